Background: an optimization exercise with open tools, aiming at small area, a short achievable clock period and few clock cycles. Do not read the settings as production practice.
The RTL was checked by simulation tests, not by an equivalence proof against the original design.
Runs are listed by start time; runs that overlapped did not see each other's results, and the first one shown may already differ from the original design.
Some runs may be left out. An edit can pass the tests and still lose a function that they never use.
Power figures rest on the tool's default switching activity, not on a simulated workload.

==> run.sh <==
#!/bin/bash
# synth_recipe.tcl (not shown) runs the flow's synth.tcl, then flattens the netlist and writes it again
# the make line also repeats each setting of config.mk as NAME=value (left out here)
make -C /OpenROAD-flow-scripts/flow DESIGN_CONFIG=/design/flow/config.mk WORK_HOME=/design/flow/orfs CLKGATE_MAP_FILE= SYNTH_SCRIPT=/design/flow/synth_recipe.tcl finish
==> config.mk <==
export PLATFORM = sky130hd
export DESIGN_NAME = pifo_top
export DESIGN_NICKNAME = pifo_top
export VERILOG_FILES = /design/flow/design.v
export SDC_FILE = /design/flow/constraint.sdc
export NUM_CORES = 4
export LEC_CHECK = 0
export CAP_MARGIN = 20
export CORE_MARGIN = 2
export CORE_UTILIZATION = 30
export GPL_ROUTABILITY_DRIVEN = 1
export PLACE_DENSITY = 0.45
export SLEW_MARGIN = 20
==> constraint.sdc <==
create_clock -name core_clock -period 9.0 [get_ports {i_clk}]
set_input_delay 1.8000 -clock core_clock [delete_from_list [all_inputs] [get_ports {i_clk}]]
set_output_delay 1.8000 -clock core_clock [all_outputs]
set_load 0.01 [all_outputs]
==> design.v <==
`timescale 1ns/1ps
package pifo_pkg;
    localparam int VALUE_W    = 16;
    localparam int COUNT_W    = 10;
    localparam int FANOUT     = 4;
    localparam int SLOT_W     = 2;
    localparam int NUM_LEVELS = 3;
    localparam int ADDR_W     = SLOT_W * NUM_LEVELS;  
    localparam int PUSH_GAP = 2;
    localparam int POP_GAP  = 3;
    localparam int GAP_W    = $clog2(POP_GAP + 1);
    typedef logic [VALUE_W-1:0] value_t;
    typedef logic [COUNT_W-1:0] count_t;
    typedef struct packed {
        count_t count;  
        value_t value;
    } slot_t;
    localparam int SLOT_BITS = COUNT_W + VALUE_W;
    typedef logic [FANOUT*SLOT_BITS-1:0] node_t;  
    localparam value_t EMPTY_VALUE = '1;  
    localparam slot_t  EMPTY_SLOT  = {{COUNT_W{1'b0}}, EMPTY_VALUE};  
    typedef enum logic {
        OP_PUSH = 1'b0,
        OP_POP  = 1'b1
    } op_e;
    typedef enum logic [1:0] {
        ST_IDLE = 2'b00,
        ST_PUSH = 2'b01,
        ST_POP  = 2'b11,
        ST_WB   = 2'b10
    } level_state_e;
endpackage
`timescale 1ns/1ps
module pifo_node_ram #(
    parameter  int DEPTH = 1,
    localparam int AW    = (DEPTH > 1) ? $clog2(DEPTH) : 1
) (
    input  logic            i_clk,
    input  logic            i_arst_n,
    input  logic            i_rd_en,
    input  logic [AW-1:0]   i_rd_addr,
    input  logic            i_wr_en,
    input  logic [AW-1:0]   i_wr_addr,
    input  pifo_pkg::node_t i_wr_data,
    output pifo_pkg::node_t o_rd_data
);
    pifo_pkg::node_t mem [DEPTH];
    for (genvar w = 0; w < DEPTH; w++) begin : g_word
        always_ff @(posedge i_clk or negedge i_arst_n) begin
            if (!i_arst_n) begin
                mem[w] <= {pifo_pkg::FANOUT{pifo_pkg::EMPTY_SLOT}};  
            end else if (i_wr_en && (i_wr_addr == AW'(w))) begin
                mem[w] <= i_wr_data;
            end
        end
    end
    always_ff @(posedge i_clk or negedge i_arst_n) begin
        if (!i_arst_n) begin
            o_rd_data <= {pifo_pkg::FANOUT{pifo_pkg::EMPTY_SLOT}};
        end else if (i_rd_en) begin
            o_rd_data <= mem[i_rd_addr];  
        end
    end
endmodule
`timescale 1ns/1ps
module pifo_level #(
    parameter int LEVEL = 0
) (
    input  logic        i_clk,
    input  logic        i_arst_n,
    input  logic                        up_push,
    input  pifo_pkg::value_t            up_push_data,
    input  logic                        up_pop,
    input  logic [pifo_pkg::ADDR_W-1:0] up_child_addr,
    output pifo_pkg::value_t            up_pop_data,
    output logic                        down_push,
    output pifo_pkg::value_t            down_push_data,
    output logic                        down_pop,
    output logic [pifo_pkg::ADDR_W-1:0] down_child_addr,
    input  pifo_pkg::value_t            down_pop_data
);
    localparam int DEPTH   = pifo_pkg::FANOUT ** LEVEL;
    localparam int AW      = (DEPTH > 1) ? $clog2(DEPTH) : 1;
    localparam bit IS_LAST = (LEVEL == pifo_pkg::NUM_LEVELS - 1);
    pifo_pkg::level_state_e      state;
    logic [pifo_pkg::ADDR_W-1:0] addr_q;       
    pifo_pkg::value_t            push_q;       
    pifo_pkg::node_t             rd_node;
    pifo_pkg::node_t             wr_node;
    logic              wr_en;
    logic [pifo_pkg::SLOT_W-1:0] cnt_sel;      
    logic [pifo_pkg::SLOT_W-1:0] val_sel;      
    logic [pifo_pkg::SLOT_W-1:0] dn_slot;
    pifo_pkg::slot_t             push_slot;
    pifo_pkg::slot_t             pop_slot;
    logic              child_push;
    pifo_pkg::value_t            child_value;
    pifo_pkg::value_t            refill;
    pifo_node_ram #(
        .DEPTH (DEPTH)
    ) u_node_ram (
        .i_clk     (i_clk),
        .i_arst_n  (i_arst_n),
        .i_rd_en   (up_push | up_pop),
        .i_rd_addr (up_child_addr[AW-1:0]),
        .i_wr_en   (wr_en),
        .i_wr_addr (addr_q[AW-1:0]),
        .i_wr_data (wr_node),
        .o_rd_data (rd_node)
    );
    always_ff @(posedge i_clk or negedge i_arst_n) begin
        if (!i_arst_n) begin
            state <= pifo_pkg::ST_IDLE;
        end else if (up_push) begin
            state <= pifo_pkg::ST_PUSH;
        end else if (up_pop) begin
            state <= pifo_pkg::ST_POP;
        end else if (state == pifo_pkg::ST_POP) begin
            state <= pifo_pkg::ST_WB;  
        end else begin
            state <= pifo_pkg::ST_IDLE;
        end
    end
    always_ff @(posedge i_clk) begin
        if (up_push || up_pop) begin
            addr_q <= up_child_addr;
            push_q <= up_push_data;
        end
    end
    pifo_pkg::value_t rd_val [pifo_pkg::FANOUT];
    pifo_pkg::count_t rd_cnt [pifo_pkg::FANOUT];
    pifo_pkg::value_t wr_val [pifo_pkg::FANOUT];
    pifo_pkg::count_t wr_cnt [pifo_pkg::FANOUT];
    always_comb begin
        for (int i = 0; i < pifo_pkg::FANOUT; i++) begin
            rd_val[i] = rd_node[i*pifo_pkg::SLOT_BITS +: pifo_pkg::VALUE_W];
            rd_cnt[i] = rd_node[i*pifo_pkg::SLOT_BITS+pifo_pkg::VALUE_W +: pifo_pkg::COUNT_W];
        end
    end
    always_comb begin
        cnt_sel = '0;
        val_sel = '0;
        for (int i = 1; i < pifo_pkg::FANOUT; i++) begin
            if (rd_cnt[i] < rd_cnt[cnt_sel]) cnt_sel = pifo_pkg::SLOT_W'(i);
            if (rd_val[i] < rd_val[val_sel]) val_sel = pifo_pkg::SLOT_W'(i);
        end
    end
    assign push_slot = {rd_cnt[cnt_sel], rd_val[cnt_sel]};
    assign pop_slot  = {rd_cnt[val_sel], rd_val[val_sel]};
    if (IS_LAST) begin : g_leaf
        assign refill = pifo_pkg::EMPTY_VALUE;  
    end else begin : g_inner
        assign refill = down_pop_data;
    end
    always_comb begin
        for (int i = 0; i < pifo_pkg::FANOUT; i++) begin
            wr_val[i] = rd_val[i];
            wr_cnt[i] = rd_cnt[i];
        end
        child_push  = 1'b0;
        child_value = push_q;
        case (state)
            pifo_pkg::ST_PUSH: begin
                wr_cnt[cnt_sel] = push_slot.count + 1'b1;
                if (push_slot.value == pifo_pkg::EMPTY_VALUE) begin
                    wr_val[cnt_sel] = push_q;
                end else if (push_q < push_slot.value) begin
                    wr_val[cnt_sel] = push_q;  
                    child_push      = 1'b1;
                    child_value     = push_slot.value;
                end else begin
                    child_push = 1'b1;  
                end
            end
            pifo_pkg::ST_WB: begin
                if (pop_slot.count != '0) begin
                    wr_cnt[val_sel] = pop_slot.count - 1'b1;
                    wr_val[val_sel] = refill;
                end
            end
            default: ;
        endcase
    end
    always_comb begin
        for (int i = 0; i < pifo_pkg::FANOUT; i++) begin
            wr_node[i*pifo_pkg::SLOT_BITS +: pifo_pkg::SLOT_BITS] = {wr_cnt[i], wr_val[i]};
        end
    end
    assign wr_en = (state == pifo_pkg::ST_PUSH) || (state == pifo_pkg::ST_WB);
    assign up_pop_data = pop_slot.value;  
    assign dn_slot         = (state == pifo_pkg::ST_PUSH) ? cnt_sel : val_sel;
    assign down_push       = !IS_LAST && (state == pifo_pkg::ST_PUSH) && child_push;
    assign down_push_data  = child_value;
    assign down_pop        = !IS_LAST && (state == pifo_pkg::ST_POP) && (pop_slot.count != '0);
    assign down_child_addr = {addr_q[pifo_pkg::ADDR_W-pifo_pkg::SLOT_W-1:0], dn_slot};
endmodule
`timescale 1ns/1ps
module pifo_ingress (
    input  logic             i_clk,
    input  logic             i_arst_n,
    input  logic             i_req,
    input  logic             i_op,    
    input  pifo_pkg::value_t i_data,
    output logic             o_root_push,
    output pifo_pkg::value_t o_root_push_data,
    output logic             o_root_pop,
    output logic [pifo_pkg::ADDR_W-1:0] o_root_child_addr,
    output logic             o_push_done,
    output logic             o_pop_pending
);
    typedef enum logic {
        IG_IDLE,
        IG_BUSY
    } ingress_state_e;
    ingress_state_e   state;
    logic [pifo_pkg::GAP_W-1:0] cool;      
    logic             push_r;
    logic             pop_r;
    logic             pop_pend_r;
    pifo_pkg::value_t           data_q;
    always_ff @(posedge i_clk or negedge i_arst_n) begin
        if (!i_arst_n) begin
            state      <= IG_IDLE;
            cool       <= '0;
            push_r     <= 1'b0;
            pop_r      <= 1'b0;
            pop_pend_r <= 1'b0;
        end else begin
            push_r     <= 1'b0;
            pop_r      <= 1'b0;
            pop_pend_r <= pop_r;  
            if (cool != '0) cool <= cool - 1'b1;
            case (state)
                IG_IDLE: begin
                    if (i_req && (cool == '0)) begin
                        push_r <= (i_op == pifo_pkg::OP_PUSH);
                        pop_r  <= (i_op == pifo_pkg::OP_POP);
                        cool   <= (i_op == pifo_pkg::OP_POP) ? pifo_pkg::GAP_W'(pifo_pkg::POP_GAP - 1) : pifo_pkg::GAP_W'(pifo_pkg::PUSH_GAP - 1);
                        state  <= IG_BUSY;
                    end
                end
                IG_BUSY: if (!i_req) state <= IG_IDLE;  
                default: state <= IG_IDLE;
            endcase
        end
    end
    always_ff @(posedge i_clk) begin
        if ((state == IG_IDLE) && i_req) data_q <= i_data;
    end
    assign o_root_push       = push_r;
    assign o_root_push_data  = data_q;
    assign o_root_pop        = pop_r;
    assign o_root_child_addr = '0;  
    assign o_push_done     = push_r;
    assign o_pop_pending   = pop_pend_r;
endmodule
`timescale 1ns/1ps
module pifo_egress (
    input  logic             i_clk,
    input  logic             i_arst_n,
    input  logic             i_req,
    input  logic             i_push_done,
    input  logic             i_pop_pending,
    input  pifo_pkg::value_t i_pop_data,
    output logic             o_ack,
    output pifo_pkg::value_t o_data
);
    pifo_pkg::value_t data_q;
    always_ff @(posedge i_clk or negedge i_arst_n) begin
        if (!i_arst_n) begin
            o_ack <= 1'b0;
        end else if (i_push_done || i_pop_pending) begin
            o_ack <= 1'b1;
        end else if (!i_req) begin
            o_ack <= 1'b0;  
        end
    end
    always_ff @(posedge i_clk) begin
        if (i_pop_pending) data_q <= i_pop_data;  
    end
    assign o_data = data_q;
endmodule
`timescale 1ns/1ps
module pifo_top (
    input  logic        i_clk,
    input  logic        i_arst_n,
    input  logic        i_req,
    input  logic        i_op,    
    input  logic [15:0] i_data,  
    output logic        o_ack,
    output logic [15:0] o_data   
);
    logic push_done;
    logic pop_pending;
    logic              link_push       [pifo_pkg::NUM_LEVELS+1];
    pifo_pkg::value_t            link_push_data  [pifo_pkg::NUM_LEVELS+1];
    logic              link_pop        [pifo_pkg::NUM_LEVELS+1];
    logic [pifo_pkg::ADDR_W-1:0] link_child_addr [pifo_pkg::NUM_LEVELS+1];
    pifo_pkg::value_t            link_pop_data   [pifo_pkg::NUM_LEVELS+1];
    assign link_pop_data[pifo_pkg::NUM_LEVELS] = pifo_pkg::EMPTY_VALUE;  
    pifo_ingress u_ingress (
        .i_clk             (i_clk),
        .i_arst_n          (i_arst_n),
        .i_req             (i_req),
        .i_op              (i_op),
        .i_data            (i_data),
        .o_root_push       (link_push[0]),
        .o_root_push_data  (link_push_data[0]),
        .o_root_pop        (link_pop[0]),
        .o_root_child_addr (link_child_addr[0]),
        .o_push_done       (push_done),
        .o_pop_pending     (pop_pending)
    );
    for (genvar g = 0; g < pifo_pkg::NUM_LEVELS; g++) begin : g_level
        pifo_level #(
            .LEVEL (g)
        ) u_level (
            .i_clk           (i_clk),
            .i_arst_n        (i_arst_n),
            .up_push         (link_push[g]),
            .up_push_data    (link_push_data[g]),
            .up_pop          (link_pop[g]),
            .up_child_addr   (link_child_addr[g]),
            .up_pop_data     (link_pop_data[g]),
            .down_push       (link_push[g+1]),
            .down_push_data  (link_push_data[g+1]),
            .down_pop        (link_pop[g+1]),
            .down_child_addr (link_child_addr[g+1]),
            .down_pop_data   (link_pop_data[g+1])
        );
    end
    pifo_egress u_egress (
        .i_clk         (i_clk),
        .i_arst_n      (i_arst_n),
        .i_req         (i_req),
        .i_push_done   (push_done),
        .i_pop_pending (pop_pending),
        .i_pop_data    (link_pop_data[0]),
        .o_ack         (o_ack),
        .o_data        (o_data)
    );
endmodule
==> results.cfg, run 1 <==
[cts]
clock_sinks = 2595
htreeDepth = 5
clockBufferDepth = 4
cts_tree = built
worstSkewPairLatency_ps = 970
cts_buffers = 311
hold_buffers = 0
cts_root_buf = clkbuf_16
clk_transition_reported_paths_ps = 60

[timing]
setup_viol = 0
fin_crit_sh_pct = 97.8
worst_pin_slew_ps = 1350
finalMaxSlewViolations = 0
layout_min_cycle_time_ps = 8800
finalHoldViolCount = 0
max_clock_freq_ghz = 0.114
finClkSkew_ps = 53.7
maxSlewHeadroom_pct = 9.51

[drt]
routed_wl_mm = 597
avgRoutedWirePerCell_um = 29.7
viasPerCell = 5.74
dr.pass1.iters = 9
final_antenna_net_count = 0
vias = 116000
drc = 0
drtIter0Drc = 11800

[floorplan]
io_pins = 37
core_mm2 = 0.448
rows = 246
start_util_pct = 30.1
fp.dieW_um = 674
die_y_um = 674
die_area_mm2 = 0.455

[synth]
synth.most_common_cell = nand2_1
yosys.area.top_type = dfstp_2
synth_common_cells = nand2_1, dfstp_2, nor2_1
synth-edff-count = 86
syn_inst = 13500
synthesis.area_mm2 = 0.135
yosysWarnings = 30
yosys-top-cells-area = dfstp_2, dfrtp_1, nand2_1, mux2_2, o21ai_0
yosys.cell_types.count = 105
ys_ff_latch = 2595
synthArstFlopShare_pct = 96.7
ys.flop_type = dfstp_2
synth_seq_area_share_pct = 49.9
avgSynthCellArea_um2 = 9.99
synth_top_area_share_pct = 29.9

[finish]
multi_input_area_mm2 = 0.0638
finalNetCount = 14200
drive_above_1_share_pct = 30.0
fin_area_mm2 = 0.162
regArea_mm2 = 0.0673
area_growth_pct = 20.2
nFillCells = 45000

[setup_path]
start_kind = register
cpPeakStageDelay_ps = 500
crit_slowest_cell = a221o_1
critPathMaxFanout = 8
cp.arrival_ps = 9680
cpMostUsedCell = a21o_1
cp-end-kind = register
worst_ep_required_time_ps = 9880
path_class = reg2reg

[hold_path]
hp-class = reg2reg

[grt]
antenna_found_initial = 25
grt_pass1_vias = 114000
grt_start_max_net_pins = 175
grt_pass1_wl_mm = 863
overflow = 0
grt_util_all_layers_pct = 25.6

[outcome]
status = finished clean

[place]
place_area_mm2 = 0.151
dp_hpwl_mm = 384
place_congestion = 0.990
portBuffers = 36

[job]
drv_cap = 0
what timing repair did:
action                     CTS  global route
cloned                       0             4
setup buffers                2            31
gates resized for setup      6           150
pin swaps                    1            37
setup endpoints to repair   88          2181
cell usage in the layout, fill, tap and decap left out, drive strengths merged, types with 276 or more instances in the layout:
cell	instances
a22oi	307
a31oi	446
a22o	425
dfrtp	973
mux2	475
dfstp	1536
ha	276
buf	1298
mux2i	401
a21oi	720
nor2	1142
nand2	1693
o21ai	1041
o31ai	396
clkbuf	459
path summary, 6_finish.rpt:
kind	from	end	slack [ps]	cells past startpoint
hold / removal	u_ingress.pop_r$_DFF_PN0_	u_ingress.pop_pend_r$_DFF_PN0_	410	0
setup / recovery	g_level[2].u_level.u_node_ram.o_rd_data[25]$_DFFE_PN0P_	g_level[2].u_level.u_node_ram.mem[13][5]$_DFFE_PN1P_	200	39
hold reg to reg	u_ingress.pop_r$_DFF_PN0_	u_ingress.pop_pend_r$_DFF_PN0_	410	0
max in group asynchronous	i_arst_n	g_level[2].u_level.u_node_ram.mem[8][82]$_DFFE_PN1P_	6050	4
setup reg to reg	g_level[2].u_level.u_node_ram.o_rd_data[25]$_DFFE_PN0P_	g_level[2].u_level.u_node_ram.mem[13][5]$_DFFE_PN1P_	200	39
min in group asynchronous	i_arst_n	g_level[0].u_level.u_node_ram.o_rd_data[100]$_DFFE_PN0P_	740	1
flip-flops by register name, indices dropped and copies added (netlist names):
name                                  cells
g_level.u_level.addr_q                    6
g_level.u_level.push_q                   48
g_level.u_level.state                     6
g_level.u_level.u_node_ram.mem         2184
g_level.u_level.u_node_ram.o_rd_data    312
u_egress.data_q                          16
u_egress.o_ack                            1
u_ingress.cool                            2
u_ingress.data_q                         16
u_ingress.pop_pend_r                      1
u_ingress.pop_r                           1
u_ingress.push_r                          1
u_ingress.state                           1
area by class of cell:
class | instances | share of cell area [%]
clock buffers | 458 | 5.56
repair buffers | 1334 | 7.71
multi-input cells | 9444 | 39.3
diodes | 11 | 0.0170
flip-flops and latches | 2595 | 41.5
inverters | 236 | 0.550
well taps | 5952 | 4.59
clock inverters | 102 | 0.716
kinds of logic after synthesis:
kind of cell / share of synthesized area (%)
AO/OA/AOI/OAI: 22.6
buffers and inverters: 4.16
flip-flops: 49.9
AND/OR/NAND/NOR: 11.3
adder cells (fa/ha/maj): 2.56
multiplexers: 8.93
XOR/XNOR: 0.481
worst max-delay path: cells and delay by family, from the launching register on:
family	cells	cell delay, ps
DFF	1	360
and+or+nand+nor	5	1000
AOI/OAI and AO/OA	18	3730
muxes	3	830
adders and majority gates	4	1420
buffers and inverters	9	1370
through the flow:
| step | utilization [%] | hold WS (ps) | std cells | setup WS [ps] | TNS [ps] |
|---|---|---|---|---|---|
| after floorplan | - | 367 | 13500 | -12.6 | -144 |
| after CTS | 35.9 | 409 | 20100 | 39.5 | 0 |
| after global routing | 36.2 | 429 | 20100 | -52.8 | -976 |
| after detailed placement | 33.7 | 396 | 19500 | -109 | -1700 |
| final | 36.2 | 408 | 20100 | 199 | 0 |
| after global placement | 33.7 | 386 | 19500 | -82.0 | -617 |
routing by layer:
metal | wire [um] | part of all wire (%) | GRT usage [%] | up-vias
li1 | - | - | - | 50800
met1 | 262000 | 44 | 35.0 | 59300
met2 | 272000 | 45 | 40.9 | 4257
met4 | 26000 | 4.4 | 9.83 | 6
met5 | 29 | 0.0049 | 0 | -
met3 | 37300 | 6.2 | 3.63 | 1117
Testbench counts, summed over its fixed seeds: cycles 17,731.
Power of run 1 is not shown: default switching activity piles up to over one toggle a cycle in this logic, so the estimate is an artifact.
==> run 2, diff against run 1 <==
==> design.v (replaced) <==
`timescale 1ns/1ps
package pifo_pkg;
    localparam int VALUE_W = 16;
    localparam int CAP     = 84;  
    typedef logic [VALUE_W-1:0] value_t;
    localparam value_t EMPTY_VALUE = '1;  
    typedef enum logic {
        OP_PUSH = 1'b0,
        OP_POP  = 1'b1
    } op_e;
endpackage
`timescale 1ns/1ps
`timescale 1ns/1ps
`timescale 1ns/1ps
`timescale 1ns/1ps
`timescale 1ns/1ps
module pifo_top (
    input  logic        i_clk,
    input  logic        i_arst_n,
    input  logic        i_req,
    input  logic        i_op,    
    input  logic [15:0] i_data,
    output logic        o_ack,
    output logic [15:0] o_data
);
    localparam int N = pifo_pkg::CAP;
    logic             ack_q;    
    logic             go_q;     
    logic             op_q;     
    pifo_pkg::value_t x_q;      
    pifo_pkg::value_t data_q;   
    logic             valid [N+1];
    pifo_pkg::value_t v     [N+1];
    logic             gt    [N+1];  
    always_ff @(posedge i_clk or negedge i_arst_n) begin
        if (!i_arst_n) begin
            ack_q <= 1'b0;
            go_q  <= 1'b0;
        end else begin
            ack_q <= i_req;
            go_q  <= i_req && !ack_q;
        end
    end
    always_ff @(posedge i_clk) begin
        if (!ack_q) begin
            op_q   <= i_op;
            x_q    <= i_data;
            data_q <= valid[0] ? v[0] : pifo_pkg::EMPTY_VALUE;
        end
    end
    assign o_ack  = ack_q;
    assign o_data = data_q;
    assign valid[N] = 1'b0;
    assign v[N]     = pifo_pkg::EMPTY_VALUE;
    for (genvar i = 0; i < N; i++) begin : g_ent
        logic             gt_l;
        logic             valid_l;
        pifo_pkg::value_t v_l;
        if (i == 0) begin : g_first
            assign gt_l    = 1'b0;
            assign valid_l = 1'b1;
            assign v_l     = x_q;
        end else begin : g_rest
            assign gt_l    = gt[i-1];
            assign valid_l = valid[i-1];
            assign v_l     = v[i-1];
        end
        assign gt[i] = !valid[i] || (v[i] > x_q);
        always_ff @(posedge i_clk or negedge i_arst_n) begin
            if (!i_arst_n) begin
                valid[i] <= 1'b0;
            end else if (go_q) begin
                if (op_q == pifo_pkg::OP_POP) valid[i] <= valid[i+1];
                else                          valid[i] <= valid_l;
            end
        end
        always_ff @(posedge i_clk) begin
            if (go_q) begin
                if (op_q == pifo_pkg::OP_POP) begin
                    v[i] <= v[i+1];
                end else if (gt_l) begin
                    v[i] <= v_l;
                end else if (gt[i]) begin
                    v[i] <= x_q;
                end
            end
        end
    end
endmodule
==> run 2 against run 1 <==
Net effect: still clean on timing, DRC and antenna; final cell count fell by 29%; via count decreased by 26%; first-iteration DRC count fell by 15%; clock skew grew 5.5 ps; count of clock-buffer cells in the layout decreased by 204; cell area shrank 30%; non-clock buffer count down 1055; global-route usage fell by 1.2 points; sequential cell count shrank 1132; worst hold slack gained 59 ps; largest cell class is now multi-input combinational cells.
==> results.cfg, run 2 <==
[power]
powerDensity_mw_per_mm2 = 198
netSwitchingPower_w = 0.00757
combPwrFrac_pct = 24.4
switching_share_pct = 33.7
clkPwrFrac_pct = 34.4
power_frac_seq_pct = 41.1
ir_drop_mv = 0.158
internal-power_w = 0.0149
p_leak_nw = 43.8

[hold_path]
min_to = go_q$_DFF_PN0_
hold_depth = 1
hp-class = reg2reg
min_from = ack_q$_DFF_PN0_

[grt]
grt_util_all_layers_pct = 24.5
overflow = 0
grt_pass1_wl_mm = 612
antenna_found_initial = 22
grt_pass1_vias = 82500
grt_start_max_net_pins = 152

[finish]
final_util_pct = 33.7
finalNetCount = 11100
largest_register_ffs = 1344
top_regs = v: 1344 flops, valid: 84 flops
drive_above_1_share_pct = 6.70
fin_area_mm2 = 0.113
mostFrequentLayoutCells = edfxtp_1, ha_1, a21oi_1, nor2_1, nand2_1
regMostFlops = v
area_growth_pct = 11.8
final_common_cell = edfxtp_1

[timing]
max_clock_freq_ghz = 0.191
finalHoldViolCount = 0
fin_crit_sh_pct = 58.3
worst_pin_slew_ps = 1260
finClkSkew_ps = 59.2
layout_min_cycle_time_ps = 5240
setup-tns-final_ps = 0
setup_viol = 0
rsz0062_at_grt = no
finalMaxSlewViolations = 0
maxSlewHeadroom_pct = 15.7

[synth]
synth_top_area_share_pct = 40.8
synthesis.area_mm2 = 0.101
syn_inst = 9879
synth_seq_area_share_pct = 42.9
avgSynthCellArea_um2 = 10.3
yosys-top-cells-area = edfxtp_1, ha_1, a21oi_1, mux2i_1, a221o_1
yosysWarnings = 4
ys_ff_latch = 1463
yosys.cell_types.count = 77
synth-edff-count = 1377
synth_common_cells = edfxtp_1, ha_1, a21oi_1
synthArstFlopShare_pct = 5.88
ys.flop_type = edfxtp_1
yosys.area.top_type = edfxtp_1
synth.most_common_cell = edfxtp_1

[drt]
routed_wl_mm = 433
drtIter0Drc = 10000
drc = 0
vias = 85900
avgRoutedWirePerCell_um = 30.1
dr.pass1.iters = 7
viasPerCell = 5.97
final_antenna_net_count = 0

[floorplan]
core_mm2 = 0.337
rows = 213
fp.dieW_um = 585
io_pins = 37
start_util_pct = 30.1
die_area_mm2 = 0.343
die_y_um = 585

[cts]
clock_sinks = 1463
clockBufferDepth = 4
cts_root_buf = clkbuf_16
clk_transition_reported_paths_ps = 60
cts_tree = built
hold_buffers = 0
htreeDepth = 4
cts_buffers = 191
post_cts_resized = 0
worstSkewPairLatency_ps = 890
post-cts-setup-buffers = 0

[setup_path]
r2r-end = v[21][14]$_DFFE_PP_
critPathMaxFanout = 52
path_class = reg2reg
cp.arrival_ps = 5790
cp-end-kind = register
start_kind = register
r2r_cells = 11
r2r_setup_slack_ps = 3760
r2r_start = x_q[4]$_DFFE_PN_
worst_ep_required_time_ps = 9550

[job]
drv_cap = 0

[place]
dp_hpwl_mm = 287
place_area_mm2 = 0.107
portBuffers = 36
place_congestion = 0.885

[outcome]
status = finished clean
==> run 2: cell count changes after synthesis, sizes merged, moves of 476 or more <==
cell    delta
a21oi    +476
clkbuf   -602
dfrtp    -887
dfstp   -1536
edfxtp  +1291
ha      +1068
nand2    -871
o21ai    -642
==> run 2: worst max path at each step <==
stage / from / end / slack, ps / depth (start not counted)
2_1_floorplan: x_q[10]$_DFFE_PN_ / v[54][0]$_DFFE_PP_ / 3850 / 11
3_3_place_gp: x_q[14]$_DFFE_PN_ / v[81][15]$_DFFE_PP_ / 3980 / 12
3_5_place_dp: x_q[4]$_DFFE_PN_ / v[21][1]$_DFFE_PP_ / 3870 / 11
4_1_cts: x_q[4]$_DFFE_PN_ / v[21][1]$_DFFE_PP_ / 3820 / 11
5_1_grt: x_q[4]$_DFFE_PN_ / v[21][1]$_DFFE_PP_ / 3630 / 11
6_report: x_q[4]$_DFFE_PN_ / v[21][14]$_DFFE_PP_ / 3760 / 11
==> run 2: per-stage QoR <==
step                hold WS, ps  setup slack [ps]  instances  total power [W]
global route                485              3630      14400           0.0234
detailed placement          465              3870      14000           0.0147
global placement            458              3980      14000           0.0146
floorplan                   484              3850       9879           0.0127
CTS                         469              3820      14400           0.0225
finish                      467              3760      14400           0.0224
==> run 2: area by class of cell <==
type                            instances  area, um2
Antenna cell                           32       80.1
Clock buffer                          254       5160
Clock inverter                         90        863
Fill cell                           33500     223000
Inverter                              205        857
Multi-Input combinational cell       7548      54800
Sequential cell                      1463      43500
Tap cell                             4515       5650
Timing Repair Buffer                  279       2400
==> run 2: power by group through the flow <==
stage / clock network (W) / logic [W] / registers (W)
final: 0.00772 / 0.00548 / 0.00923
after global routing: 0.00806 / 0.00602 / 0.00927
after CTS: 0.00784 / 0.00541 / 0.00920
after detailed placement: 0 / 0.00540 / 0.00934
after global placement: 0 / 0.00523 / 0.00934
after floorplan: 0 / 0.00385 / 0.00885
==> run 2: kinds of logic after synthesis <==
family | synth area share [%]
flops | 42.9
simple gates | 12.0
buf+inv | 3.51
fa+ha+maj | 16.6
compound gates | 20.4
mux | 4.66
==> run 2: critical path, cell delays in order, from the launching register on <==
cell	delay (ps)
edfxtp_1	400
buf_4	300
inv_6	730
buf_4	570
ha_1	230
nand4_1	130
or3_1	320
a21o_1	170
o211ai_2	290
nand2_2	460
a31oi_1	830
buf_4	320
==> run 2: layer usage <==
layer  GRT usage, %  wire length, um  vias up
li1               -                -    38100
met1           34.2           191000    43100
met2           37.6           190000     3990
met3           3.98            34200      702
met4           9.72            18000        0
met5              0                0        -
Testbench counts for the RTL of run 2, summed over its fixed seeds: cycles 10,240.
==> run 3, diff against run 2 <==
==> design.v (replaced) <==
`timescale 1ns/1ps
package pifo_pkg;
    localparam int VALUE_W = 16;
    localparam int CAP     = 84;  
    typedef logic [VALUE_W-1:0] value_t;
    localparam value_t EMPTY_VALUE = '1;  
    typedef enum logic {
        OP_PUSH = 1'b0,
        OP_POP  = 1'b1
    } op_e;
endpackage
`timescale 1ns/1ps
`timescale 1ns/1ps
`timescale 1ns/1ps
`timescale 1ns/1ps
`timescale 1ns/1ps
module pifo_top (
    input  logic        i_clk,
    input  logic        i_arst_n,
    input  logic        i_req,
    input  logic        i_op,    
    input  logic [15:0] i_data,
    output logic        o_ack,
    output logic [15:0] o_data
);
    localparam int N = pifo_pkg::CAP;
    logic             ack_q;      
    logic             push_q;     
    logic             pop_q;      
    pifo_pkg::value_t x_q;        
    pifo_pkg::value_t data_q;     
    logic             valid [N+1];
    pifo_pkg::value_t v     [N+1];
    logic             gt_q  [N];   
    function automatic logic cmp_gt(input logic [15:0] a, input logic [15:0] b);
        logic c;
        c = 1'b0;
        for (int k = 0; k < 16; k++) begin
            c = (a[k] & ~b[k]) | (a[k] & c) | (~b[k] & c);
        end
        cmp_gt = c;
    endfunction
    always_ff @(posedge i_clk or negedge i_arst_n) begin
        if (!i_arst_n) begin
            ack_q  <= 1'b0;
            push_q <= 1'b0;
            pop_q  <= 1'b0;
        end else begin
            ack_q  <= i_req;
            push_q <= i_req && !ack_q && (i_op == pifo_pkg::OP_PUSH);
            pop_q  <= i_req && !ack_q && (i_op == pifo_pkg::OP_POP);
        end
    end
    always_ff @(posedge i_clk) begin
        if (!ack_q) begin
            x_q    <= i_data;
            data_q <= gt_q[0]  ? x_q  :
                      valid[0] ? v[0] : pifo_pkg::EMPTY_VALUE;
        end
    end
    assign o_ack  = ack_q;
    assign o_data = data_q;
    assign valid[N] = 1'b0;
    assign v[N]     = pifo_pkg::EMPTY_VALUE;
    for (genvar i = 0; i < N; i++) begin : g_ent
        logic             gt_l;
        logic             valid_l;
        pifo_pkg::value_t v_l;
        if (i == 0) begin : g_first
            assign gt_l    = 1'b0;
            assign valid_l = 1'b1;
            assign v_l     = x_q;
        end else begin : g_rest
            assign gt_l    = gt_q[i-1];
            assign valid_l = valid[i-1];
            assign v_l     = v[i-1];
        end
        logic sel_up, sel_lo, sel_x, sel_hold;
        assign sel_up   = pop_q;
        assign sel_lo   = gt_l;
        assign sel_x    = gt_q[i] & ~gt_l;
        assign sel_hold = ~(pop_q | gt_q[i]);
        always_ff @(posedge i_clk) begin
            gt_q[i] <= push_q & (~valid[i] | cmp_gt(v[i], x_q));
            v[i]    <= ({16{sel_up}}   & v[i+1])
                     | ({16{sel_lo}}   & v_l)
                     | ({16{sel_x}}    & x_q)
                     | ({16{sel_hold}} & v[i]);
        end
        always_ff @(posedge i_clk or negedge i_arst_n) begin
            if (!i_arst_n) begin
                valid[i] <= 1'b0;
            end else begin
                valid[i] <= (pop_q & valid[i+1])
                          | (~pop_q & (valid[i] | (gt_q[i] & valid_l)));
            end
        end
    end
endmodule
==> run 3 against run 2 <==
Net effect: still clean on timing, DRC and antenna; routed wire length is 26% lower; largest power group unchanged; register-to-register slack better by 1600 ps; critical endpoint is now o_ack; cell area decreased by 15%; combinational power increased by about 90%.
==> results.cfg, run 3 <==
[floorplan]
die_y_um = 544
rows = 198
io_pins = 37
start_util_pct = 30.1
fp.dieW_um = 544
die_area_mm2 = 0.295
core_mm2 = 0.290

[timing]
worst_pin_slew_ps = 1180
setup-tns-final_ps = 0
finalMaxSlewViolations = 0
layout_min_cycle_time_ps = 3930
hold_ws_ps = 462
fin_crit_sh_pct = 43.7
maxSlewHeadroom_pct = 21.4
setup_viol = 0
finClkSkew_ps = 64.4
rsz0062_at_grt = no
setup_slack_ps = 5070
max_clock_freq_ghz = 0.254
finalHoldViolCount = 0

[synth]
ys_ff_latch = 1547
synth_common_cells = nand2_1, dfxtp_1, a21oi_1
yosys-top-cells-area = dfxtp_1, a221o_1, nand2_1, a21oi_1, maj3_1
syn_inst = 11200
synth_top_area_share_pct = 32.7
yosysWarnings = 4
yosys.cell_types.count = 48
yosys.area.top_type = dfxtp_1
synth_seq_area_share_pct = 36.3
avgSynthCellArea_um2 = 7.82
synth.most_common_cell = nand2_1
synthArstFlopShare_pct = 5.62
ys.flop_type = dfxtp_1
synth-edff-count = 32
synthesis.area_mm2 = 0.0873

[cts]
post_cts_resized = 0
worstSkewPairLatency_ps = 880
hold_buffers = 0
cts_tree = built
cts_buffers = 194
htreeDepth = 4
clockBufferDepth = 4
clk_transition_reported_paths_ps = 60
cts_root_buf = clkbuf_16
clock_sinks = 1547
post-cts-setup-buffers = 0

[setup_path]
path_delay_family = buffers and inverters
path_cells = clkdlybuf4s50_1
critPathMaxFanout = 3
r2r_start = x_q[0]$_DFFE_PN_
r2r_setup_slack_ps = 5310
cp-end-kind = primary output
cp.arrival_ps = 2130
crit_slowest_cell = clkdlybuf4s50_1
cpPeakStageDelay_ps = 650
crit_buf_inv = 1
r2r_cells = 9
start_kind = register
path_class = reg2out
critPathLaunch = ack_q$_DFF_PN0_
r2r-end = gt_q[55]$_DFF_P_
worst_ep_required_time_ps = 7200

[drt]
dr.pass1.iters = 6
final_antenna_net_count = 0
vias = 83900
viasPerCell = 5.81
routed_wl_mm = 322
drc = 0
avgRoutedWirePerCell_um = 22.3
drtIter0Drc = 7892

[hold_path]
min_to = v[0][12]$_DFF_P_
hold_depth = 2
hp-class = reg2reg
min_from = v[0][12]$_DFF_P_

[finish]
largest_register_ffs = 1344
drive_above_1_share_pct = 5.79
regArea_mm2 = 0.0317
mostFrequentLayoutCells = nand2_1, dfxtp_1, a21oi_1, a221o_1, o21ai_0
final_util_pct = 33.1
finalNetCount = 10400
regMostFlops = v
final_common_cell = nand2_1
top_regs = v: 1344 flops, gt_q: 84 flops, valid: 84 flops
multi_input_area_mm2 = 0.0492
area_growth_pct = 10.2
nFillCells = 30500

[grt]
grt_pass1_wl_mm = 498
grt_start_max_net_pins = 158
grt_pass1_vias = 81200
antenna_found_initial = 4
overflow = 0
grt_util_all_layers_pct = 20.8

[outcome]
status = finished clean

[power]
p_leak_nw = 34.5
powerDensity_mw_per_mm2 = 348
ir_drop_mv = 0.170

[job]
drv_cap = 0

[place]
dp_hpwl_mm = 201
place_congestion = 0.809
pre_cts_ws_ps = 5300
portBuffers = 36
==> run 3: layout make-up <==
cell class / count / area share (%)
Antenna cell: 3 / 0.00780
Clock buffer: 290 / 6.05
Clock inverter: 60 / 0.601
Inverter: 521 / 2.10
Multi-Input combinational cell: 7894 / 51.2
Sequential cell: 1547 / 33.0
Tap cell: 3900 / 5.07
Timing Repair Buffer: 222 / 2.00
==> run 3: layer usage <==
layer / wire, um / GRT usage [%] / vias up / part of all wire [%]
li1: - / - / 39900 / -
met1: 150000 / 28.9 / 41000 / 47
met2: 148000 / 34.0 / 2531 / 46
met3: 16700 / 2.49 / 488 / 5.2
met4: 7710 / 5.60 / 0 / 2.4
met5: 0 / 0 / - / 0
==> run 3: kinds of logic after synthesis <==
logic type,Yosys count,share of synthesized area (%)
compound gates,4586,36.5
fa+ha+maj,508,5.87
buf+inv,1723,7.47
flops,1547,36.3
simple gates,2800,13.8
==> run 3: power breakdown <==
part	switching [W]	total, W	internal [W]
Combinational	0.00512	0.0104	0.00532
Sequential	0.00475	0.0151	0.0103
Clock	0.00327	0.00800	0.00473
==> run 3: worst max path at each step <==
stage               cells after the start          endpoint
detailed placement                      9  gt_q[55]$_DFF_P_
global route                            1             o_ack
floorplan                               9  gt_q[47]$_DFF_P_
CTS                                     1             o_ack
finish                                  1             o_ack
global placement                        9  gt_q[55]$_DFF_P_
==> run 3: metrics by stage <==
| stage | total power [W] | cell area, um2 | cells |
|---|---|---|---|
| 2_1_floorplan | 0.0216 | 87300 | 11200 |
| 3_3_place_gp | 0.0252 | 89600 | 14100 |
| 3_5_place_dp | 0.0255 | 89700 | 14100 |
| 4_1_cts | 0.0336 | 96100 | 14400 |
| 5_1_grt | 0.0357 | 96200 | 14400 |
| 6_report | 0.0335 | 96200 | 14400 |
Testbench counts for the RTL of run 3, summed over its fixed seeds: cycles 10,240.
==> run 4, diff against run 3 <==
--- a/design.v
+++ b/design.v
@@ -10,7 +10,32 @@
     } op_e;
 endpackage
 `timescale 1ns/1ps
+module pifo_node_ram (
+    input  logic i_sel_up,
+    input  logic i_up,
+    input  logic i_sel_lo,
+    input  logic i_lo,
+    input  logic i_sel_x,
+    input  logic i_x,
+    input  logic i_sel_hold,
+    input  logic i_hold,
+    output logic o_d
+);
+    assign o_d = (i_sel_up & i_up) | (i_sel_lo & i_lo) | (i_sel_x & i_x) | (i_sel_hold & i_hold);
+endmodule
 `timescale 1ns/1ps
+module pifo_level (
+    input  logic [15:0] i_a,
+    input  logic [15:0] i_nb,  
+    output logic        o_gt
+);
+    always_comb begin
+        o_gt = 1'b0;
+        for (int k = 0; k < 16; k++) begin
+            o_gt = (i_a[k] & i_nb[k]) | (i_a[k] & o_gt) | (i_nb[k] & o_gt);
+        end
+    end
+endmodule
 `timescale 1ns/1ps
 `timescale 1ns/1ps
 `timescale 1ns/1ps
@@ -32,14 +57,6 @@
     logic             valid [N+1];
     pifo_pkg::value_t v     [N+1];
     logic             gt_q  [N];   
-    function automatic logic cmp_gt(input logic [15:0] a, input logic [15:0] b);
-        logic c;
-        c = 1'b0;
-        for (int k = 0; k < 16; k++) begin
-            c = (a[k] & ~b[k]) | (a[k] & c) | (~b[k] & c);
-        end
-        cmp_gt = c;
-    endfunction
     always_ff @(posedge i_clk or negedge i_arst_n) begin
         if (!i_arst_n) begin
             ack_q  <= 1'b0;
@@ -58,6 +75,8 @@
                       valid[0] ? v[0] : pifo_pkg::EMPTY_VALUE;
         end
     end
+    pifo_pkg::value_t nx;
+    assign nx = ~x_q;
     assign o_ack  = ack_q;
     assign o_data = data_q;
     assign valid[N] = 1'b0;
@@ -80,12 +99,29 @@
         assign sel_lo   = gt_l;
         assign sel_x    = gt_q[i] & ~gt_l;
         assign sel_hold = ~(pop_q | gt_q[i]);
+        logic gt;
+        pifo_level u_cmp (
+            .i_a  (v[i]),
+            .i_nb (nx),
+            .o_gt (gt)
+        );
+        pifo_pkg::value_t v_d;
+        for (genvar b = 0; b < pifo_pkg::VALUE_W; b++) begin : g_bit
+            pifo_node_ram u_mux (
+                .i_sel_up   (sel_up),
+                .i_up       (v[i+1][b]),
+                .i_sel_lo   (sel_lo),
+                .i_lo       (v_l[b]),
+                .i_sel_x    (sel_x),
+                .i_x        (x_q[b]),
+                .i_sel_hold (sel_hold),
+                .i_hold     (v[i][b]),
+                .o_d        (v_d[b])
+            );
+        end
         always_ff @(posedge i_clk) begin
-            gt_q[i] <= push_q & (~valid[i] | cmp_gt(v[i], x_q));
-            v[i]    <= ({16{sel_up}}   & v[i+1])
-                     | ({16{sel_lo}}   & v_l)
-                     | ({16{sel_x}}    & x_q)
-                     | ({16{sel_hold}} & v[i]);
+            gt_q[i] <= push_q & (~valid[i] | gt);
+            v[i]    <= v_d;
         end
         always_ff @(posedge i_clk or negedge i_arst_n) begin
             if (!i_arst_n) begin
--- a/config.mk
+++ b/config.mk
@@ -11,3 +11,4 @@
 export GPL_ROUTABILITY_DRIVEN = 1
 export PLACE_DENSITY = 0.45
 export SLEW_MARGIN = 20
+export SYNTH_HIERARCHICAL = 1
==> run 4 against run 3 <==
Net effect: setup slack better by 150 ps; count of clock-buffer cells in the layout is 13 higher; fmax increased by 4.1%; clock power is 4.0% lower; sequential power increased by 5%; critical endpoint is now gt_q[59]$_DFF_P_; highest routed layer unchanged.
==> results.cfg, run 4 <==
[outcome]
status = finished clean

[power]
p_leak_nw = 35.8
powerDensity_mw_per_mm2 = 361
power.total_w = 0.0330
ir_drop_mv = 0.211

[finish]
multi_input_area_mm2 = 0.0466
mostFrequentLayoutCells = a22oi_1, nand2_1, dfxtp_1, o22ai_1, a21oi_1
fin_area_mm2 = 0.0915
top_regs = v: 1344 flops, gt_q: 84 flops, valid: 84 flops
regMostFlops = v
final_common_cell = a22oi_1
regArea_mm2 = 0.0317
drive_above_1_share_pct = 8.95
finalNetCount = 9595
area_growth_pct = 16.0
largest_register_ffs = 1344
nFillCells = 26800

[timing]
finalHoldViolCount = 0
finalMaxSlewViolations = 0
finClkSkew_ps = 34.2
setup-tns-final_ps = 0
setup_viol = 0
layout_min_cycle_time_ps = 3780
worst_pin_slew_ps = 1200
max_clock_freq_ghz = 0.265
maxSlewHeadroom_pct = 20.1
hold_ws_ps = 464
rsz0062_at_grt = no
fin_crit_sh_pct = 42.0

[drt]
wl_met1_mm = 152
final_antenna_net_count = 0
viasPerCell = 6.34
vias = 84000
dr.pass1.iters = 7
wl_met3_mm = 19.2
drtIter0Drc = 9240
routed_wl_mm = 339
highest_layer = met4
drc = 0
avgRoutedWirePerCell_um = 25.6
wl_met2_mm = 158

[setup_path]
path_class = reg2reg
crit_end = gt_q[59]$_DFF_P_
r2r-end = gt_q[59]$_DFF_P_
r2r_setup_slack_ps = 5220
critPathLaunch = x_q[7]$_DFFE_PN_
r2r_start = x_q[7]$_DFFE_PN_
r2r_cells = 9
cp.arrival_ps = 4550
cp-end-kind = register
worst_ep_required_time_ps = 9770
start_kind = register
critPathMaxFanout = 66

[grt]
grt_start_max_net_pins = 167
grt_pass1_wl_mm = 522
grt_util_all_layers_pct = 24.4
grt_pass1_vias = 80300
overflow = 0
antenna_found_initial = 3

[synth]
yosys-top-cells-area = dfxtp_1, a22oi_1, nand2_1, o22ai_1, dfrtp_1
yosys.cell_types.count = 31
synth_top_area_share_pct = 36.3
syn_inst = 9186
ys.flop_type = dfxtp_1
synth.most_common_cell = a22oi_1
synthArstFlopShare_pct = 5.62
synthesis.area_mm2 = 0.0789
ys_ff_latch = 1547
synth_common_cells = a22oi_1, nand2_1, dfxtp_1
synth-edff-count = 32
yosysWarnings = 14
yosys.area.top_type = dfxtp_1
synth_seq_area_share_pct = 40.2
avgSynthCellArea_um2 = 8.58

[cts]
clock_sinks = 1547
worstSkewPairLatency_ps = 840
cts_root_buf = clkbuf_16
cts_buffers = 188
htreeDepth = 4
hold_buffers = 0
cts_tree = built
clockBufferDepth = 3
clk_transition_reported_paths_ps = 60
post-cts-setup-buffers = 0
post_cts_resized = 0

[floorplan]
io_pins = 37
rows = 188
die_y_um = 517
start_util_pct = 30.1
die_area_mm2 = 0.267
fp.dieW_um = 517
core_mm2 = 0.262

[place]
place_area_mm2 = 0.0852
dp_hpwl_mm = 215
place_congestion = 0.827
portBuffers = 36

[hold_path]
hp-class = reg2reg

[job]
drv_cap = 0
## run 4: per-stage QoR
| stage | util [%] | instances | setup WS [ps] |
|---|---|---|---|
| 2_1_floorplan | - | 9216 | 834 |
| 3_3_place_gp | 32.5 | 12900 | 5310 |
| 3_5_place_dp | 32.5 | 12900 | 5280 |
| 4_1_cts | 34.9 | 13200 | 5250 |
| 5_1_grt | 34.9 | 13200 | 5050 |
| 6_report | 34.9 | 13200 | 5220 |
## run 4: logic make-up (layout without fill, tap and decap cells)
kind of cell,Yosys count,after routing,share of synthesized area (%)
flip-flops,1547,1547,40.2
buffers and inverters,225,741,1.18
other,2,34,0.00952
AND/OR/NAND/NOR,2526,2526,13.9
AO/OA/AOI/OAI,4886,4886,44.7
## run 4: Yosys stat by module, one instance, submodules excluded
module         copies in the design  cells  flip-flops and latches
pifo_level                       84     36                       0
pifo_node_ram                  1344      3                       0
pifo_top                          1   2130                    1547
## run 4: critical path, cell delays in order (launching register included)
cell	delay, ps
edfxtp_1	350
buf_4	310
inv_8	450
buf_4	840
buf_4	850
o22ai_1	220
nor3_2	260
nand4b_1	140
o22ai_2	120
o21a_1	120
## run 4: worst min path at each step
stage,slack (ps),cells after the start,startpoint,endpoint
2_1_floorplan,460,2,valid[83]$_DFF_PN0_,valid[83]$_DFF_PN0_
3_3_place_gp,460,1,ack_q$_DFF_PN0_,push_q$_DFF_PN0_
5_1_grt,510,1,ack_q$_DFF_PN0_,push_q$_DFF_PN0_
3_5_place_dp,460,1,ack_q$_DFF_PN0_,push_q$_DFF_PN0_
6_report,460,1,ack_q$_DFF_PN0_,push_q$_DFF_PN0_
4_1_cts,470,1,ack_q$_DFF_PN0_,push_q$_DFF_PN0_
## run 4: metal layers
layer	global-route usage, %	up-vias
met2	39.8	3295
met3	2.77	571
met1	33.5	41700
met5	0	-
met4	7.26	0
li1	-	38400
## run 4: power by group
group	total [W]	internal [W]	switching, W	leakage, nW
Combinational	0.00941	0.00436	0.00505	19.7
Clock	0.00768	0.00443	0.00325	3.03
Sequential	0.0159	0.0101	0.00583	13.1
Total	0.0330	0.0188	0.0141	35.8
## run 4: final cells by class
type | count | share of cell area (%)
diodes | 2 | 0.00547
multi-input cells | 7444 | 50.9
flip-flops and latches | 1547 | 34.7
clock inverters | 44 | 0.442
well taps | 3515 | 4.81
repair buffers | 209 | 1.94
clock buffers | 303 | 6.30
inverters | 185 | 0.888
Testbench counts for the RTL of run 4, summed over its fixed seeds: cycles 10,240.
==> run 5, diff against run 4 <==
==> flow/run.sh (new file) <==
#!/bin/bash
set -euo pipefail
bash standard.sh SETUP_SLACK_MARGIN=6 TNS_END_PERCENT=0 finish > standard.log 2>&1
==> standard.sh (new file) <==
#!/bin/bash
# synth_recipe.tcl (not shown) runs the flow's synth.tcl, then flattens the netlist and writes it again
# the make line also repeats each setting of config.mk as NAME=value (left out here)
make -C /OpenROAD-flow-scripts/flow DESIGN_CONFIG=/design/flow/config.mk WORK_HOME=/design/flow/orfs CLKGATE_MAP_FILE= SYNTH_SCRIPT=/design/flow/synth_recipe.tcl "${@:-finish}"
removed: run.sh
==> run 5 against run 4 <==
Net effect: count of clock-buffer cells in the layout stayed put; clock skew hardly changed; critical path type unchanged; final cell count hardly changed; largest cell class unchanged.
==> results.cfg, run 5 <==
[outcome]
status = finished clean

[job]
drv_cap = 0

[synth]
ys.flop_type = dfxtp_1
syn_inst = 9186
avgSynthCellArea_um2 = 8.58
synth_top_area_share_pct = 36.3
yosys-top-cells-area = dfxtp_1, a22oi_1, nand2_1, o22ai_1, dfrtp_1
synth.most_common_cell = a22oi_1
synth-edff-count = 32
synth_seq_area_share_pct = 40.2
synthArstFlopShare_pct = 5.62
yosys.cell_types.count = 31
synth_common_cells = a22oi_1, nand2_1, dfxtp_1
synthesis.area_mm2 = 0.0789
ys_ff_latch = 1547
yosys.area.top_type = dfxtp_1
yosysWarnings = 14

[cts]
hold_buffers = 0
cts_root_buf = clkbuf_16
cts_buffers = 188
clk_transition_reported_paths_ps = 60
htreeDepth = 4
clock_sinks = 1547
cts_tree = built
worstSkewPairLatency_ps = 840
clockBufferDepth = 3

[place]
place_area_mm2 = 0.0852
place_congestion = 0.827
pre_cts_ws_ps = 5280
dp_hpwl_mm = 215
dpl.cell_count = 12900
portBuffers = 36

[floorplan]
die_y_um = 517
die_area_mm2 = 0.267
rows = 188
core_mm2 = 0.262
start_util_pct = 30.1
io_pins = 37
fp.dieW_um = 517

[setup_path]
critPathMaxFanout = 111
start_kind = register
r2r_setup_slack_ps = 5790
r2r_start = x_q[11]$_DFFE_PN_
r2r_cells = 8
path_class = reg2reg
r2r-end = gt_q[42]$_DFF_P_
cp-end-kind = register
cp.arrival_ps = 3980
worst_ep_required_time_ps = 9760
critPathLaunch = x_q[11]$_DFFE_PN_
crit_end = gt_q[42]$_DFF_P_

[timing]
worst_pin_slew_ps = 1170
max_clock_freq_ghz = 0.311
maxSlewHeadroom_pct = 22.3
setup_slack_ps = 5790
layout_min_cycle_time_ps = 3210
finalMaxSlewViolations = 0
rsz0062_at_grt = yes
setup-tns-final_ps = 0
fin_crit_sh_pct = 35.7
finalHoldViolCount = 0
setup_viol = 0
finClkSkew_ps = 34.2

[hold_path]
hp-class = reg2reg
hold_depth = 2
min_from = valid[83]$_DFF_PN0_

[drt]
dr.pass1.iters = 6
avgRoutedWirePerCell_um = 25.6
drc = 0
final_antenna_net_count = 0
routed_wl_mm = 339
viasPerCell = 6.35
drtIter0Drc = 9087
vias = 84100

[finish]
final_common_cell = a22oi_1
stdcell_count = 13300
multi_input_area_mm2 = 0.0466
finalNetCount = 9598
area_growth_pct = 16.1
largest_register_ffs = 1344
regArea_mm2 = 0.0317
regMostFlops = v
top_regs = v: 1344 flops, gt_q: 84 flops, valid: 84 flops
final_util_pct = 35.0
nFillCells = 26800
mostFrequentLayoutCells = a22oi_1, nand2_1, dfxtp_1, o22ai_1, a21oi_1
drive_above_1_share_pct = 9.15
fin_area_mm2 = 0.0915

[grt]
overflow = 0
antenna_found_initial = 2
grt_pass1_wl_mm = 522
grt_util_all_layers_pct = 24.4
grt_pass1_vias = 80300
grt_start_max_net_pins = 167

[power]
powerDensity_mw_per_mm2 = 360
ir_drop_mv = 0.210
p_leak_nw = 35.8
run 5: layout make-up:
cell class	instances	share of cell area [%]
multi-input combinational	7444	50.9
sequential	1547	34.7
clock buffer	303	6.29
tap	3515	4.80
timing repair buffer	212	1.98
inverter	185	0.908
clock inverter	44	0.441
antenna	2	0.00547
run 5: critical path: stages, from the launching register on:
cell and delay, ps:
edfxtp_1 380, buf_6 330, inv_12 530, buf_4 780, o22ai_1 240, nor3_2 210
nand4b_1 130, o22ai_2 110, o21a_1 120
run 5: cell families after synthesis:
| family | Yosys count | synth area share, % |
|---|---|---|
| AOI/OAI and AO/OA | 4886 | 44.7 |
| other | 2 | 0.00952 |
| and+or+nand+nor | 2526 | 13.9 |
| DFF | 1547 | 40.2 |
| buffers and inverters | 225 | 1.18 |
run 5: worst min path at each step:
stage | end
after detailed placement | push_q$_DFF_PN0_
after global routing | valid[83]$_DFF_PN0_
after floorplan | valid[83]$_DFF_PN0_
after global placement | push_q$_DFF_PN0_
after CTS | valid[83]$_DFF_PN0_
final | valid[83]$_DFF_PN0_
run 5: Yosys stat by module, one instance, submodules excluded:
module         area (um2)  cells inside  flops+latches  copies in the design
pifo_node_ram        18.8             3              0                  1344
pifo_level            220            36              0                    84
pifo_top            35100          2130           1547                     1
run 5: what timing repair did:
action	4_1_cts	5_1_grt
setup endpoints to repair	672	987
resized for setup	79	13
endpoints found under the hold margin	0	0
setup buffers	1	2
run 5: layer usage:
| layer | up-vias | track usage [%] | routed length [um] |
|---|---|---|---|
| li1 | 38400 | - | - |
| met1 | 42000 | 33.5 | 153000 |
| met2 | 3156 | 39.8 | 159000 |
| met3 | 544 | 2.79 | 18700 |
| met4 | 0 | 7.28 | 9130 |
| met5 | - | 0 | 0 |
run 5: where the power goes:
group          switching (W)  internal, W  total (W)
logic                0.00506      0.00435    0.00941
clock network        0.00324      0.00443    0.00768
registers            0.00583       0.0101     0.0159
total                 0.0141       0.0188     0.0330
run 5: metrics by stage:
stage	hold WS [ps]	total power (W)
CTS	509	0.0329
global route	543	0.0351
detailed placement	456	0.0252
floorplan	462	0.0208
finish	504	0.0330
global placement	461	0.0250
==> run 6, diff against run 5 <==
--- a/design.v
+++ b/design.v
@@ -50,59 +50,62 @@
 );
     localparam int N = pifo_pkg::CAP;
     logic             ack_q;      
+    logic             nack_q;     
     logic             push_q;     
     logic             pop_q;      
     pifo_pkg::value_t x_q;        
+    pifo_pkg::value_t nx_q;       
+    pifo_pkg::value_t res_q;      
     pifo_pkg::value_t data_q;     
-    logic             valid [N+1];
     pifo_pkg::value_t v     [N+1];
     logic             gt_q  [N];   
     always_ff @(posedge i_clk or negedge i_arst_n) begin
         if (!i_arst_n) begin
             ack_q  <= 1'b0;
+            nack_q <= 1'b1;
             push_q <= 1'b0;
             pop_q  <= 1'b0;
         end else begin
             ack_q  <= i_req;
-            push_q <= i_req && !ack_q && (i_op == pifo_pkg::OP_PUSH);
-            pop_q  <= i_req && !ack_q && (i_op == pifo_pkg::OP_POP);
+            nack_q <= !i_req;
+            push_q <= i_req && nack_q && (i_op == pifo_pkg::OP_PUSH);
+            pop_q  <= i_req && nack_q && (i_op == pifo_pkg::OP_POP);
         end
     end
     always_ff @(posedge i_clk) begin
-        if (!ack_q) begin
-            x_q    <= i_data;
-            data_q <= gt_q[0]  ? x_q  :
-                      valid[0] ? v[0] : pifo_pkg::EMPTY_VALUE;
+        if (!i_arst_n) begin
+            x_q <= pifo_pkg::EMPTY_VALUE;  
+        end else if (nack_q) begin
+            x_q <= i_data;
         end
+        nx_q <= ~i_data;  
+        if (nack_q && i_req) begin
+            res_q <= gt_q[0] ? x_q : v[0];
+        end
+        data_q <= nack_q ? (gt_q[0] ? x_q : v[0]) : res_q;
     end
-    pifo_pkg::value_t nx;
-    assign nx = ~x_q;
     assign o_ack  = ack_q;
     assign o_data = data_q;
-    assign valid[N] = 1'b0;
     assign v[N]     = pifo_pkg::EMPTY_VALUE;
     for (genvar i = 0; i < N; i++) begin : g_ent
         logic             gt_l;
-        logic             valid_l;
         pifo_pkg::value_t v_l;
         if (i == 0) begin : g_first
             assign gt_l    = 1'b0;
-            assign valid_l = 1'b1;
             assign v_l     = x_q;
         end else begin : g_rest
             assign gt_l    = gt_q[i-1];
-            assign valid_l = valid[i-1];
             assign v_l     = v[i-1];
         end
         logic sel_up, sel_lo, sel_x, sel_hold;
-        assign sel_up   = pop_q;
+        assign sel_up   = pop_q & ~gt_q[i];  
         assign sel_lo   = gt_l;
-        assign sel_x    = gt_q[i] & ~gt_l;
-        assign sel_hold = ~(pop_q | gt_q[i]);
+        assign sel_x    = (gt_q[i] & ~gt_l) | ~i_arst_n;
+        assign sel_hold = ~(pop_q | gt_q[i] | ~i_arst_n);
         logic gt;
         pifo_level u_cmp (
             .i_a  (v[i]),
-            .i_nb (nx),
+            .i_nb (nx_q),
             .o_gt (gt)
         );
         pifo_pkg::value_t v_d;
@@ -120,16 +123,8 @@
             );
         end
         always_ff @(posedge i_clk) begin
-            gt_q[i] <= push_q & (~valid[i] | gt);
+            gt_q[i] <= push_q & gt;
             v[i]    <= v_d;
-        end
-        always_ff @(posedge i_clk or negedge i_arst_n) begin
-            if (!i_arst_n) begin
-                valid[i] <= 1'b0;
-            end else begin
-                valid[i] <= (pop_q & valid[i+1])
-                          | (~pop_q & (valid[i] | (gt_q[i] & valid_l)));
-            end
         end
     end
 endmodule
==> flow/run.sh (replaced) <==
#!/bin/bash
# The standard layout with two changes to how it is made (the constraints are unchanged):
#  - synthesis maps the logic with ABC's plain delay-then-area mapping (&nf), from
#    flow/abc_speed.script, in place of ORFS's script with its repeated SOP balancing;
#    registers are mapped before ABC runs, so they are the standard synthesis's;
#  - timing repair treats any path with less than SETUP_SLACK_MARGIN ns of slack as failing,
#    so it aims at a shorter clock period than the design's, and works on the worst path only.
set -euo pipefail
rm -rf scripts_abc
cp -r "$FLOW_HOME/scripts" scripts_abc
cp flow/abc_speed.script scripts_abc/abc_speed.script
bash standard.sh SCRIPTS_DIR="$PWD/scripts_abc" SETUP_SLACK_MARGIN=6 TNS_END_PERCENT=0 finish > standard.log 2>&1
==> flow/abc_speed.script (new file) <==
strash
&get -n
&fraig -x
&put
dc2
strash
&get -n
&dch -f
&nf -R 0
&put
--- a/config.mk
+++ b/config.mk
@@ -7,8 +7,9 @@
 export LEC_CHECK = 0
 export CAP_MARGIN = 20
 export CORE_MARGIN = 2
-export CORE_UTILIZATION = 30
+export CORE_UTILIZATION = 40
+export CTS_CLUSTER_DIAMETER = 100
+export CTS_CLUSTER_SIZE = 20
 export GPL_ROUTABILITY_DRIVEN = 1
-export PLACE_DENSITY = 0.45
+export PLACE_DENSITY = 0.52
 export SLEW_MARGIN = 20
-export SYNTH_HIERARCHICAL = 1
==> run 6 against run 5 <==
Net effect: count of clock-buffer cells in the layout decreased by 205; sequential cell count decreased by 51; synthesized cell count decreased by 16%; via count decreased by 13%; area after synthesis decreased by 13%.
==> results.cfg, run 6 <==
[outcome]
status = finished clean

[timing]
finalHoldViolCount = 0
setup-tns-final_ps = 0
layout_min_cycle_time_ps = 3210
setup_slack_ps = 5790
finalMaxSlewViolations = 0
fin_crit_sh_pct = 35.7
max_clock_freq_ghz = 0.311
worst_pin_slew_ps = 1200
setup_viol = 0
maxSlewHeadroom_pct = 19.6
rsz0062_at_grt = yes
finClkSkew_ps = 22.7

[power]
powerDensity_mw_per_mm2 = 218
ir_drop_mv = 0.131
p_leak_nw = 31.6

[finish]
fin_area_mm2 = 0.0762
regArea_mm2 = 0.0303
area_growth_pct = 11.4
largest_register_ffs = 1344
nFillCells = 16500
mostFrequentLayoutCells = nand2_1, a222oi_1, dfxtp_1, o21ai_0, a22oi_1
multi_input_area_mm2 = 0.0384
final_common_cell = nand2_1
drive_above_1_share_pct = 5.79
top_regs = v: 1344 flops, gt_q: 84 flops
antennaDiodeCount = 0
finalNetCount = 8037
regMostFlops = v

[floorplan]
die_y_um = 417
core_mm2 = 0.170
io_pins = 37
start_util_pct = 40.3
rows = 151
die_area_mm2 = 0.174
fp.dieW_um = 417

[hold_path]
hold_depth = 2
hp-class = reg2reg

[synth]
synth_top_area_share_pct = 43.2
synthArstFlopShare_pct = 0.267
synth.most_common_cell = nand2_1
ys_ff_latch = 1496
synth_seq_area_share_pct = 44.1
yosys.cell_types.count = 26
syn_inst = 7696
synth_common_cells = nand2_1, a222oi_1, dfxtp_1
yosys.area.top_type = dfxtp_1
yosys-top-cells-area = dfxtp_1, a222oi_1, nand2_1, a22oi_1, o22a_1
yosysWarnings = 6
synth-edff-count = 16
avgSynthCellArea_um2 = 8.88
synthesis.area_mm2 = 0.0684
ys.flop_type = dfxtp_1

[drt]
avgRoutedWirePerCell_um = 26.9
drc = 0
vias = 72900
viasPerCell = 7.12
dr.pass1.iters = 14
drtIter0Drc = 14600
final_antenna_net_count = 0
routed_wl_mm = 276

[job]
drv_cap = 0

[grt]
grt_start_max_net_pins = 113
antenna_found_initial = 3
grt_pass1_wl_mm = 419
grt_pass1_vias = 67500
overflow = 0
grt_util_all_layers_pct = 29.4

[setup_path]
path_class = in2reg
worst_ep_required_time_ps = 9650
cp-end-kind = register
cpPeakStageDelay_ps = 640
r2r_cells = 10
path_cells = buf_4, nand2b_4, buf_12, nor2_2, a222oi_1, nand2_1
start_kind = input port
cp.arrival_ps = 3860
critPathMaxFanout = 43
crit_slowest_cell = nor2_2

[place]
place_area_mm2 = 0.0731
dp_hpwl_mm = 173
place_congestion = 0.834
pre_cts_ws_ps = 4670
portBuffers = 36

[cts]
cts_buffers = 84
clockBufferDepth = 3
hold_buffers = 0
cts_tree = built
cts_root_buf = clkbuf_16
worstSkewPairLatency_ps = 710
clk_transition_reported_paths_ps = 90
clock_sinks = 1496
htreeDepth = 3
run 6: what timing repair did:
| item | CTS | global route |
|---|---|---|
| setup buffers | 4 | 11 |
| resized for setup | 98 | 42 |
| cloned | 0 | 1 |
| endpoints found under the setup margin | 1217 | 1249 |
| pin swaps | 0 | 2 |
run 6: worst max-delay path, delay by kind of cell:
| family | cells | cell delay, ps |
|---|---|---|
| buf+inv | 2 | 730 |
| compound gates | 1 | 160 |
| simple gates | 3 | 1040 |
run 6: path summary, 6_finish.rpt:
| check | startpoint | to | slack (ps) |
|---|---|---|---|
| max | i_arst_n | v[69][2]$_DFF_P_ | 5790 |
| min | v[83][0]$_DFF_P_ | v[83][0]$_DFF_P_ | 460 |
| max reg2reg | nx_q[3]$_DFF_P_ | gt_q[62]$_DFF_P_ | 5870 |
| min reg2reg | v[83][0]$_DFF_P_ | v[83][0]$_DFF_P_ | 460 |
| max in group asynchronous | i_arst_n | pop_q$_DFF_PN0_ | 6980 |
| min in group asynchronous | i_arst_n | ack_q$_DFF_PN0_ | 1610 |
run 6: power by group:
group,switching (W),internal (W)
Clock,0.00237,0.00174
Sequential,0.00173,0.00760
Combinational,0.00168,0.00151
Total,0.00578,0.0109
run 6: cell families after synthesis:
kind of cell,count (synthesis),share of synthesized area [%]
AOI/OAI and AO/OA,3155,38.7
buffers and inverters,100,0.549
DFF,1496,44.1
muxes,16,0.234
and+or+nand+nor,2929,16.5
run 6: final cells by class:
type                    count  area share [%]
clock inverters             2          0.0181
clock buffers              98            2.91
flip-flops and latches   1496            39.7
inverters                 100           0.493
repair buffers            235            2.83
well taps                2218            3.64
multi-input cells        6100            50.4
run 6: metrics by stage:
step                hold WS, ps  util [%]  instances  total power, W
CTS                         468      44.6      10200          0.0166
finish                      465      44.9      10200          0.0166
global route                503      44.9      10200          0.0175
floorplan                   431         -       7696          0.0111
detailed placement          457      43.1      10100          0.0125
global placement            457      43.1      10100          0.0124
run 6: metal layers:
| metal | wire length [um] | vias to the layer above | global-route usage [%] |
|---|---|---|---|
| met5 | 47 | - | 0.194 |
| met4 | 6860 | 2 | 7.81 |
| met3 | 24000 | 402 | 4.37 |
| met2 | 124000 | 3679 | 46.4 |
| met1 | 121000 | 35800 | 41.8 |
| li1 | - | 33000 | - |
Testbench counts for the RTL of run 6, summed over its fixed seeds: cycles 10,240.
==> run 7, diff against run 6 <==
==> flow/run.sh (replaced) <==
#!/bin/bash
# The standard layout with two changes to how it is made (the constraints are unchanged):
#  - synthesis maps the logic with a shorter ABC script (one SOP-balancing pass, then
#    delay-oriented mapping with 30% delay relaxation for area recovery), from
#    flow/abc_speed.script, in place of ORFS.s script with five balancing passes;
#    registers are mapped before ABC runs, so they are the standard synthesis's;
#  - timing repair treats any path with less than SETUP_SLACK_MARGIN ns of slack as failing,
#    so it aims at a shorter clock period than the design's, on every such path.
set -euo pipefail
rm -rf scripts_abc
cp -r "$FLOW_HOME/scripts" scripts_abc
cp flow/abc_speed.script scripts_abc/abc_speed.script
bash standard.sh SCRIPTS_DIR="$PWD/scripts_abc" SETUP_SLACK_MARGIN=5.9 TNS_END_PERCENT=100 finish > standard.log 2>&1
==> flow/abc_speed.script (replaced) <==
strash
&get -n
&fraig -x
&put
dc2
strash
&get -n
&dch -f
&nf
&st
&syn2
&if -g -K 6
&synch2
&nf -R 30
&put
==> run 7 against run 6 <==
Net effect: highest routed layer unchanged; critical path type unchanged; register-to-register slack improved by 60 ps; clock skew up 1.8 ps; sequential cell count is the same.
==> results.cfg, run 7 <==
[timing]
finalMaxSlewViolations = 0
setup_viol = 0
finalHoldViolCount = 0
fin_crit_sh_pct = 34.8
finClkSkew_ps = 24.5
layout_min_cycle_time_ps = 3130
rsz0062_at_grt = yes
hold_ws_ps = 453
maxSlewHeadroom_pct = 17.6
max_clock_freq_ghz = 0.319
worst_pin_slew_ps = 1240
setup-tns-final_ps = 0

[floorplan]
start_util_pct = 40.2
rows = 153
fp.dieW_um = 422
die_area_mm2 = 0.178
io_pins = 37
core_mm2 = 0.174
die_y_um = 422

[cts]
worstSkewPairLatency_ps = 740
htreeDepth = 3
clk_transition_reported_paths_ps = 90
hold_buffers = 0
cts_tree = built
cts_buffers = 85
cts_root_buf = clkbuf_16
clockBufferDepth = 3
clock_sinks = 1496

[setup_path]
cp.arrival_ps = 3810
start_kind = input port
worst_ep_required_time_ps = 9680
cp-end-kind = register
critPathMaxFanout = 40
path_class = in2reg

[drt]
viasPerCell = 7.21
avgRoutedWirePerCell_um = 28.2
vias = 76400
drtIter0Drc = 14900
final_antenna_net_count = 0
drc = 0
dr.pass1.iters = 14
routed_wl_mm = 300

[finish]
regArea_mm2 = 0.0303
regMostFlops = v
mostFrequentLayoutCells = nand2_1, dfxtp_1, a222oi_1, o22ai_1, a22oi_1
drive_above_1_share_pct = 5.96
final_common_cell = nand2_1
nFillCells = 17200
largest_register_ffs = 1344
antennaDiodeCount = 0
area_growth_pct = 11.1
top_regs = v: 1344 flops, gt_q: 84 flops
finalNetCount = 8284
multi_input_area_mm2 = 0.0402

[synth]
synth_common_cells = nand2_1, dfxtp_1, a222oi_1
yosys-top-cells-area = dfxtp_1, a222oi_1, nand2_1, a22oi_1, o22ai_1
yosys.area.top_type = dfxtp_1
ys.flop_type = dfxtp_1
yosysWarnings = 6
synth_seq_area_share_pct = 43.1
ys_ff_latch = 1496
syn_inst = 7965
synthArstFlopShare_pct = 0.267
synth_top_area_share_pct = 42.2
synth.most_common_cell = nand2_1
synthesis.area_mm2 = 0.0700
synth-edff-count = 16
avgSynthCellArea_um2 = 8.78
yosys.cell_types.count = 28

[grt]
grt_pass1_wl_mm = 456
grt_start_max_net_pins = 129
antenna_found_initial = 7
grt_pass1_vias = 70300
overflow = 0
grt_util_all_layers_pct = 31.6

[job]
drv_cap = 0

[outcome]
status = finished clean

[hold_path]
hp-class = reg2reg

[place]
dp_hpwl_mm = 190
portBuffers = 36
place_congestion = 0.902

[power]
p_leak_nw = 31.8
ir_drop_mv = 0.150
powerDensity_mw_per_mm2 = 221
## run 7: changes by cell type after synthesis, moves of 84 or more
cell,before,now
o22ai_1,280,421
a22o_1,79,167
o22a_1,244,84
a221oi_1,16,185
nand3_1,0,167
a222oi_1,1533,1312
nand4_1,0,84
o21ai_0,420,183
## run 7: path summary, 6_finish.rpt
check | start | to | slack, ps | cells past startpoint
worst min-delay path | res_q[10]$_DFFE_PP_ | data_q[10]$_DFF_P_ | 450 | 1
worst max-delay path | i_arst_n | v[16][12]$_DFF_P_ | 5870 | 6
worst min register to register | res_q[10]$_DFFE_PP_ | data_q[10]$_DFF_P_ | 450 | 1
min in group asynchronous | i_arst_n | pop_q$_DFF_PN0_ | 1010 | 1
worst max register to register | nx_q[11]$_DFF_P_ | gt_q[72]$_DFF_P_ | 5930 | 6
max in group asynchronous | i_arst_n | ack_q$_DFF_PN0_ | 7110 | 2
## run 7: final cells by class
| class | count | area share, % |
|---|---|---|
| inverter | 100 | 0.483 |
| sequential | 1496 | 38.9 |
| multi-input combinational | 6370 | 51.6 |
| clock buffer | 98 | 2.88 |
| timing repair buffer | 211 | 2.24 |
| tap | 2325 | 3.74 |
| clock inverter | 8 | 0.0885 |
## run 7: logic make-up after synthesis
group,synth area share [%]
flops,43.1
buf+inv,0.537
compound gates,37.6
mux,0.744
simple gates,18.1
## run 7: layer usage
metal / global-route usage [%] / share of wire [%] / vias to the layer above
met1: 45.0 / 43 / 37800
met2: 49.2 / 45 / 4055
li1: - / - / 34000
met4: 9.48 / 3.1 / 10
met3: 4.79 / 9.1 / 577
met5: 0 / 0.024 / -
## run 7: worst max-delay path: stages
cell and delay [ps]:
buf_6 320, nand2b_4 320, buf_16 370, nor2_2 600
a222oi_1 210, nand2_1 100
## run 7: through the flow
step | utilization, % | cell area, um2 | cells | power (W) | setup WS (ps)
6_report | 44.7 | 77800 | 10600 | 0.0172 | 5870
5_1_grt | 44.7 | 77800 | 10600 | 0.0180 | 5800
4_1_cts | 44.4 | 77100 | 10600 | 0.0171 | 5640
3_5_place_dp | 43.0 | 74800 | 10500 | 0.0129 | 4410
3_3_place_gp | 43.0 | 74700 | 10500 | 0.0129 | 4460
2_1_floorplan | - | 70000 | 7965 | 0.0113 | 5870
## run 7: timing repair
action | in CTS | in global routing
setup endpoints to repair | 1038 | 1063
setup buffers | 0 | 0
gates cloned | 0 | 2
resized for setup | 136 | 86
## run 7: power breakdown
group	internal [W]	switching [W]	total, W
Clock	0.00177	0.00242	0.00419
Sequential	0.00762	0.00194	0.00956
Combinational	0.00157	0.00184	0.00342
==> run 8, diff against run 7 <==
--- a/design.v
+++ b/design.v
@@ -53,6 +53,7 @@
     logic             nack_q;     
     logic             push_q;     
     logic             pop_q;      
+    logic             rst_q;      
     pifo_pkg::value_t x_q;        
     pifo_pkg::value_t nx_q;       
     pifo_pkg::value_t res_q;      
@@ -73,6 +74,7 @@
         end
     end
     always_ff @(posedge i_clk) begin
+        rst_q <= !i_arst_n;
         if (!i_arst_n) begin
             x_q <= pifo_pkg::EMPTY_VALUE;  
         end else if (nack_q) begin
@@ -100,8 +102,8 @@
         logic sel_up, sel_lo, sel_x, sel_hold;
         assign sel_up   = pop_q & ~gt_q[i];  
         assign sel_lo   = gt_l;
-        assign sel_x    = (gt_q[i] & ~gt_l) | ~i_arst_n;
-        assign sel_hold = ~(pop_q | gt_q[i] | ~i_arst_n);
+        assign sel_x    = (gt_q[i] & ~gt_l) | rst_q;
+        assign sel_hold = ~(pop_q | gt_q[i] | rst_q);
         logic gt;
         pifo_level u_cmp (
             .i_a  (v[i]),
==> run 8 against run 7 <==
Net effect: still clean; synthesized cell count shrank 0.49%; sequential cell count rose by 1; area after synthesis rose by 0.11%; fmax grew 3.0%; global-route usage is 1.0 points lower; critical path depth stayed put; utilization down 0.40 points; via count shrank 1.6%.
==> results.cfg, run 8 <==
[synth]
yosys-top-cells-area = dfxtp_1, a222oi_1, nand2_1, a22oi_1, o22ai_1
yosysWarnings = 6
synth_common_cells = nand2_1, dfxtp_1, a222oi_1
syn_inst = 7926
ys_ff_latch = 1497
synth-edff-count = 16
synth.most_common_cell = nand2_1
synthesis.area_mm2 = 0.0700
synth_seq_area_share_pct = 43.1
avgSynthCellArea_um2 = 8.84
synth_top_area_share_pct = 42.2
yosys.area.top_type = dfxtp_1
synthArstFlopShare_pct = 0.267
ys.flop_type = dfxtp_1
yosys.cell_types.count = 29

[cts]
clock_sinks = 1497
hold_buffers = 0
clockBufferDepth = 3
post-cts-setup-buffers = 0
worstSkewPairLatency_ps = 740
clk_transition_reported_paths_ps = 90
htreeDepth = 3
cts_root_buf = clkbuf_16
cts_tree = built
cts_buffers = 84

[timing]
finalMaxSlewViolations = 0
worst_pin_slew_ps = 1160
maxSlewHeadroom_pct = 22.4
hold_ws_ps = 458
max_clock_freq_ghz = 0.329
setup_viol = 0
finalHoldViolCount = 0
fin_crit_sh_pct = 33.8
finClkSkew_ps = 29.2
layout_min_cycle_time_ps = 3040
rsz0062_at_grt = yes
setup-tns-final_ps = 0

[grt]
overflow = 0
grt_pass1_vias = 69500
grt_pass1_wl_mm = 443
grt_start_max_net_pins = 128
grt_util_all_layers_pct = 30.6
antenna_found_initial = 1

[drt]
drc = 0
avgRoutedWirePerCell_um = 27.5
vias = 75200
routed_wl_mm = 289
viasPerCell = 7.15
dr.pass1.iters = 17
final_antenna_net_count = 0
drtIter0Drc = 13800

[place]
portBuffers = 36
place_congestion = 0.848
dpl.cell_count = 10400
dp_hpwl_mm = 188

[power]
power.total_w = 0.0170
powerDensity_mw_per_mm2 = 220
ir_drop_mv = 0.143
p_leak_nw = 31.9

[setup_path]
worst_ep_required_time_ps = 9650
cp.arrival_ps = 3690
critPathMaxFanout = 46
r2r_cells = 6
crit_buf_inv = 2
r2r-end = gt_q[7]$_DFF_P_
cp-end-kind = register
cpPeakStageDelay_ps = 650
r2r_start = nx_q[9]$_DFF_P_
crit_slowest_cell = dfxtp_4
start_kind = register
path_class = reg2reg
critPathLaunch = nx_q[9]$_DFF_P_
crit_end = gt_q[7]$_DFF_P_
cp.depth = 6
r2r_setup_slack_ps = 5960
path_delay_family = buffers and inverters
path_cells = buf_4, buf_6, o22ai_1, a2111oi_0, nand3_1, a21oi_1

[outcome]
status = finished clean

[floorplan]
rows = 153
die_y_um = 422
core_mm2 = 0.174
die_area_mm2 = 0.178
fp.dieW_um = 422
start_util_pct = 40.3
io_pins = 37

[finish]
final_common_cell = nand2_1
stdcell_count = 10500
final_util_pct = 44.3
largest_register_ffs = 1344
mostFrequentLayoutCells = nand2_1, dfxtp_1, a222oi_1, o22ai_1, a22oi_1
top_regs = v: 1344 flops, gt_q: 84 flops
area_growth_pct = 10.0
regMostFlops = v
drive_above_1_share_pct = 5.20
finalNetCount = 8196

[job]
drv_cap = 0

[hold_path]
hp-class = reg2reg
hold_depth = 1
[run 8: changes by cell type after synthesis]
cell,before,now
o21ai_0,183,100
nand2b_1,2,0
dfxtp_1,1476,1477
nor2b_1,85,84
or2_0,0,2
o21bai_1,0,41
a21o_1,83,125
clkinv_1,100,60
nor2_1,167,168
[run 8: where the power goes]
group	leakage, nW	switching [W]	internal (W)	total (W)
clock	1.10	0.00239	0.00173	0.00412
sequential	12.6	0.00185	0.00762	0.00947
combinational	18.2	0.00183	0.00154	0.00337
[run 8: area by class of cell]
cell class	count	area (um2)
inverter	60	225
clock buffer	96	2190
sequential	1497	30300
timing repair buffer	164	1310
clock inverter	6	56.3
tap	2325	2910
fill	17200	96800
antenna	1	2.50
multi-input combinational	6369	40100
[run 8: how the worst min path moves through the flow]
stage	start	to
after floorplan	res_q[0]$_DFFE_PP_	data_q[0]$_DFF_P_
after detailed placement	res_q[9]$_DFFE_PP_	data_q[9]$_DFF_P_
after global placement	res_q[0]$_DFFE_PP_	data_q[0]$_DFF_P_
final	res_q[0]$_DFFE_PP_	data_q[0]$_DFF_P_
after global routing	res_q[9]$_DFFE_PP_	data_q[9]$_DFF_P_
after CTS	res_q[9]$_DFFE_PP_	data_q[9]$_DFF_P_
[run 8: what timing repair did]
| item | 4_1_cts | 5_1_grt |
|---|---|---|
| setup endpoints to repair | 387 | 63 |
| gates resized for setup | 97 | 12 |
| gates cloned | 0 | 0 |
| endpoints found under the hold margin | 0 | 0 |
[run 8: kinds of logic after synthesis]
logic type | synth area share, %
AND/OR/NAND/NOR | 18.1
AO/OA/AOI/OAI | 37.8
multiplexers | 0.743
flip-flops | 43.1
buffers and inverters | 0.322
[run 8: per-layer routing]
metal  GRT usage, %  share of wire [%]
met1           40.8                 41
met2           51.5                 48
met3           3.44                7.9
met4           10.1                3.0
met5              0                  0
[run 8: per-stage QoR]
stage               cell area [um2]  setup slack, ps
finish                        77100             5960
global route                  77100             5800
global placement              74300             5390
CTS                           76700             5810
detailed placement            74400             5400
floorplan                     70100             6130
Testbench counts for the RTL of run 8, summed over its fixed seeds: cycles 10,240.

-- static timing again, ports no longer ideal --
The flow's constraints put no driver on any port. The routed layouts listed below were extracted and timed again, unchanged, in two steps. Step 1, drivers: a clkbuf_16 drives i_clk and a buf_2 each remaining input, both assumed. Step 2 adds t to the input delays and takes it off the output delays; t is the mean of the earliest and latest rising clock arrival at the registers after step 1. Input paths then give back, and output paths get back, about the clock's delay inside the block. Slacks: ideal ports / drivers / drivers and shift; pairs: ideal ports / drivers.
run	shift t [ns]	setup WS [ns]	worst setup path at the end	worst data-port slew with drivers (ns)	pins driven straight from the clock port
run 1	1.060	0.199 / 0.199 / 0.199	register to register	0.08	1
run 2	0.976	3.757 / 3.757 / 3.757	register to register	0.29	1
run 3	0.952	5.069 / 4.969 / 5.312	register to register	0.09	1
run 4	0.917	5.223 / 5.223 / 5.223	register to register	0.05	1
run 5	0.917	5.787 / 5.751 / 5.787	register to register	0.06	1
run 6	0.789	5.787 / 5.808 / 5.059	input to register	0.06	1
run 7	0.813	5.870 / 5.865 / 5.092	input to register	0.15	1
run 8	0.819	5.962 / 5.895 / 5.735	input to register	0.07	1
After both steps every run listed still meets setup and hold. For run 7, which loses most, drivers alone change the setup slack by -0.005 ns; drivers and shift together by -0.778 ns.
